What follows belongs to an exercise in optimizing a design on an open flow for small area, a short achievable clock period and few clock cycles; a production flow would make more cautious choices. The RTL was checked by simulation tests, not by an equivalence proof against the original design. The runs stand in the order in which they began. Some may have run side by side, so a run need not build on the results above it, and the first need not be the original design. The series may have gaps, and a smaller design here may also do less where the tests do not look. Power and IR drop assume default switching activity.

<file path="flow/design.v">
module l2_fwd_top (
    input  logic clk,
    input  logic rst,
    input  logic fwd_valid_i,
    output logic fwd_ready_o,
    input  logic [2:0] fwd_msg_i,
    input  logic [11:0] fwd_addr_i,
    input  logic [3:0] fwd_req_id_i,
    input  logic [3:0] fwd_mask_i,
    input  logic [127:0] fwd_line_i,
    output logic rsp_valid_o,
    input  logic rsp_ready_i,
    output logic [2:0] rsp_msg_o,
    output logic [3:0] rsp_req_id_o,
    output logic rsp_to_req_o,
    output logic [11:0] rsp_addr_o,
    output logic [127:0] rsp_line_o,
    output logic [3:0] rsp_mask_o,
    input  logic fill_valid_i,
    output logic fill_ready_o,
    input  logic [11:0] fill_addr_i,
    input  logic [127:0] fill_line_i,
    input  logic [7:0] fill_states_i,
    output logic inval_valid_o,
    output logic [11:0] inval_addr_o
);
    logic [7:0] tag_q [16][2];
    logic [7:0] st_q [16][2];
    logic [127:0] ln_q [16][2];
    logic [15:0] vic_q;
    logic sweep_q;
    logic [3:0] swp_q;
    logic fill_rdy_q, fwd_rdy_q;
    logic f_v;
    logic [11:0] f_addr;
    logic [127:0] f_line;
    logic [7:0] f_st;
    logic w_v;
    logic [2:0] w_msg;
    logic [11:0] w_addr;
    logic [3:0] w_id, w_mask;
    logic [127:0] w_line;
    logic o_v;
    logic [2:0] o_msg;
    logic [3:0] o_id;
    logic o_to;
    logic [11:0] o_addr;
    logic [127:0] o_line;
    logic [3:0] o_mask, o_np;
    logic k_v;
    logic [2:0] k_msg;
    logic [3:0] k_id;
    logic k_to;
    logic [11:0] k_addr;
    logic [127:0] k_line;
    logic [3:0] k_mask, k_np;
    logic inv_v;
    logic [11:0] inv_addr;
    logic proc_f, proc_w;
    assign proc_f = f_v;
    assign proc_w = w_v && !f_v && !k_v;
    logic [3:0] w_set;
    logic [7:0] w_tag;
    assign w_set = w_addr[3:0];
    assign w_tag = w_addr[11:4];
    logic [7:0] rt0, rt1, rs0, rs1;
    logic [127:0] rl0, rl1;
    assign rt0 = tag_q[w_set][0];
    assign rt1 = tag_q[w_set][1];
    assign rs0 = st_q[w_set][0];
    assign rs1 = st_q[w_set][1];
    assign rl0 = ln_q[w_set][0];
    assign rl1 = ln_q[w_set][1];
    logic m0, m1, m2, m3, m4, m5;
    assign m0 = w_msg == 3'd0;
    assign m1 = w_msg == 3'd1;
    assign m2 = w_msg == 3'd2;
    assign m3 = w_msg == 3'd3;
    assign m4 = w_msg == 3'd4;
    assign m5 = !(m0 || m1 || m2 || m3 || m4);
    logic eq0, eq1, hit0, hit1, h0, h1, hit;
    logic [3:0] r0, r1, s0, s1, own0, own1, own, clr0, clr1, wt0, wt1;
    always_comb begin
        eq0 = rt0 == w_tag;
        eq1 = rt1 == w_tag;
        hit0 = eq0 && rs0 != 8'h00;
        hit1 = eq1 && rs1 != 8'h00;
        h0 = hit0;
        h1 = !hit0 && hit1;
        hit = hit0 || hit1;
        for (int i = 0; i < 4; i++) begin
            r0[i] = rs0[2*i +: 2] == 2'd2;
            r1[i] = rs1[2*i +: 2] == 2'd2;
            s0[i] = rs0[2*i +: 2] == 2'd1;
            s1[i] = rs1[2*i +: 2] == 2'd1;
        end
        own0 = {4{h0}} & w_mask & r0;
        own1 = {4{h1}} & w_mask & r1;
        own = own0 | own1;
        clr0 = m0 ? ({4{h0}} & w_mask & s0) : ((m1 || m2 || m4) ? own0 : 4'h0);
        clr1 = m0 ? ({4{h1}} & w_mask & s1) : ((m1 || m2 || m4) ? own1 : 4'h0);
        wt0 = m5 ? own0 : 4'h0;
        wt1 = m5 ? own1 : 4'h0;
    end
    logic [3:0] ack, nack;
    logic has_ack, has_nack, push;
    logic [2:0] n_msg;
    logic [3:0] n_id, n_mask, n_np;
    logic n_to;
    logic [127:0] n_line;
    logic hl, sel0, sel1, inv_c;
    always_comb begin
        ack = m0 ? 4'hf : own;
        nack = (m3 || m5) ? (w_mask & ~own) : 4'h0;
        has_ack = ack != 4'h0;
        has_nack = nack != 4'h0;
        push = proc_w && (has_ack || has_nack);
        if (has_ack) begin
            n_msg = m5 ? 3'd1 : w_msg;
            n_id = m0 ? 4'h0 : w_id;
            n_to = !(m0 || m4);
            n_mask = ack;
            n_np = nack;
        end else begin
            n_msg = 3'd5;
            n_id = w_id;
            n_to = 1'b1;
            n_mask = nack;
            n_np = 4'h0;
        end
        hl = m2 || m3 || m4;
        sel0 = hl && eq0 && (r0 & w_mask) != 4'h0;
        sel1 = hl && !hit0 && eq1 && (r1 & w_mask) != 4'h0;
        n_line = ({128{sel0}} & rl0) | ({128{sel1}} & rl1);
        inv_c = m0 || m1 || m2 || m4;
    end
    logic pop, out_free, k_v_n;
    assign pop = o_v && rsp_ready_i;
    assign out_free = !o_v || (rsp_ready_i && o_np == 4'h0);
    assign k_v_n = k_v ? !out_free : (push && !out_free);
    always_ff @(posedge clk or negedge rst) begin
        if (!rst) begin
            o_v <= 1'b0;
            k_v <= 1'b0;
        end else begin
            if (out_free) o_v <= k_v || push;
            k_v <= k_v_n;
        end
    end
    always_ff @(posedge clk) begin
        if (out_free) begin
            if (k_v) begin
                o_msg <= k_msg;
                o_id <= k_id;
                o_to <= k_to;
                o_addr <= k_addr;
                o_line <= k_line;
                o_mask <= k_mask;
                o_np <= k_np;
            end else begin
                o_msg <= n_msg;
                o_id <= n_id;
                o_to <= n_to;
                o_addr <= w_addr;
                o_line <= n_line;
                o_mask <= n_mask;
                o_np <= n_np;
            end
        end else if (pop) begin
            o_msg <= 3'd5;
            o_to <= 1'b1;
            o_line <= '0;
            o_mask <= o_np;
            o_np <= 4'h0;
        end
        if (!k_v) begin
            k_msg <= n_msg;
            k_id <= n_id;
            k_to <= n_to;
            k_addr <= w_addr;
            k_line <= n_line;
            k_mask <= n_mask;
            k_np <= n_np;
        end
    end
    assign rsp_valid_o = o_v;
    assign rsp_msg_o = o_msg;
    assign rsp_req_id_o = o_id;
    assign rsp_to_req_o = o_to;
    assign rsp_addr_o = o_addr;
    assign rsp_line_o = o_line;
    assign rsp_mask_o = o_mask;
    always_ff @(posedge clk or negedge rst) begin
        if (!rst) inv_v <= 1'b0;
        else inv_v <= proc_w && inv_c;
    end
    always_ff @(posedge clk) begin
        if (proc_w) inv_addr <= w_addr;
    end
    assign inval_valid_o = inv_v;
    assign inval_addr_o = inv_addr;
    logic f_v_n, w_v_n, sweep_n;
    assign f_v_n = fill_valid_i && fill_rdy_q;
    assign w_v_n = (w_v && !proc_w) || (fwd_valid_i && fwd_rdy_q);
    assign sweep_n = sweep_q && swp_q != 4'd15;
    always_ff @(posedge clk or negedge rst) begin
        if (!rst) begin
            sweep_q <= 1'b1;
            swp_q <= 4'd0;
            f_v <= 1'b0;
            w_v <= 1'b0;
            fill_rdy_q <= 1'b0;
            fwd_rdy_q <= 1'b0;
        end else begin
            sweep_q <= sweep_n;
            if (sweep_q) swp_q <= swp_q + 4'd1;
            f_v <= f_v_n;
            w_v <= w_v_n;
            fwd_rdy_q <= !sweep_n && (!w_v_n || (!k_v_n && !f_v_n));
            fill_rdy_q <= !sweep_n && !(w_v_n && (k_v_n || f_v_n));
        end
    end
    always_ff @(posedge clk) begin
        f_addr <= fill_addr_i;
        f_line <= fill_line_i;
        f_st <= fill_states_i;
        if (fwd_rdy_q) begin
            w_msg <= fwd_msg_i;
            w_addr <= fwd_addr_i;
            w_id <= fwd_req_id_i;
            w_mask <= fwd_mask_i;
            w_line <= fwd_line_i;
        end
    end
    assign fill_ready_o = fill_rdy_q;
    assign fwd_ready_o = fwd_rdy_q;
    logic [3:0] f_set;
    logic f_way;
    logic [127:0] wd_line;
    logic [7:0] wd_st;
    assign f_set = f_addr[3:0];
    assign f_way = vic_q[f_set];
    assign wd_line = proc_f ? f_line : w_line;
    assign wd_st = proc_f ? f_st : 8'h00;
    always_ff @(posedge clk or negedge rst) begin
        if (!rst) vic_q <= '0;
        else if (proc_f) vic_q[f_set] <= !f_way;
    end
    always_ff @(posedge clk) begin
        for (int s = 0; s < 16; s++) begin
            for (int w = 0; w < 2; w++) begin
                if (proc_f && f_set == s[3:0] && f_way == w[0]) tag_q[s][w] <= f_addr[11:4];
                for (int i = 0; i < 4; i++) begin
                    if ((sweep_q && swp_q == s[3:0]) ||
                        (proc_f && f_set == s[3:0] && f_way == w[0]) ||
                        (proc_w && w_set == s[3:0] && (w == 0 ? clr0[i] : clr1[i])))
                        st_q[s][w][2*i +: 2] <= wd_st[2*i +: 2];
                    if ((proc_f && f_set == s[3:0] && f_way == w[0]) ||
                        (proc_w && w_set == s[3:0] && (w == 0 ? wt0[i] : wt1[i])))
                        ln_q[s][w][32*i +: 32] <= wd_line[32*i +: 32];
                end
            end
        end
    end
endmodule
</file>
<file path="flow/run.sh">
#!/bin/bash
# synth_recipe.tcl (not shown) runs the flow's synth.tcl, then flattens the netlist and writes it again
# the make line also repeats each setting of config.mk as NAME=value (left out here)
make -C /OpenROAD-flow-scripts/flow DESIGN_CONFIG=/design/flow/config.mk WORK_HOME=/design/flow/orfs CLKGATE_MAP_FILE= SYNTH_SCRIPT=/design/flow/synth_recipe.tcl finish
</file>
<file path="flow/config.mk">
export PLATFORM = sky130hd
export DESIGN_NAME = l2_fwd_top
export DESIGN_NICKNAME = l2_fwd_top
export VERILOG_FILES = /design/flow/design.v
export SDC_FILE = /design/flow/constraint.sdc
export NUM_CORES = 4
export LEC_CHECK = 0
export CAP_MARGIN = 20
export CORE_MARGIN = 2
export CORE_UTILIZATION = 45
export SLEW_MARGIN = 20
export SYNTH_MEMORY_MAX_BITS = 8192
</file>
<file path="flow/constraint.sdc">
create_clock -name core_clock -period 8.0 [get_ports {clk}]
set_input_delay 1.6000 -clock core_clock [delete_from_list [all_inputs] [get_ports {clk}]]
set_output_delay 1.6000 -clock core_clock [all_outputs]
set_load 0.01 [all_outputs]
</file>
==> impl_results.md, run 1 <==
- Outcome: finished clean
- Clk sinks: 5258
- Avg Cell Area, Syn: approximately 18 um^2
- Commonest non-fill, non-tap cell in the layout: edfxtp_1
- Fin Setup TNS: 0 ps
- Sequential Power Share: 47.3%
- Core area: roughly 420000 um^2
- Switching power: 20.8 mW
- IO buf count: 471
- Crit-path max FO: 28
- Fin. max-slew vios: 0
- Hold Crit Depth: 2
- Crit path time final: about 6800 ps
- CP arrival: approximately 7500 ps
- Vias in the first global route: 110000
- Reg2Reg Setup Slack: ~1200 ps
- Crit. End Element: flop
- Post-cts resize count: 0
- Count of final hold-check violations: 0
- Fillers: 32900
- Power Density: 324 nW/um^2
- Logic pwr share: 17.6%
- Largest net degree at the start of global routing: 108
- Die X: 654 um
- CTS H-tree lvls: 6
- Die Y-Extent: 654 um
- HP Start: k_line[63]
- Die area: 428000 um^2
- Final Cycle Share: 84.6%
- Post-synth EDFFs: between 4000 and 5000
- Clk slew on worst S/H paths: about 60 ps
- Most frequent cells in the layout: 4927 x edfxtp_1, 1069 x a22oi_1, 563 x clkbuf_16
- Max-Slew Margin vs Limit: between 10 and 15%
- Syn_nets: approximately 11000
- Antenna violations before repair: 29
- Yosys Warn Count: 4
- Share of post-route cells with drive strength above 1: 13.5%
- Row count: 238
- Remaining Overflow, GRT: 0
- Flops & latches, synth: roughly 5300
- Mapped cell area: about 190000 um^2
- CTS tree: built
- Post-synthesis cell count: 10600
- Hold buffers post-CTS: 0
- WL final: 663 mm
- P_int: 51.1 mW
- CP Launch Type: flop
- Residual DRC: 0
- Register area share after synthesis: 81.3%
- Hold WC Path Type: reg2reg
- Total leakage power: ~71 nW
- CTS Root Cell: clkbuf_16
- Switch share: 28.9%
- RSZ-0062 raised after global routing: false
- Ys flop type: edfxtp_1
- Maximum clock path buffer count: 4
- Final setup vio count: 0
- Peak supply drop: between 0.2 and 0.3 mV
- Post-DR wirelength/cell: between 30 and 40 um
- R2R depth: 12
- 1st-iter DRT viols: 17500
- Max Fclk: 148 MHz
- Vias per Instance: 6.54
- Clock power frac: 35.0%
- Via Count: 114000
- Worst-skew pair later-pin latency: around 1100 ps
- GRT Util Overall: 30.2%
- DRT antenna net count: 0
- First-pass GRT wire length: approximately 900 mm
- # IOs: approximately 470
- Async S/R FF share, synth: 0.514%
- Nets@finish: 11600
- Worst R2R End: ln_q[4][7]
- Max Clock Skew: 56.0 ps
- TritonCTS Buffers: 545
- DR pass1 iterations: 9
- Placed wire-length estimate: 375 mm
- Crit Path Class: reg2reg
- Final worst setup slack: 1240 ps
- Max_cap viols: 0
- Sink of the worst hold path: k_line[63]
- Overall power: slightly above 70 mW
- Worst Hold Slack: 445 ps
- Yosys cell types: 88
- Pre-CTS setup slack: 1530 ps
- Worst path required time: 8700 ps
- Worst-Margin Slew: 1280 ps
- GPL Wtd Cong: between 0.9 and 1
- Setup Buffers After CTS: 0
- Starting Density: about 45%
- Area grow syn2layout: 16.6%
- R2r startpoint: w_addr[0]
-- routing by layer --
layer	GRT usage (%)	vias to the layer above	routed length [um]
met5	0	-	111
met4	13.6	14	35300
met3	6.90	1420	76400
met2	46.9	8205	301000
met1	40.9	58700	250000
li1	-	45300	-
-- stage by stage --
stage / cell area [um^2] / util, % / std cells
finish: 222000 / 52.7 / 17400
global route: 222000 / 52.7 / 17300
CTS: 222000 / 52.7 / 17300
detailed placement: 204000 / 48.5 / 16400
global placement: 204000 / 48.5 / 16400
floorplan: 190000 / - / 10600
-- worst max-delay path: stages, from the launching register on --
cell	delay, ps
edfxtp_1	750
buf_4	540
and2_1	620
a221oi_1	210
o32a_1	400
nand3_1	120
mux2i_1	180
and4_1	420
and4_1	590
and2_1	690
nand2b_2	640
o21ai_4	750
buf_4	460
-- how the worst max path moves through the flow --
| stage | startpoint | to | slack [ps] | depth (start not counted) |
|---|---|---|---|---|
| final | w_addr[0] | ln_q[4][7] | 1240 | 12 |
| after global routing | w_addr[2] | ln_q[1][64] | 1150 | 15 |
| after CTS | w_addr[0] | ln_q[4][7] | 1460 | 12 |
| after detailed placement | w_addr[0] | ln_q[14][5] | 1530 | 12 |
| after global placement | w_addr[2] | ln_q[1][75] | 960 | 14 |
| after floorplan | w_addr[2] | ln_q[11][0] | 2100 | 14 |
-- state kept, by name (all words and copies together) (netlist names), 8 cells and up --
name,cells
f_addr,12
f_line,128
f_st,8
inv_addr,12
k_addr,12
k_line,128
ln_q,4096
o_addr,12
o_line,128
st_q,256
tag_q,256
vic_q,16
w_addr,12
w_line,128
-- power by group through the flow --
stage / Combinational [mW] / Clock (mW) / Sequential [mW]
2_1_floorplan: 6.29 / 0 / 34.4
3_3_place_gp: 12.2 / 0 / 34.6
3_5_place_dp: 12.4 / 0 / 34.6
4_1_cts: 12.4 / 25.4 / 34.0
5_1_grt: 13.1 / 26.4 / 34.1
6_report: 12.7 / 25.2 / 34.0
-- layout make-up --
| type | count | area (um^2) | area share (%) |
|---|---|---|---|
| antenna | 16 | 40.0 | 0.0180 |
| timing repair buffer | 827 | 8030 | 3.62 |
| clock buffer | 686 | 14600 | 6.60 |
| clock inverter | 288 | 2910 | 1.31 |
| multi-input combinational | 4579 | 34200 | 15.4 |
| tap | 5640 | 7060 | 3.18 |
| inverter | 66 | 260 | 0.117 |
| sequential | 5258 | 155000 | 69.7 |
-- cells in the mapped netlist (152+ instances only) --
master    count  share of area (%)
clkbuf_1    507                1.0
a22oi_1    1069                4.2
mux2_2      236                1.4
a221oi_1    487                2.2
edfxtp_1   4927                 78
nor2_1      193               0.38
dfxtp_1     304                3.2
o21ai_0     335               0.88
nand2_1     175               0.35
nand3_1     477                1.3
a22o_1      479                2.2
o22ai_1     229               0.75
a21oi_1     175               0.46
and2_1      152               0.50
-- logic make-up after synthesis --
group           synth area share [%]
buf+inv                         1.61
xor+xnor                      0.0506
mux                             1.79
simple gates                    3.32
compound gates                  11.9
fa+ha+maj                     0.0592
flops                           81.3
Testbench counts, summed over its fixed seeds: cycles 4,934.
==> run 2: changes to the inputs <==
--- a/flow/design.v
+++ b/flow/design.v
@@ -30,7 +30,7 @@
     logic [15:0] vic_q;
     logic sweep_q;
     logic [3:0] swp_q;
-    logic fill_rdy_q, fwd_rdy_q;
+    logic fill_rdy_q, fwd_rdy_q, fill_rdy, fwd_rdy;
     logic f_v;
     logic [11:0] f_addr;
     logic [127:0] f_line;
@@ -40,7 +40,7 @@
     logic [11:0] w_addr;
     logic [3:0] w_id, w_mask;
     logic [127:0] w_line;
-    logic o_v;
+    logic o_v, o_nv;  
     logic [2:0] o_msg;
     logic [3:0] o_id;
     logic o_to;
@@ -63,44 +63,51 @@
     logic [7:0] w_tag;
     assign w_set = w_addr[3:0];
     assign w_tag = w_addr[11:4];
-    logic [7:0] rt0, rt1, rs0, rs1;
+    logic [3:0] ra_idx;
+    logic [7:0] ra_tag;
+    logic ra_eq0, ra_eq1;
+    logic [3:0] ra_r0, ra_r1, ra_s0, ra_s1;
+    logic bp_sel0, bp_sel1, bp_fsel0, bp_fsel1, bp_eq;
+    logic [3:0] bp_r, bp_s;
+    logic [15:0] w_dec;
+    assign ra_idx = fwd_rdy ? fwd_addr_i[3:0] : w_set;
+    assign ra_tag = fwd_rdy ? fwd_addr_i[11:4] : w_tag;
+    always_ff @(posedge clk) begin
+        ra_eq0 <= tag_q[ra_idx][0] == ra_tag;
+        ra_eq1 <= tag_q[ra_idx][1] == ra_tag;
+        for (int i = 0; i < 4; i++) begin
+            ra_r0[i] <= st_q[ra_idx][0][2*i +: 2] == 2'd2;
+            ra_r1[i] <= st_q[ra_idx][1][2*i +: 2] == 2'd2;
+            ra_s0[i] <= st_q[ra_idx][0][2*i +: 2] == 2'd1;
+            ra_s1[i] <= st_q[ra_idx][1][2*i +: 2] == 2'd1;
+        end
+    end
     logic [127:0] rl0, rl1;
-    assign rt0 = tag_q[w_set][0];
-    assign rt1 = tag_q[w_set][1];
-    assign rs0 = st_q[w_set][0];
-    assign rs1 = st_q[w_set][1];
     assign rl0 = ln_q[w_set][0];
     assign rl1 = ln_q[w_set][1];
-    logic m0, m1, m2, m3, m4, m5;
-    assign m0 = w_msg == 3'd0;
-    assign m1 = w_msg == 3'd1;
-    assign m2 = w_msg == 3'd2;
-    assign m3 = w_msg == 3'd3;
-    assign m4 = w_msg == 3'd4;
-    assign m5 = !(m0 || m1 || m2 || m3 || m4);
-    logic eq0, eq1, hit0, hit1, h0, h1, hit;
+    logic wm0, wm4, wm5, wclr, whl, wnk, winv;
+    logic eq0, eq1, v0, v1, hit0, hit1, h0, h1;
     logic [3:0] r0, r1, s0, s1, own0, own1, own, clr0, clr1, wt0, wt1;
     always_comb begin
-        eq0 = rt0 == w_tag;
-        eq1 = rt1 == w_tag;
-        hit0 = eq0 && rs0 != 8'h00;
-        hit1 = eq1 && rs1 != 8'h00;
+        eq0 = bp_fsel0 ? bp_eq : ra_eq0;
+        eq1 = bp_fsel1 ? bp_eq : ra_eq1;
+        r0 = bp_sel0 ? bp_r : ra_r0;
+        r1 = bp_sel1 ? bp_r : ra_r1;
+        s0 = bp_sel0 ? bp_s : ra_s0;
+        s1 = bp_sel1 ? bp_s : ra_s1;
+        v0 = (r0 | s0) != 4'h0;
+        v1 = (r1 | s1) != 4'h0;
+        hit0 = eq0 && v0;
+        hit1 = eq1 && v1;
         h0 = hit0;
         h1 = !hit0 && hit1;
-        hit = hit0 || hit1;
-        for (int i = 0; i < 4; i++) begin
-            r0[i] = rs0[2*i +: 2] == 2'd2;
-            r1[i] = rs1[2*i +: 2] == 2'd2;
-            s0[i] = rs0[2*i +: 2] == 2'd1;
-            s1[i] = rs1[2*i +: 2] == 2'd1;
-        end
         own0 = {4{h0}} & w_mask & r0;
         own1 = {4{h1}} & w_mask & r1;
         own = own0 | own1;
-        clr0 = m0 ? ({4{h0}} & w_mask & s0) : ((m1 || m2 || m4) ? own0 : 4'h0);
-        clr1 = m0 ? ({4{h1}} & w_mask & s1) : ((m1 || m2 || m4) ? own1 : 4'h0);
-        wt0 = m5 ? own0 : 4'h0;
-        wt1 = m5 ? own1 : 4'h0;
+        clr0 = wm0 ? ({4{h0}} & w_mask & s0) : (wclr ? own0 : 4'h0);
+        clr1 = wm0 ? ({4{h1}} & w_mask & s1) : (wclr ? own1 : 4'h0);
+        wt0 = wm5 ? own0 : 4'h0;
+        wt1 = wm5 ? own1 : 4'h0;
     end
     logic [3:0] ack, nack;
     logic has_ack, has_nack, push;
@@ -108,17 +115,17 @@
     logic [3:0] n_id, n_mask, n_np;
     logic n_to;
     logic [127:0] n_line;
-    logic hl, sel0, sel1, inv_c;
+    logic sel0, sel1, inv_c;
     always_comb begin
-        ack = m0 ? 4'hf : own;
-        nack = (m3 || m5) ? (w_mask & ~own) : 4'h0;
+        ack = wm0 ? 4'hf : own;
+        nack = wnk ? (w_mask & ~own) : 4'h0;
         has_ack = ack != 4'h0;
         has_nack = nack != 4'h0;
         push = proc_w && (has_ack || has_nack);
         if (has_ack) begin
-            n_msg = m5 ? 3'd1 : w_msg;
-            n_id = m0 ? 4'h0 : w_id;
-            n_to = !(m0 || m4);
+            n_msg = wm5 ? 3'd1 : w_msg;
+            n_id = wm0 ? 4'h0 : w_id;
+            n_to = !(wm0 || wm4);
             n_mask = ack;
             n_np = nack;
         end else begin
@@ -128,22 +135,25 @@
             n_mask = nack;
             n_np = 4'h0;
         end
-        hl = m2 || m3 || m4;
-        sel0 = hl && eq0 && (r0 & w_mask) != 4'h0;
-        sel1 = hl && !hit0 && eq1 && (r1 & w_mask) != 4'h0;
+        sel0 = whl && eq0 && (r0 & w_mask) != 4'h0;
+        sel1 = whl && !hit0 && eq1 && (r1 & w_mask) != 4'h0;
         n_line = ({128{sel0}} & rl0) | ({128{sel1}} & rl1);
-        inv_c = m0 || m1 || m2 || m4;
+        inv_c = winv;
     end
     logic pop, out_free, k_v_n;
-    assign pop = o_v && rsp_ready_i;
-    assign out_free = !o_v || (rsp_ready_i && o_np == 4'h0);
+    assign pop = !o_nv && rsp_ready_i;
+    assign out_free = o_nv || (rsp_ready_i && o_np == 4'h0);
     assign k_v_n = k_v ? !out_free : (push && !out_free);
     always_ff @(posedge clk or negedge rst) begin
         if (!rst) begin
             o_v <= 1'b0;
+            o_nv <= 1'b1;
             k_v <= 1'b0;
         end else begin
-            if (out_free) o_v <= k_v || push;
+            if (out_free) begin
+                o_v <= k_v || push;
+                o_nv <= !(k_v || push);
+            end
             k_v <= k_v_n;
         end
     end
@@ -200,8 +210,10 @@
     assign inval_valid_o = inv_v;
     assign inval_addr_o = inv_addr;
     logic f_v_n, w_v_n, sweep_n;
-    assign f_v_n = fill_valid_i && fill_rdy_q;
-    assign w_v_n = (w_v && !proc_w) || (fwd_valid_i && fwd_rdy_q);
+    assign f_v_n = fill_valid_i && fill_rdy;
+    assign w_v_n = (w_v && !proc_w) || (fwd_valid_i && fwd_rdy);
+    assign fwd_rdy = !sweep_q && (!w_v || (!k_v && !f_v));
+    assign fill_rdy = !sweep_q && !(w_v && (k_v || f_v));
     assign sweep_n = sweep_q && swp_q != 4'd15;
     always_ff @(posedge clk or negedge rst) begin
         if (!rst) begin
@@ -224,12 +236,20 @@
         f_addr <= fill_addr_i;
         f_line <= fill_line_i;
         f_st <= fill_states_i;
-        if (fwd_rdy_q) begin
+        if (fwd_rdy) begin
             w_msg <= fwd_msg_i;
             w_addr <= fwd_addr_i;
             w_id <= fwd_req_id_i;
             w_mask <= fwd_mask_i;
             w_line <= fwd_line_i;
+            for (int s = 0; s < 16; s++) w_dec[s] <= fwd_addr_i[3:0] == s[3:0];
+            wm0 <= fwd_msg_i == 3'd0;
+            wm4 <= fwd_msg_i == 3'd4;
+            wm5 <= fwd_msg_i[2] && fwd_msg_i != 3'd4;  
+            wclr <= fwd_msg_i == 3'd1 || fwd_msg_i == 3'd2 || fwd_msg_i == 3'd4;
+            whl <= fwd_msg_i == 3'd2 || fwd_msg_i == 3'd3 || fwd_msg_i == 3'd4;
+            wnk <= fwd_msg_i == 3'd3 || (fwd_msg_i[2] && fwd_msg_i != 3'd4);
+            winv <= fwd_msg_i == 3'd0 || fwd_msg_i == 3'd1 || fwd_msg_i == 3'd2 || fwd_msg_i == 3'd4;
         end
     end
     assign fill_ready_o = fill_rdy_q;
@@ -242,6 +262,28 @@
     assign f_way = vic_q[f_set];
     assign wd_line = proc_f ? f_line : w_line;
     assign wd_st = proc_f ? f_st : 8'h00;
+    logic [3:0] wr_set, clr_h, wr_r, wr_s, f_r, f_s;
+    logic wr_way;
+    always_comb begin
+        clr_h = clr0 | clr1;
+        for (int i = 0; i < 4; i++) begin
+            f_r[i] = f_st[2*i +: 2] == 2'd2;
+            f_s[i] = f_st[2*i +: 2] == 2'd1;
+        end
+        wr_set = proc_f ? f_set : w_set;
+        wr_way = proc_f ? f_way : h1;
+        wr_r = proc_f ? f_r : ((h1 ? r1 : r0) & ~clr_h);
+        wr_s = proc_f ? f_s : ((h1 ? s1 : s0) & ~clr_h);
+    end
+    always_ff @(posedge clk) begin
+        bp_sel0 <= (proc_f || proc_w) && wr_set == ra_idx && !wr_way;
+        bp_sel1 <= (proc_f || proc_w) && wr_set == ra_idx && wr_way;
+        bp_fsel0 <= proc_f && f_set == ra_idx && !f_way;
+        bp_fsel1 <= proc_f && f_set == ra_idx && f_way;
+        bp_eq <= f_addr[11:4] == ra_tag;
+        bp_r <= wr_r;
+        bp_s <= wr_s;
+    end
     always_ff @(posedge clk or negedge rst) begin
         if (!rst) vic_q <= '0;
         else if (proc_f) vic_q[f_set] <= !f_way;
@@ -253,10 +295,10 @@
                 for (int i = 0; i < 4; i++) begin
                     if ((sweep_q && swp_q == s[3:0]) ||
                         (proc_f && f_set == s[3:0] && f_way == w[0]) ||
-                        (proc_w && w_set == s[3:0] && (w == 0 ? clr0[i] : clr1[i])))
+                        (proc_w && w_dec[s] && (w == 0 ? clr0[i] : clr1[i])))
                         st_q[s][w][2*i +: 2] <= wd_st[2*i +: 2];
                     if ((proc_f && f_set == s[3:0] && f_way == w[0]) ||
-                        (proc_w && w_set == s[3:0] && (w == 0 ? wt0[i] : wt1[i])))
+                        (proc_w && w_dec[s] && (w == 0 ? wt0[i] : wt1[i])))
                         ln_q[s][w][32*i +: 32] <= wd_line[32*i +: 32];
                 end
             end
==> flow/flow/run.sh (new file) <==
#!/bin/bash
# The standard layout, with the port buffers that buffer_ports inserts made
# plain buf_2 cells instead of its default delay-buffer choice.
set -euo pipefail
export BUFFER_PORTS_ARGS="-buffer_cell sky130_fd_sc_hd__buf_2"
bash standard.sh > standard.log 2>&1
==> flow/standard.sh (new file) <==
#!/bin/bash
# synth_recipe.tcl (not shown) runs the flow's synth.tcl, then flattens the netlist and writes it again
# the make line also repeats each setting of config.mk as NAME=value (left out here)
make -C /OpenROAD-flow-scripts/flow DESIGN_CONFIG=/design/flow/config.mk WORK_HOME=/design/flow/orfs CLKGATE_MAP_FILE= SYNTH_SCRIPT=/design/flow/synth_recipe.tcl "${@:-finish}"
--- a/flow/config.mk
+++ b/flow/config.mk
@@ -8,5 +8,9 @@
 export CAP_MARGIN = 20
 export CORE_MARGIN = 2
 export CORE_UTILIZATION = 45
+export CTS_CLUSTER_DIAMETER = 80
+export CTS_CLUSTER_SIZE = 25
+export SETUP_SLACK_MARGIN = 4.5
 export SLEW_MARGIN = 20
 export SYNTH_MEMORY_MAX_BITS = 8192
+export TNS_END_PERCENT = 5
removed: flow/run.sh
==> run 2 against run 1 <==
Against the previous run:
- still clean on timing, DRC and antenna
- hold slack gained 7.1 ps
- critical path type unchanged
- flip-flop and latch count increased by 55
- sequential power increased by 3%
- first-iteration DRC count grew 17%
- synthesized area increased by 0.94%
- worst setup slack improved by 2900 ps
- non-clock buffer count is 162 higher
==> impl_results.md, run 2 <==
- Mapped cell area: 192000 um^2 (was 190000 um^2)
- Final Cycle Share: 47.7% (was 84.6%)
- Remaining Overflow, GRT: 0 (unchanged)
- GRT Util Overall: 28.7% (was 30.2%)
- Worst-skew pair later-pin latency: 1020 ps (was 1060 ps)
- Placed wire-length estimate: 326 mm (was 375 mm)
- Fin. max-slew vios: 0 (unchanged)
- Max Fclk: 262 MHz (was 148 MHz)
- Synth area leaders: edfxtp_1 77%, a22oi_1 5.5%, dfxtp_1 3.5% (was edfxtp_1 78%, a22oi_1 4.2%, dfxtp_1 3.2%)
- Outcome: finished clean (unchanged)
- Flops & latches, synth: 5313 (was 5258)
- Register area share after synthesis: 81.2% (was 81.3%)
- Post-placement cell area: 203000 um^2 (was 204000 um^2)
- Sequential Power Share: 53.4% (was 47.3%)
- WL final: 666 mm (was 663 mm)
- Hold WC Path Type: reg2reg (unchanged)
- Crit path time final: 3820 ps (was 6760 ps)
- Commonest non-fill, non-tap cell in the layout: edfxtp_1 (unchanged)
- Fin Setup TNS: 0 ps (unchanged)
- Share of the synthesized area in the top cell type: 77.4% (was 77.7%)
- # placed instances: 16400 (about the same)
- Post-synthesis cell count: 10700 (was 10600)
- Total leakage power: 68.0 nW (was 70.8 nW)
- Switch share: 31.3% (was 28.9%)
- Avg Cell Area, Syn: 17.9 um^2 (was 18.0 um^2)
- Count of final hold-check violations: 0 (unchanged)
- TritonCTS Buffers: 271 (was 545)
- GPL Wtd Cong: 0.925 (was 0.993)
- P_int: 45.0 mW (was 51.1 mW)
- CTS H-tree lvls: 5 (was 6)
- Yosys Warn Count: 4 (unchanged)
- Share of post-route cells with drive strength above 1: 17.1% (was 13.5%)
- First-pass GRT wire length: 874 mm (was 898 mm)
- CP arrival: 4410 ps (was 7460 ps)
- Cell taking the most area after synthesis: edfxtp_1 (unchanged)
- Final setup vio count: 0 (unchanged)
- Crit-path slowest cell: or3_4 (was edfxtp_1)
- Max-Slew Margin vs Limit: 8.63% (was 14.5%)
- Hold buffers post-CTS: 0 (unchanged)
- CP Launch Type: flop (unchanged)
- Vias in the first global route: 109000 (was 110000)
- Switching power: 20.5 mW (was 20.8 mW)
- Non-Filler Instances: 17200 (was 17400)
- Worst-Margin Slew: 1360 ps (was 1280 ps)
- Largest net degree at the start of global routing: 99 (was 108)
- Starting Density: 45.3% (was 45.2%)
- Area grow syn2layout: 12.3% (was 16.6%)
- Post-DR wirelength/cell: 38.8 um (was 38.2 um)
- Worst Hold Slack: 452 ps (was 445 ps)
- Post-synth EDFFs: 4950 (was 4927)
- CTS Root Cell: clkbuf_16 (unchanged)
- Crit path top cell by count: or3_4
- Peak supply drop: 0.290 mV (was 0.260 mV)
- Synth top cells by count: 4950 x edfxtp_1, 1399 x a22oi_1, 418 x clkbuf_1 (was 4927 x edfxtp_1, 1069 x a22oi_1, 507 x clkbuf_1)
- Crit Path Class: reg2reg (unchanged)
- Syn_nets: 11000 (was 10900)
- Crit. End Element: flop (unchanged)
- Most instantiated library cell after synthesis: edfxtp_1 (unchanged)
- Nets@finish: 11600 (about the same)
- CTS tree: built (unchanged)
- Maximum clock path buffer count: 4 (unchanged)
- # IOs: 472 (unchanged)
- IO buf count: 471 (unchanged)
- Via Count: 115000 (was 114000)
- Overall power: 65.5 mW (was 71.9 mW)
- Utilization after layout: 50.8% (was 52.7%)
- Final worst setup slack: 4180 ps (was 1240 ps)
- Async S/R FF share, synth: 0.527% (was 0.514%)
- Clock power frac: 24.5% (was 35.0%)
- Max FFs per register: 4096 (unchanged)
- DRT antenna net count: 0 (unchanged)
- Critical-path cell list: or4_1 > o22ai_1 > a21oi_4 > or3_4 > or3_4 > o21ai_4 > buf_6 (was buf_4 > and2_1 > a221oi_1 > o32a_1 > nand3_1 > mux2i_1 > and4_1 > and4_1 > and2_1 > nand2b_2 > o21ai_4 > buf_4)
- Yosys cell types: 93 (was 88)
- Row count: 239 (was 238)
- DR pass1 iterations: 9 (unchanged)
- Max_cap viols: 0 (unchanged)
- Logic pwr share: 22.2% (was 17.6%)
- Worst path required time: 8590 ps (was 8700 ps)
- 1st-iter DRT viols: 20400 (was 17500)
- Antenna violations before repair: 32 (was 29)
- Crit-path max FO: 32 (was 28)
- Clk slew on worst S/H paths: 100 ps (was 60 ps)
- Vias per Instance: 6.69 (was 6.54)
- Max Clock Skew: 88.4 ps (was 56.0 ps)
- Clk sinks: 5313 (was 5258)
- RSZ-0062 raised after global routing: true (was false)
- Die Y-Extent: 657 um (was 654 um)
- Most frequent cells in the layout: 4950 x edfxtp_1, 1399 x a22oi_1, 468 x buf_2 (was 4927 x edfxtp_1, 1069 x a22oi_1, 563 x clkbuf_16)
- Biggest regs: ln_q: 4096 flops, st_q: 256 flops, tag_q: 256 flops (unchanged)
- Finished layout cell area: 216000 um^2 (was 222000 um^2)
- Die area: 432000 um^2 (was 428000 um^2)
- Core area: 424000 um^2 (was 421000 um^2)
- Power Density: 304 nW/um^2 (was 324 nW/um^2)
- Die X: 657 um (was 654 um)
- Critical path's largest stage delay: 620 ps (was 750 ps)
- Ys flop type: edfxtp_1 (unchanged)
- Most flops, register: ln_q (unchanged)
- Pre-CTS setup slack: 3030 ps (was 1530 ps)
- Residual DRC: 0 (unchanged)
## run 2: final timing paths
kind	startpoint	to	slack, ps	cells after the start
worst min-delay path	k_np[1]	k_np[1]	450	2
worst max register to register	bp_sel0	ln_q[23][18]	4180	7
worst max-delay path	bp_sel0	ln_q[23][18]	4180	7
max in group asynchronous	rst	k_v	6730	1
worst min register to register	k_np[1]	k_np[1]	450	2
min in group asynchronous	rst	swp_q[3]	660	1
## run 2: critical path: cells and delay by family (launching register included)
family,cells,cell delay [ps]
simple gates,3,1710
flops,1,420
buf+inv,1,540
compound gates,3,630
## run 2: per-layer routing
metal | track usage (%) | share of wire [%]
met3 | 5.78 | 13
met4 | 9.84 | 4.4
met5 | 0 | 0.020
met1 | 40.0 | 37
met2 | 45.3 | 46
## run 2: power by group through the flow
stage | clock (mW) | sequential [mW] | combinational, mW
after CTS | 16.1 | 35.0 | 13.3
after floorplan | 0 | 35.3 | 7.31
final | 16.0 | 34.9 | 14.5
after global placement | 0 | 35.6 | 12.7
after detailed placement | 0 | 35.6 | 13.0
after global routing | 17.0 | 35.0 | 15.1
## run 2: cell families after synthesis
logic type	count (synthesis)	share of synthesized area (%)
muxes	314	1.85
AOI/OAI and AO/OA	3070	11.7
and+or+nand+nor	1213	3.43
DFF	5313	81.2
buffers and inverters	759	1.64
xor gates and xnor gates	27	0.123
adders and majority gates	9	0.0586
## run 2: repair_timing
action,CTS,global route
setup buffers,105,85
gates resized for setup,170,252
pin swaps,47,20
setup endpoints to repair,4827,4630
gates cloned,8,33
## run 2: area by class of cell
class / instances / area (um^2)
clock buffers: 416 / 7470
fillers: 34000 / 209000
multi-input cells: 4644 / 35200
diodes: 18 / 45.0
clock inverters: 59 / 960
flip-flops and latches: 5313 / 156000
repair buffers: 989 / 8450
well taps: 5663 / 7090
inverters: 63 / 372
Testbench counts for the RTL of run 2, summed over its fixed seeds: cycles 4,934.
==> run 3: changes to the inputs <==
--- a/flow/design.v
+++ b/flow/design.v
@@ -72,22 +72,48 @@
     logic [15:0] w_dec;
     assign ra_idx = fwd_rdy ? fwd_addr_i[3:0] : w_set;
     assign ra_tag = fwd_rdy ? fwd_addr_i[11:4] : w_tag;
+    logic [3:0] ra_mask;
+    logic ra_m0, ra_clr, ra_m5;
+    assign ra_mask = fwd_rdy ? fwd_mask_i : w_mask;
+    assign ra_m0 = fwd_rdy ? fwd_msg_i == 3'd0 : wm0;
+    assign ra_clr = fwd_rdy ? (fwd_msg_i == 3'd1 || fwd_msg_i == 3'd2 || fwd_msg_i == 3'd4) : wclr;
+    assign ra_m5 = fwd_rdy ? (fwd_msg_i[2] && fwd_msg_i != 3'd4) : wm5;
+    function automatic logic [13:0] derive(input logic [3:0] r, input logic [3:0] s,
+                                           input logic [3:0] mask, input logic m0,
+                                           input logic mclr, input logic m5);
+        logic [3:0] rm, cm, wtm;
+        rm = r & mask;
+        cm = m0 ? (s & mask) : (mclr ? rm : 4'h0);
+        wtm = m5 ? rm : 4'h0;
+        derive = {rm != 4'h0, (r | s) != 4'h0, rm, cm, wtm};
+    endfunction
+    logic [13:0] ra_d0, ra_d1, bp_d;
+    logic [3:0] rd_r0, rd_r1, rd_s0, rd_s1;
+    always_comb begin
+        for (int i = 0; i < 4; i++) begin
+            rd_r0[i] = st_q[ra_idx][0][2*i +: 2] == 2'd2;
+            rd_r1[i] = st_q[ra_idx][1][2*i +: 2] == 2'd2;
+            rd_s0[i] = st_q[ra_idx][0][2*i +: 2] == 2'd1;
+            rd_s1[i] = st_q[ra_idx][1][2*i +: 2] == 2'd1;
+        end
+    end
     always_ff @(posedge clk) begin
         ra_eq0 <= tag_q[ra_idx][0] == ra_tag;
         ra_eq1 <= tag_q[ra_idx][1] == ra_tag;
-        for (int i = 0; i < 4; i++) begin
-            ra_r0[i] <= st_q[ra_idx][0][2*i +: 2] == 2'd2;
-            ra_r1[i] <= st_q[ra_idx][1][2*i +: 2] == 2'd2;
-            ra_s0[i] <= st_q[ra_idx][0][2*i +: 2] == 2'd1;
-            ra_s1[i] <= st_q[ra_idx][1][2*i +: 2] == 2'd1;
-        end
+        ra_r0 <= rd_r0;
+        ra_r1 <= rd_r1;
+        ra_s0 <= rd_s0;
+        ra_s1 <= rd_s1;
+        ra_d0 <= derive(rd_r0, rd_s0, ra_mask, ra_m0, ra_clr, ra_m5);
+        ra_d1 <= derive(rd_r1, rd_s1, ra_mask, ra_m0, ra_clr, ra_m5);
     end
     logic [127:0] rl0, rl1;
     assign rl0 = ln_q[w_set][0];
     assign rl1 = ln_q[w_set][1];
     logic wm0, wm4, wm5, wclr, whl, wnk, winv;
-    logic eq0, eq1, v0, v1, hit0, hit1, h0, h1;
-    logic [3:0] r0, r1, s0, s1, own0, own1, own, clr0, clr1, wt0, wt1;
+    logic eq0, eq1, v0, v1, a0, a1, hit0, hit1, h0, h1;
+    logic [3:0] r0, r1, s0, s1, rm0, rm1, cm0, cm1, wm0_, wm1_;
+    logic [3:0] own0, own1, own, clr0, clr1, wt0, wt1;
     always_comb begin
         eq0 = bp_fsel0 ? bp_eq : ra_eq0;
         eq1 = bp_fsel1 ? bp_eq : ra_eq1;
@@ -95,19 +121,19 @@
         r1 = bp_sel1 ? bp_r : ra_r1;
         s0 = bp_sel0 ? bp_s : ra_s0;
         s1 = bp_sel1 ? bp_s : ra_s1;
-        v0 = (r0 | s0) != 4'h0;
-        v1 = (r1 | s1) != 4'h0;
+        {a0, v0, rm0, cm0, wm0_} = bp_sel0 ? bp_d : ra_d0;
+        {a1, v1, rm1, cm1, wm1_} = bp_sel1 ? bp_d : ra_d1;
         hit0 = eq0 && v0;
         hit1 = eq1 && v1;
         h0 = hit0;
         h1 = !hit0 && hit1;
-        own0 = {4{h0}} & w_mask & r0;
-        own1 = {4{h1}} & w_mask & r1;
+        own0 = {4{h0}} & rm0;
+        own1 = {4{h1}} & rm1;
         own = own0 | own1;
-        clr0 = wm0 ? ({4{h0}} & w_mask & s0) : (wclr ? own0 : 4'h0);
-        clr1 = wm0 ? ({4{h1}} & w_mask & s1) : (wclr ? own1 : 4'h0);
-        wt0 = wm5 ? own0 : 4'h0;
-        wt1 = wm5 ? own1 : 4'h0;
+        clr0 = {4{h0}} & cm0;
+        clr1 = {4{h1}} & cm1;
+        wt0 = {4{h0}} & wm0_;
+        wt1 = {4{h1}} & wm1_;
     end
     logic [3:0] ack, nack;
     logic has_ack, has_nack, push;
@@ -135,8 +161,8 @@
             n_mask = nack;
             n_np = 4'h0;
         end
-        sel0 = whl && eq0 && (r0 & w_mask) != 4'h0;
-        sel1 = whl && !hit0 && eq1 && (r1 & w_mask) != 4'h0;
+        sel0 = whl && eq0 && a0;
+        sel1 = whl && !hit0 && eq1 && a1;
         n_line = ({128{sel0}} & rl0) | ({128{sel1}} & rl1);
         inv_c = winv;
     end
@@ -283,6 +309,7 @@
         bp_eq <= f_addr[11:4] == ra_tag;
         bp_r <= wr_r;
         bp_s <= wr_s;
+        bp_d <= derive(wr_r, wr_s, ra_mask, ra_m0, ra_clr, ra_m5);
     end
     always_ff @(posedge clk or negedge rst) begin
         if (!rst) vic_q <= '0;
--- a/flow/config.mk
+++ b/flow/config.mk
@@ -10,7 +10,7 @@
 export CORE_UTILIZATION = 45
 export CTS_CLUSTER_DIAMETER = 80
 export CTS_CLUSTER_SIZE = 25
-export SETUP_SLACK_MARGIN = 4.5
+export SETUP_SLACK_MARGIN = 4.8
 export SLEW_MARGIN = 20
 export SYNTH_MEMORY_MAX_BITS = 8192
 export TNS_END_PERCENT = 5
==> run 3 against run 2 <==
Against the previous run:
- first-iteration DRC count is 3.8% higher
- fmax is 4.5% higher
- final area is 1.9% higher
- still clean
- final cell count is 0.70% higher
- power is 0.77% higher
- hold slack better by 7.1 ps
- die area is 0.19% higher
- sequential share of layout area is 1.0 points lower
- largest cell class unchanged
- core utilization is 0.70 points higher
- count of clock-buffer cells in the layout is 11 lower
- synthesized area is 0.19% higher
==> impl_results.md, run 3 <==
- Final Cycle Share: 45.7% (was 47.7%)
- 1st-iter DRT viols: 21200 (was 20400)
- Clk sinks: 5355 (was 5313)
- Post-placement cell area: 204000 um^2 (was 203000 um^2)
- Share of the synthesized area in the top cell type: 77.1% (was 77.4%)
- Count of final hold-check violations: 0 (unchanged)
- Syn_nets: 11100 (was 11000)
- Overall power: 66.0 mW (was 65.5 mW)
- RSZ-0062 raised after global routing: true (unchanged)
- Cell family with most CP delay: buffers and inverters (was simple AND/OR/NAND/NOR gates)
- Commonest non-fill, non-tap cell in the layout: edfxtp_1 (unchanged)
- Synth area leaders: edfxtp_1 77%, a22oi_1 5.8%, dfxtp_1 4.0% (was edfxtp_1 77%, a22oi_1 5.5%, dfxtp_1 3.5%)
- Fin Setup TNS: 0 ps (unchanged)
- Max_cap viols: 0 (unchanged)
- Worst-skew pair later-pin latency: 1010 ps (was 1020 ps)
- Most frequent cells in the layout: 4943 x edfxtp_1, 1466 x a22oi_1, 467 x buf_2 (was 4950 x edfxtp_1, 1399 x a22oi_1, 468 x buf_2)
- Starting Density: 45.1% (was 45.3%)
- Vias in the first global route: 112000 (was 109000)
- Max Fclk: 274 MHz (was 262 MHz)
- Die X: 658 um (was 657 um)
- CP Launch Type: flop (unchanged)
- IO buf count: 471 (unchanged)
- Crit-path max FO: 32 (unchanged)
- Flops & latches, synth: 5355 (was 5313)
- Area grow syn2layout: 14.2% (was 12.3%)
- Worst path required time: 8580 ps (was 8590 ps)
- Power Density: 300 nW/um^2 (was 304 nW/um^2)
- GRT Util Overall: 31.2% (was 28.7%)
- DRT antenna net count: 0 (unchanged)
- Hold Crit Depth: 2 (unchanged)
- Crit path depth: 9 (was 7)
- Synth top cells by count: 4943 x edfxtp_1, 1482 x a22oi_1, 558 x clkbuf_1 (was 4950 x edfxtp_1, 1399 x a22oi_1, 418 x clkbuf_1)
- Residual DRC: 0 (unchanged)
- Ys flop type: edfxtp_1 (unchanged)
- Placed wire-length estimate: 299 mm (was 326 mm)
- Finished layout cell area: 220000 um^2 (was 216000 um^2)
- Hold buffers post-CTS: 0 (unchanged)
- Largest net degree at the start of global routing: 94 (was 99)
- DR pass1 iterations: 9 (unchanged)
- Most flops, register: ln_q (unchanged)
- Biggest regs: ln_q: 4096 flops, st_q: 256 flops, tag_q: 256 flops (unchanged)
- Max-Slew Margin vs Limit: 17.0% (was 8.63%)
- Total leakage power: 69.9 nW (was 68.0 nW)
- Yosys Warn Count: 4 (unchanged)
- CP arrival: 4230 ps (was 4410 ps)
- Vias per Instance: 6.78 (was 6.69)
- Crit path time final: 3650 ps (was 3820 ps)
- GPL Wtd Cong: 0.876 (was 0.925)
- Utilization after layout: 51.5% (was 50.8%)
- Remaining Overflow, GRT: 0 (unchanged)
- TritonCTS Buffers: 267 (was 271)
- Hold WC Path Type: reg2reg (unchanged)
- Crit. End Element: flop (unchanged)
- Nets@finish: 11700 (was 11600)
- Post-DR wirelength/cell: 40.3 um (was 38.8 um)
- Post-synthesis cell count: 10700 (about the same)
- CTS Root Cell: clkbuf_16 (unchanged)
- Maximum clock path buffer count: 4 (unchanged)
- Clk slew on worst S/H paths: 100 ps (about the same)
- Critical-path cell list: buf_12 > mux4_2 > mux4_2 > buf_6 > buf_12 > clkinvlp_4 > nand2_2 > o21ai_4 > buf_4 (was or4_1 > o22ai_1 > a21oi_4 > or3_4 > or3_4 > o21ai_4 > buf_6)
- Most instantiated library cell after synthesis: edfxtp_1 (unchanged)
- Final setup vio count: 0 (unchanged)
- Post-synth EDFFs: 4943 (was 4950)
- # IOs: 472 (unchanged)
- WL final: 696 mm (was 666 mm)
- Critical path's largest stage delay: 710 ps (was 620 ps)
- Max FFs per register: 4096 (unchanged)
- Buf/Inv on CP: 5 (was 1)
- Core area: 427000 um^2 (was 424000 um^2)
- R2R depth: 9 (was 7)
- Peak supply drop: 0.209 mV (was 0.290 mV)
- Crit Path Class: reg2reg (unchanged)
- Async S/R FF share, synth: 0.523% (was 0.527%)
- Die Y-Extent: 658 um (was 657 um)
- CTS H-tree lvls: 5 (unchanged)
- CTS tree: built (unchanged)
- Max Clock Skew: 69.2 ps (was 88.4 ps)
- Die area: 433000 um^2 (was 432000 um^2)
- Register area share after synthesis: 81.5% (was 81.2%)
- Yosys cell types: 76 (was 93)
- Via Count: 117000 (was 115000)
- Outcome: finished clean (unchanged)
- Cell taking the most area after synthesis: edfxtp_1 (unchanged)
- Fillers: 33700 (was 34000)
- Antenna violations before repair: 43 (was 32)
- Fin. max-slew vios: 0 (unchanged)
- Row count: 240 (was 239)
- Worst-Margin Slew: 1240 ps (was 1360 ps)
- First-pass GRT wire length: 933 mm (was 874 mm)
- Crit-path slowest cell: buf_4 (was or3_4)
- Share of post-route cells with drive strength above 1: 18.9% (was 17.1%)
- Avg Cell Area, Syn: 17.9 um^2 (about the same)
- Mapped cell area: 192000 um^2 (about the same)
run 3: changes by cell type in the layout (fill, tap and decap cells not counted), sizes merged, moves of 30 or more:
cell,previous run,this run
o22ai,268,9
o221ai,4,132
a22oi,1400,1482
bufbuf,2,66
o21ai,373,437
nand2,101,163
dfxtp,335,384
o21a,44,2
nand3,366,327
mux2,285,323
clkbuf,444,407
buf,959,989
run 3: area by class of cell:
cell class / count / area (um^2) / area share (%)
flip-flops and latches: 5355 / 157000 / 71.3
multi-input cells: 4615 / 36300 / 16.5
repair buffers: 1057 / 10800 / 4.91
clock buffers: 405 / 7400 / 3.37
well taps: 5687 / 7120 / 3.24
clock inverters: 53 / 771 / 0.351
inverters: 95 / 508 / 0.231
diodes: 17 / 42.5 / 0.0194
repair inverters: 2 / 17.5 / 0.00797
run 3: cells by family after synthesis:
logic type,after synthesis,share of synthesized area (%)
xor+xnor,36,0.164
mux,345,2.04
simple gates,1203,3.25
buf+inv,769,1.52
compound gates,2989,11.4
fa+ha+maj,25,0.163
flops,5355,81.5
run 3: final timing paths:
path                            slack [ps]       from          end
min in group asynchronous              750        rst          o_v
worst max register to register        4350  f_addr[0]  ln_q[0][59]
worst min-delay path                   460    k_np[0]      k_np[0]
worst min register to register         460    k_np[0]      k_np[0]
max in group asynchronous             6540        rst          f_v
worst max-delay path                  4350  f_addr[0]  ln_q[0][59]
run 3: routing by layer:
metal,up-vias,track usage [%],wire length (um)
met5,-,0,309
met3,1716,7.06,91400
met1,61000,41.7,250000
li1,45400,-,-
met4,44,13.9,37400
met2,9135,49.2,317000
run 3: timing repair:
action                                  4_1_cts  5_1_grt
setup buffers                               196       29
resized for setup                           593       68
gates cloned                                105        0
endpoints found under the setup margin     6245     4613
pin swaps                                    37        7
run 3: stage by stage:
step / hold slack [ps] / setup WS [ps] / cells
floorplan: 417 / 4220 / 10700
global placement: 432 / 2980 / 16500
finish: 459 / 4350 / 17300
global route: 490 / 4350 / 17300
CTS: 463 / 4160 / 17200
detailed placement: 438 / 3040 / 16500
run 3: tightest hold or removal path, delay by kind of cell, from the launching register on:
kind	cells	cell delay (ps)
AOI/OAI and AO/OA	1	60
DFF	1	320
and+or+nand+nor	1	50
run 3: power breakdown:
group          internal, mW  switching, mW  total (mW)
combinational          4.19           10.9        15.1
clock                  6.70           9.08        15.8
sequential             34.6          0.428        35.0
total                  45.5           20.5        66.0
Testbench counts for the RTL of run 3, summed over its fixed seeds: cycles 4,934.
==> run 4: changes to the inputs <==
--- a/flow/design.v
+++ b/flow/design.v
@@ -183,32 +183,66 @@
             k_v <= k_v_n;
         end
     end
-    always_ff @(posedge clk) begin
+    logic [2:0] on_msg;
+    logic [3:0] on_id, on_mask, on_np;
+    logic on_to;
+    logic [11:0] on_addr;
+    logic [127:0] on_line;
+    logic [2:0] p_nmsg;
+    logic [3:0] p_nid, p_nmask;
+    logic p_nto;
+    logic [11:0] p_naddr;
+    logic [127:0] p_nline;
+    always_comb begin
+        on_msg = o_msg;
+        on_id = o_id;
+        on_to = o_to;
+        on_addr = o_addr;
+        on_line = o_line;
+        on_mask = o_mask;
+        on_np = o_np;
         if (out_free) begin
             if (k_v) begin
-                o_msg <= k_msg;
-                o_id <= k_id;
-                o_to <= k_to;
-                o_addr <= k_addr;
-                o_line <= k_line;
-                o_mask <= k_mask;
-                o_np <= k_np;
+                on_msg = k_msg;
+                on_id = k_id;
+                on_to = k_to;
+                on_addr = k_addr;
+                on_line = k_line;
+                on_mask = k_mask;
+                on_np = k_np;
             end else begin
-                o_msg <= n_msg;
-                o_id <= n_id;
-                o_to <= n_to;
-                o_addr <= w_addr;
-                o_line <= n_line;
-                o_mask <= n_mask;
-                o_np <= n_np;
+                on_msg = n_msg;
+                on_id = n_id;
+                on_to = n_to;
+                on_addr = w_addr;
+                on_line = n_line;
+                on_mask = n_mask;
+                on_np = n_np;
             end
         end else if (pop) begin
-            o_msg <= 3'd5;
-            o_to <= 1'b1;
-            o_line <= '0;
-            o_mask <= o_np;
-            o_np <= 4'h0;
+            on_msg = 3'd5;
+            on_to = 1'b1;
+            on_line = '0;
+            on_mask = o_np;
+            on_np = 4'h0;
         end
+    end
+    always_ff @(posedge clk) begin
+        o_msg <= on_msg;
+        o_id <= on_id;
+        o_to <= on_to;
+        o_addr <= on_addr;
+        o_line <= on_line;
+        o_mask <= on_mask;
+        o_np <= on_np;
+        p_nmsg <= ~on_msg;
+        p_nid <= ~on_id;
+        p_nto <= ~on_to;
+        p_naddr <= ~on_addr;
+        p_nline <= ~on_line;
+        p_nmask <= ~on_mask;
+    end
+    always_ff @(posedge clk) begin
         if (!k_v) begin
             k_msg <= n_msg;
             k_id <= n_id;
@@ -220,12 +254,12 @@
         end
     end
     assign rsp_valid_o = o_v;
-    assign rsp_msg_o = o_msg;
-    assign rsp_req_id_o = o_id;
-    assign rsp_to_req_o = o_to;
-    assign rsp_addr_o = o_addr;
-    assign rsp_line_o = o_line;
-    assign rsp_mask_o = o_mask;
+    assign rsp_msg_o = ~p_nmsg;
+    assign rsp_req_id_o = ~p_nid;
+    assign rsp_to_req_o = ~p_nto;
+    assign rsp_addr_o = ~p_naddr;
+    assign rsp_line_o = ~p_nline;
+    assign rsp_mask_o = ~p_nmask;
     always_ff @(posedge clk or negedge rst) begin
         if (!rst) inv_v <= 1'b0;
         else inv_v <= proc_w && inv_c;
@@ -285,7 +319,13 @@
     logic [127:0] wd_line;
     logic [7:0] wd_st;
     assign f_set = f_addr[3:0];
-    assign f_way = vic_q[f_set];
+    logic f_way_q;
+    logic [15:0] f_dec;
+    always_ff @(posedge clk) begin
+        f_way_q <= vic_q[fill_addr_i[3:0]] ^ (proc_f && f_set == fill_addr_i[3:0]);
+        for (int s = 0; s < 16; s++) f_dec[s] <= fill_addr_i[3:0] == s[3:0];
+    end
+    assign f_way = f_way_q;
     assign wd_line = proc_f ? f_line : w_line;
     assign wd_st = proc_f ? f_st : 8'h00;
     logic [3:0] wr_set, clr_h, wr_r, wr_s, f_r, f_s;
@@ -318,13 +358,13 @@
     always_ff @(posedge clk) begin
         for (int s = 0; s < 16; s++) begin
             for (int w = 0; w < 2; w++) begin
-                if (proc_f && f_set == s[3:0] && f_way == w[0]) tag_q[s][w] <= f_addr[11:4];
+                if (proc_f && f_dec[s] && f_way == w[0]) tag_q[s][w] <= f_addr[11:4];
                 for (int i = 0; i < 4; i++) begin
                     if ((sweep_q && swp_q == s[3:0]) ||
-                        (proc_f && f_set == s[3:0] && f_way == w[0]) ||
+                        (proc_f && f_dec[s] && f_way == w[0]) ||
                         (proc_w && w_dec[s] && (w == 0 ? clr0[i] : clr1[i])))
                         st_q[s][w][2*i +: 2] <= wd_st[2*i +: 2];
-                    if ((proc_f && f_set == s[3:0] && f_way == w[0]) ||
+                    if ((proc_f && f_dec[s] && f_way == w[0]) ||
                         (proc_w && w_dec[s] && (w == 0 ? wt0[i] : wt1[i])))
                         ln_q[s][w][32*i +: 32] <= wd_line[32*i +: 32];
                 end
==> run 4 against run 3 <==
Against the previous run:
- final cell count increased by 5.8%
- power increased by 3.6%
- fmax increased by 5.4%
- hold slack got worse by 6.2 ps
- synthesized area increased by 2.4%
- critical path type is now reg2out
- final area increased by 2.5%
- sequential power increased by 2%
- largest power group unchanged
- still clean
- wire length increased by 8.4%
- count of clock-buffer cells in the layout increased by 42
==> impl_results.md, run 4 <==
- Logic pwr share: 23.6% (was 23.0%)
- Utilization after layout: 51.5% (about the same)
- DR pass1 iterations: 7 (was 9)
- Nets@finish: 12600 (was 11700)
- Clk sinks: 5524 (was 5355)
- Async S/R FF share, synth: 0.507% (was 0.523%)
- Mapped cell area: 197000 um^2 (was 192000 um^2)
- Max-Slew Margin vs Limit: 20.9% (was 17.0%)
- Max_cap viols: 0 (unchanged)
- Peak supply drop: 0.258 mV (was 0.209 mV)
- Core area: 437000 um^2 (was 427000 um^2)
- Switching power: 21.6 mW (was 20.5 mW)
- Vias in the first global route: 116000 (was 112000)
- Crit-path max FO: 1 (was 32)
- TritonCTS Buffers: 275 (was 267)
- Remaining Overflow, GRT: 0 (unchanged)
- Row count: 243 (was 240)
- Antenna violations before repair: 48 (was 43)
- Crit Path Class: reg2out (was reg2reg)
- Commonest non-fill, non-tap cell in the layout: edfxtp_1 (unchanged)
- Die Y-Extent: 666 um (was 658 um)
- Die area: 443000 um^2 (was 433000 um^2)
- Hold WC Path Type: reg2reg (unchanged)
- CTS tree: built (unchanged)
- Post-placement cell area: 208000 um^2 (was 204000 um^2)
- Maximum clock path buffer count: 4 (unchanged)
- Critical-path cell list: clkinvlp_4 > buf_6 (was buf_12 > mux4_2 > mux4_2 > buf_6 > buf_12 > clkinvlp_4 > nand2_2 > o21ai_4 > buf_4)
- Final Cycle Share: 43.3% (was 45.7%)
- Cell taking the most area after synthesis: edfxtp_1 (unchanged)
- Non-Filler Instances: 18300 (was 17300)
- Buf/Inv on CP: 2 (was 5)
- 1st-iter DRT viols: 25200 (was 21200)
- Crit. End Element: output pin (was flop)
- Starting Density: 45.1% (about the same)
- Max Clock Skew: 91.8 ps (was 69.2 ps)
- GPL Wtd Cong: 0.895 (was 0.876)
- Total leakage power: 75.6 nW (was 69.9 nW)
- Most frequent cells in the layout: 4791 x edfxtp_1, 1414 x a22oi_1, 679 x dfxtp_1 (was 4943 x edfxtp_1, 1466 x a22oi_1, 467 x buf_2)
- Max Fclk: 289 MHz (was 274 MHz)
- CTS Root Cell: clkbuf_16 (unchanged)
- IO buf count: 471 (unchanged)
- First-pass GRT wire length: 980 mm (was 933 mm)
- CP arrival: 1870 ps (was 4230 ps)
- P_int: 46.7 mW (was 45.5 mW)
- Worst Hold Slack: 453 ps (was 459 ps)
- Synth area leaders: edfxtp_1 73%, dfxtp_1 7.2%, a22oi_1 5.5% (was edfxtp_1 77%, a22oi_1 5.8%, dfxtp_1 4.0%)
- CTS H-tree lvls: 5 (unchanged)
- Max FFs per register: 4096 (unchanged)
- Finished layout cell area: 225000 um^2 (was 220000 um^2)
- Critical path's largest stage delay: 360 ps (was 710 ps)
- Via Count: 124000 (was 117000)
- Die X: 666 um (was 658 um)
- Post-synthesis cell count: 11600 (was 10700)
- Ys flop type: edfxtp_1 (unchanged)
- Crit path time final: 3470 ps (was 3650 ps)
- Final worst setup slack: 4530 ps (was 4350 ps)
- Register area share after synthesis: 80.5% (was 81.5%)
- Outcome: finished clean (unchanged)
- # placed instances: 17400 (was 16500)
- Pre-CTS setup slack: 3230 ps (was 3040 ps)
- Final setup vio count: 0 (unchanged)
- # IOs: 472 (unchanged)
- GRT Util Overall: 32.2% (was 31.2%)
- Placed wire-length estimate: 345 mm (was 299 mm)
- Fin. max-slew vios: 0 (unchanged)
- Count of final hold-check violations: 0 (unchanged)
- Share of post-route cells with drive strength above 1: 17.2% (was 18.9%)
- Synth top cells by count: 4791 x edfxtp_1, 1433 x a22oi_1, 705 x dfxtp_1 (was 4943 x edfxtp_1, 1482 x a22oi_1, 558 x clkbuf_1)
- Crit-path slowest cell: dfxtp_2 (was buf_4)
- Overall power: 68.4 mW (was 66.0 mW)
- Fin Setup TNS: 0 ps (unchanged)
- Switch share: 31.7% (was 31.0%)
- Largest net degree at the start of global routing: 76 (was 94)
- Sequential Power Share: 52.3% (was 53.1%)
- Yosys cell types: 81 (was 76)
- Most instantiated library cell after synthesis: edfxtp_1 (unchanged)
- Syn_nets: 11900 (was 11100)
- Area grow syn2layout: 14.3% (was 14.2%)
- Biggest regs: ln_q: 4096 flops, st_q: 256 flops, tag_q: 256 flops (unchanged)
- Worst-Margin Slew: 1190 ps (was 1240 ps)
- Flops & latches, synth: 5524 (was 5355)
- Share of the synthesized area in the top cell type: 73.0% (was 77.1%)
- Clk slew on worst S/H paths: 100 ps (about the same)
- WL final: 755 mm (was 696 mm)
- Avg Cell Area, Syn: 17.1 um^2 (was 17.9 um^2)
- Clock power frac: 24.1% (was 23.9%)
- Post-DR wirelength/cell: 41.3 um (was 40.3 um)
- Yosys Warn Count: 4 (unchanged)
- Worst path required time: 6400 ps (was 8580 ps)
- Worst-skew pair later-pin latency: 1010 ps (about the same)
- Cell family with most CP delay: buffers and inverters (unchanged)
- CP Launch Type: flop (unchanged)
- Most flops, register: ln_q (unchanged)
- RSZ-0062 raised after global routing: true (unchanged)
- Power Density: 303 nW/um^2 (was 300 nW/um^2)
- DRT antenna net count: 0 (unchanged)
- Residual DRC: 0 (unchanged)
- Vias per Instance: 6.81 (was 6.78)
- Post-synth EDFFs: 4791 (was 4943)
## run 4: cell types whose count changed in the layout (fill, tap and decap cells not counted), moves of 71 or more
cell	delta
nand2_1	+166
o21bai_1	+95
buf_4	+85
mux2_2	-116
dfxtp_1	+297
nor2_1	-71
and2_1	-126
a21oi_1	+152
inv_1	+409
edfxtp_1	-152
o21a_1	+117
## run 4: layout make-up
type                       count  area [um^2]
timing repair inverter         3         48.8
tap                         5757         7200
timing repair buffer        1153        11900
clock inverter                52          808
sequential                  5524       159000
fill                       34900       212000
clock buffer                 447         7800
antenna                       21         52.6
inverter                     500         2000
multi-input combinational   4827        36800
## run 4: logic make-up (layout without fill, tap and decap cells)
group	count (synthesis)	after routing	synth area share, %
DFF	5524	5524	80.5
AOI/OAI and AO/OA	3338	3338	12.4
buffers and inverters	1216	2155	2.40
and+or+nand+nor	1160	1168	2.97
muxes	249	258	1.42
xor gates and xnor gates	39	39	0.173
adders and majority gates	24	24	0.152
other	0	21	0
## run 4: timing repair
| action | CTS | global route |
|---|---|---|
| setup endpoints to repair | 6349 | 2293 |
| gates resized for setup | 392 | 263 |
| pin swaps | 46 | 75 |
| setup buffers | 179 | 111 |
| gates cloned | 81 | 37 |
| hold buffers | 0 | 0 |
## run 4: power groups by stage
stage	Sequential, mW	Combinational (mW)	Clock [mW]
floorplan	36.1	7.06	0
global placement	36.4	12.3	0
detailed placement	36.5	12.7	0
CTS	35.7	14.7	16.5
global route	35.8	16.4	17.4
finish	35.8	16.1	16.5
## run 4: tightest hold or removal path: cells and delay by family, from the launching register on
family          cells  cell delay [ps]
compound gates      1               60
simple gates        1               50
flops               1              310
## run 4: worst paths after layout
check	startpoint	end	slack (ps)	cells after the start
max	p_nline[74]	rsp_line_o[74]	4530	2
min	o_line[84]	o_line[84]	450	2
max reg2reg	w_addr[2]	o_line[90]	4550	13
min reg2reg	o_line[84]	o_line[84]	450	2
max in group asynchronous	rst	k_v	6540	1
min in group asynchronous	rst	fill_rdy_q	740	1
## run 4: routing by layer
layer  vias up  global-route usage [%]  wire length [um]
met2     10700                    48.7            330000
met4        24                    14.5             43900
met3      1950                    7.90            111000
met1     64100                    44.2            270000
li1      47800                       -                 -
met5         -                       0               194
Testbench counts for the RTL of run 4, summed over its fixed seeds: cycles 4,934.
==> run 5: changes to the inputs <==
--- a/flow/design.v
+++ b/flow/design.v
@@ -41,12 +41,12 @@
     logic [3:0] w_id, w_mask;
     logic [127:0] w_line;
     logic o_v, o_nv;  
-    logic [2:0] o_msg;
-    logic [3:0] o_id;
-    logic o_to;
-    logic [11:0] o_addr;
-    logic [127:0] o_line;
-    logic [3:0] o_mask, o_np;
+    logic [2:0] o_nmsg;
+    logic [3:0] o_nid;
+    logic o_nto;
+    logic [11:0] o_naddr;
+    logic [127:0] o_nline;
+    logic [3:0] o_nmask, o_np;
     logic k_v;
     logic [2:0] k_msg;
     logic [3:0] k_id;
@@ -188,18 +188,18 @@
     logic on_to;
     logic [11:0] on_addr;
     logic [127:0] on_line;
-    logic [2:0] p_nmsg;
-    logic [3:0] p_nid, p_nmask;
-    logic p_nto;
-    logic [11:0] p_naddr;
-    logic [127:0] p_nline;
+    logic [2:0] p_msg;
+    logic [3:0] p_id, p_mask;
+    logic p_to;
+    logic [11:0] p_addr;
+    logic [127:0] p_line;
     always_comb begin
-        on_msg = o_msg;
-        on_id = o_id;
-        on_to = o_to;
-        on_addr = o_addr;
-        on_line = o_line;
-        on_mask = o_mask;
+        on_msg = ~o_nmsg;
+        on_id = ~o_nid;
+        on_to = ~o_nto;
+        on_addr = ~o_naddr;
+        on_line = ~o_nline;
+        on_mask = ~o_nmask;
         on_np = o_np;
         if (out_free) begin
             if (k_v) begin
@@ -228,19 +228,19 @@
         end
     end
     always_ff @(posedge clk) begin
-        o_msg <= on_msg;
-        o_id <= on_id;
-        o_to <= on_to;
-        o_addr <= on_addr;
-        o_line <= on_line;
-        o_mask <= on_mask;
+        o_nmsg <= ~on_msg;
+        o_nid <= ~on_id;
+        o_nto <= ~on_to;
+        o_naddr <= ~on_addr;
+        o_nline <= ~on_line;
+        o_nmask <= ~on_mask;
         o_np <= on_np;
-        p_nmsg <= ~on_msg;
-        p_nid <= ~on_id;
-        p_nto <= ~on_to;
-        p_naddr <= ~on_addr;
-        p_nline <= ~on_line;
-        p_nmask <= ~on_mask;
+        p_msg <= on_msg;
+        p_id <= on_id;
+        p_to <= on_to;
+        p_addr <= on_addr;
+        p_line <= on_line;
+        p_mask <= on_mask;
     end
     always_ff @(posedge clk) begin
         if (!k_v) begin
@@ -254,12 +254,12 @@
         end
     end
     assign rsp_valid_o = o_v;
-    assign rsp_msg_o = ~p_nmsg;
-    assign rsp_req_id_o = ~p_nid;
-    assign rsp_to_req_o = ~p_nto;
-    assign rsp_addr_o = ~p_naddr;
-    assign rsp_line_o = ~p_nline;
-    assign rsp_mask_o = ~p_nmask;
+    assign rsp_msg_o = p_msg;
+    assign rsp_req_id_o = p_id;
+    assign rsp_to_req_o = p_to;
+    assign rsp_addr_o = p_addr;
+    assign rsp_line_o = p_line;
+    assign rsp_mask_o = p_mask;
     always_ff @(posedge clk or negedge rst) begin
         if (!rst) inv_v <= 1'b0;
         else inv_v <= proc_w && inv_c;
==> run 5 against run 4 <==
Against the previous run:
- final cell count fell by 1.1%
- clock power hardly changed
- fmax down 2.5%
- die area about the same
- critical endpoint is now st_q[23][2]
==> impl_results.md, run 5 <==
- Row count: 243 (unchanged)
- Via Count: 122000 (was 124000)
- Biggest regs: ln_q: 4096 flops, st_q: 256 flops, tag_q: 256 flops (unchanged)
- Switch share: 31.3% (was 31.7%)
- Worst-Margin Slew: 1200 ps (was 1190 ps)
- Remaining Overflow, GRT: 0 (unchanged)
- Largest net degree at the start of global routing: 90 (was 76)
- CTS H-tree lvls: 5 (unchanged)
- CP arrival: 4280 ps (was 1870 ps)
- Logic pwr share: 22.9% (was 23.6%)
- Vias per Instance: 6.76 (was 6.81)
- Post-placement cell area: 208000 um^2 (about the same)
- Crit Path Class: reg2reg (was reg2out)
- Crit-path max FO: 16 (was 1)
- Worst path required time: 8720 ps (was 6400 ps)
- GPL Wtd Cong: 0.908 (was 0.895)
- Most flops, register: ln_q (unchanged)
- Die area: 444000 um^2 (was 443000 um^2)
- # IOs: 472 (unchanged)
- # placed instances: 17200 (was 17400)
- Clk sinks: 5524 (unchanged)
- Power Density: 302 nW/um^2 (was 303 nW/um^2)
- Max-Slew Margin vs Limit: 18.3% (was 20.9%)
- Nets@finish: 12400 (was 12600)
- Non-Filler Instances: 18100 (was 18300)
- Max FFs per register: 4096 (unchanged)
- Flops & latches, synth: 5524 (unchanged)
- TritonCTS Buffers: 279 (was 275)
- 1st-iter DRT viols: 21500 (was 25200)
- Post-DR wirelength/cell: 40.3 um (was 41.3 um)
- CTS Root Cell: clkbuf_16 (unchanged)
- Synth top cells by count: 4791 x edfxtp_1, 1546 x a22oi_1, 705 x dfxtp_1 (was 4791 x edfxtp_1, 1433 x a22oi_1, 705 x dfxtp_1)
- Hold buffers post-CTS: 0 (unchanged)
- Clk slew on worst S/H paths: 100 ps (about the same)
- First-pass GRT wire length: 956 mm (was 980 mm)
- Post-synth EDFFs: 4791 (unchanged)
- Die Y-Extent: 666 um (about the same)
- Max Fclk: 281 MHz (was 289 MHz)
- Count of final hold-check violations: 0 (unchanged)
- Cell taking the most area after synthesis: edfxtp_1 (unchanged)
- Maximum clock path buffer count: 4 (unchanged)
- Peak supply drop: 0.235 mV (was 0.258 mV)
- Max Clock Skew: 62.9 ps (was 91.8 ps)
- P_int: 46.7 mW (about the same)
- Vias in the first global route: 115000 (was 116000)
- DRT antenna net count: 0 (unchanged)
- Antenna violations before repair: 45 (was 48)
- Avg Cell Area, Syn: 17.3 um^2 (was 17.1 um^2)
- Most frequent cells in the layout: 4791 x edfxtp_1, 1530 x a22oi_1, 699 x dfxtp_1 (was 4791 x edfxtp_1, 1414 x a22oi_1, 679 x dfxtp_1)
- Syn_nets: 11700 (was 11900)
- Register area share after synthesis: 80.4% (was 80.5%)
- Residual DRC: 0 (unchanged)
- Overall power: 68.0 mW (was 68.4 mW)
- Share of post-route cells with drive strength above 1: 17.4% (was 17.2%)
- Total leakage power: 72.5 nW (was 75.6 nW)
- Async S/R FF share, synth: 0.507% (unchanged)
- Share of the synthesized area in the top cell type: 72.9% (was 73.0%)
- CP Launch Type: flop (unchanged)
- Final setup vio count: 0 (unchanged)
- Crit path time final: 3550 ps (was 3470 ps)
- Most instantiated library cell after synthesis: edfxtp_1 (unchanged)
- Starting Density: 45.1% (about the same)
- Mapped cell area: 197000 um^2 (about the same)
- Hold WC Path Type: reg2reg (unchanged)
- Post-synthesis cell count: 11400 (was 11600)
- Core area: 437000 um^2 (unchanged)
- GRT Util Overall: 31.2% (was 32.2%)
- Yosys cell types: 94 (was 81)
- Outcome: finished clean (unchanged)
- Area grow syn2layout: 14.1% (was 14.3%)
- Max_cap viols: 0 (unchanged)
- Synth area leaders: edfxtp_1 73%, dfxtp_1 7.2%, a22oi_1 5.9% (was edfxtp_1 73%, dfxtp_1 7.2%, a22oi_1 5.5%)
- Yosys Warn Count: 4 (unchanged)
- Finished layout cell area: 225000 um^2 (about the same)
- Commonest non-fill, non-tap cell in the layout: edfxtp_1 (unchanged)
- Final Cycle Share: 44.4% (was 43.3%)
- Clock power frac: 24.5% (was 24.1%)
- Ys flop type: edfxtp_1 (unchanged)
- CTS tree: built (unchanged)
- Sequential Power Share: 52.6% (was 52.3%)
- IO buf count: 471 (unchanged)
- Crit. End Element: flop (was output pin)
- Worst-skew pair later-pin latency: 1020 ps (was 1010 ps)
- Die X: 666 um (about the same)
- Switching power: 21.3 mW (was 21.6 mW)
- WL final: 729 mm (was 755 mm)
- RSZ-0062 raised after global routing: true (unchanged)
- Placed wire-length estimate: 330 mm (was 345 mm)
- DR pass1 iterations: 7 (unchanged)
- Worst Hold Slack: 452 ps (was 453 ps)
- Fin Setup TNS: 0 ps (unchanged)
- Fin. max-slew vios: 0 (unchanged)
-- run 5: changes by cell type in the layout (fill, tap and decap cells not counted), moves of 94 or more --
cell / change
inv_1: -272
o22a_1: +108
o21ai_0: +139
o21bai_1: -95
a22oi_1: +116
o22ai_1: +109
nand2_1: -94
-- run 5: logic make-up after synthesis --
| kind of cell | share of synthesized area, % |
|---|---|
| mux | 1.30 |
| compound gates | 12.9 |
| buf+inv | 2.04 |
| fa+ha+maj | 0.152 |
| flops | 80.4 |
| xor+xnor | 0.147 |
| simple gates | 3.01 |
-- run 5: path summary, 6_finish.rpt --
path / startpoint / to / slack, ps / cells past startpoint
max: f_v / st_q[23][2] / 4450 / 7
max reg2reg: f_v / st_q[23][2] / 4450 / 7
min reg2reg: o_nline[70] / p_line[70] / 450 / 1
max in group asynchronous: rst / k_v / 6510 / 1
min: o_nline[70] / p_line[70] / 450 / 1
min in group asynchronous: rst / o_v / 710 / 1
-- run 5: final cells by class --
| type | instances | area (um^2) |
|---|---|---|
| repair buffers | 1133 | 11800 |
| well taps | 5757 | 7200 |
| multi-input cells | 4917 | 37600 |
| clock buffers | 436 | 7840 |
| clock inverters | 67 | 952 |
| flip-flops and latches | 5524 | 159000 |
| diodes | 24 | 60.1 |
| inverters | 232 | 1020 |
| fillers | 34700 | 212000 |
-- run 5: repair_timing --
item	CTS	global route
setup endpoints to repair	6369	4533
resized for setup	497	261
setup buffers	191	76
gates cloned	79	36
pin swaps	54	54
hold endpoints to repair	0	0
-- run 5: power by group through the flow --
stage / sequential [mW] / combinational, mW / clock [mW]
final: 35.8 / 15.6 / 16.6
after floorplan: 36.3 / 7.11 / 0
after detailed placement: 36.5 / 12.7 / 0
after CTS: 35.8 / 14.5 / 16.7
after global routing: 35.9 / 16.0 / 17.7
after global placement: 36.5 / 12.4 / 0
-- run 5: worst max-delay path, cell delays in order (launching register included) --
cell and delay, ps:
dfrtp_4 540, clkinv_2 230, nor2_1 150, buf_4 240
nand2_1 760, clkinvlp_4 450, a31oi_2 540, o21ai_0 310
-- run 5: through the flow --
step	worst slack, ps	utilization [%]
6_report	4450	51.5
4_1_cts	4350	50.9
3_3_place_gp	2720	47.6
2_1_floorplan	3380	-
3_5_place_dp	2780	47.6
5_1_grt	4490	51.5
-- run 5: per-layer routing --
| metal | GRT usage (%) | wire length (um) | share of wire, % | up-vias |
|---|---|---|---|---|
| li1 | - | - | - | 47900 |
| met1 | 41.6 | 263000 | 36 | 62800 |
| met2 | 49.0 | 330000 | 45 | 9723 |
| met3 | 7.02 | 96000 | 13 | 1766 |
| met4 | 14.1 | 39200 | 5.4 | 20 |
| met5 | 0 | 130 | 0.018 | - |
Testbench counts for the RTL of run 5, summed over its fixed seeds: cycles 4,934.

==> static timing again, ports no longer ideal <==
The flow's constraints put no driver on any port. The routed layouts listed below were extracted and timed again, unchanged, in two steps.
Step 1: set_driving_cell puts a clkbuf_16 on clk and a buf_2 on each other input, an assumption about the parent block.
Step 2 times the ports against the registers' clock, not the clock port: input delays grow and output delays shrink by t, the midpoint of the rising clock arrivals with the driver on.
a / b / c = ideal / step 1 / step 2; a / b = the first two.
run	t (ns)	setup WS [ns]	worst setup path after step 2
run 1	1.144	1.236 / 1.236 / 1.236	register to register
run 2	1.096	4.184 / 4.184 / 3.583	input to register
run 3	1.081	4.347 / 4.311 / 3.507	input to register
run 4	1.087	4.534 / 4.411 / 3.721	input to register
run 5	1.104	4.446 / 4.356 / 3.686	input to register
After both steps every run listed still meets setup and hold. For run 3, which loses most, drivers alone change the setup slack by -0.036 ns; drivers and shift together by -0.840 ns.
